This is an optimization exercise on Yosys and OpenROAD, whose aim is small area and a short achievable clock period, not a production implementation.
Where RTL was checked, it was by simulation tests only, not by an equivalence proof against the original.
Order is by start time. A run may have started before the one above it ended, and the first run may already hold edits.
The series may have gaps, and a smaller design here may also do less where the tests do not look.
The RTL of runs 1, 2 and 7 to 11 was laid out without a check of its function.

--- design.v ---
package cd_pkg;
    localparam logic [3:0] CSR_DIV      = 4'd0;
    localparam logic [3:0] CSR_FILTER   = 4'd1;
    localparam logic [3:0] CSR_STATUS   = 4'd2;
    localparam logic [3:0] CSR_INT_MASK = 4'd3;
    localparam logic [3:0] CSR_TX_DATA  = 4'd4;
    localparam logic [3:0] CSR_TX_CTRL  = 4'd5;
    localparam logic [3:0] CSR_RX_DATA  = 4'd6;
    localparam logic [3:0] CSR_RX_CTRL  = 4'd7;
    localparam logic [3:0] CSR_RX_LEN   = 4'd8;
    localparam int STAT_RX_PENDING = 0;
    localparam int STAT_TX_PENDING = 1;
    localparam int STAT_RX_ERROR   = 2;    
    localparam int STAT_RX_LOST    = 3;
    localparam int STAT_BUS_IDLE   = 4;
    localparam int    IDLE_BITS = 12;      
    localparam int    MAX_FRAME = 64;
    localparam logic [15:0] DIV_RESET = 16'd15;
    localparam logic [15:0] CRC_INIT  = 16'hffff;
    localparam logic [7:0]  BROADCAST = 8'hff;
    localparam logic [1:0] TX_IDLE = 2'd0;
    localparam logic [1:0] TX_READ = 2'd1;
    localparam logic [1:0] TX_DATA = 2'd2;
    localparam logic [1:0] TX_CRC = 2'd3;
    localparam logic [1:0] SER_IDLE = 2'd0;
    localparam logic [1:0] SER_START = 2'd1;
    localparam logic [1:0] SER_DATA = 2'd2;
    localparam logic [1:0] SER_STOP = 2'd3;
    localparam logic [1:0] DES_IDLE = 2'd0;
    localparam logic [1:0] DES_START = 2'd1;
    localparam logic [1:0] DES_DATA = 2'd2;
    localparam logic [1:0] DES_STOP = 2'd3;
endpackage
import cd_pkg::*;
module cd_csr (
    input  logic       clk,
    input  logic       reset,
    input  logic [3:0] csr_address,
    input  logic       csr_read,
    input  logic       csr_write,
    input  logic [31:0]      csr_writedata,
    output logic [31:0]      csr_readdata,
    output logic       irq,
    output logic [15:0]       div,
    output logic [7:0]      filter,
    output logic       tx_wr_en,
    output logic [5:0]      tx_wr_addr,
    output logic       tx_start,
    output logic [5:0]      tx_len,
    input  logic       tx_done,
    input  logic       rx_frame_ok,
    input  logic [5:0]      rx_frame_len,
    input  logic       rx_frame_bad,
    input  logic       rx_frame_drop,
    output logic [5:0]      rx_rd_addr,
    input  logic [7:0]      rx_rd_byte,      
    output logic       rx_busy,
    input  logic       bus_idle,
    input  logic       bus_idle_n        
);
    logic [4:0] int_mask;
    logic       tx_pending;
    logic       rx_pending;
    logic       rx_error;
    logic       rx_lost;
    logic       rx_release;
    logic       rx_rd;
    logic [5:0] rx_len;
    logic [31:0] readdata_q;
    logic        irq_q;
    logic [4:0] int_mask_n;
    logic       tx_pending_n;
    logic       rx_pending_n;
    logic       rx_error_n;
    logic       rx_lost_n;
    assign tx_wr_en   = csr_write && csr_address == CSR_TX_DATA && !tx_pending;
    assign tx_start   = csr_write && csr_address == CSR_TX_CTRL && csr_writedata[0] && !tx_pending;
    assign tx_len     = tx_wr_addr;
    assign rx_release = csr_write && csr_address == CSR_RX_CTRL && csr_writedata[0];
    assign rx_rd      = csr_read && csr_address == CSR_RX_DATA;
    assign rx_busy    = rx_pending;
    assign irq        = irq_q;
    assign csr_readdata = readdata_q;
    always_comb begin
        int_mask_n   = int_mask;
        tx_pending_n = tx_pending;
        rx_pending_n = rx_pending;
        rx_error_n   = rx_error;
        rx_lost_n    = rx_lost;
        if (reset) begin
            int_mask_n   = '0;
            tx_pending_n = 1'b0;
            rx_pending_n = 1'b0;
            rx_error_n   = 1'b0;
            rx_lost_n    = 1'b0;
        end else begin
            if (csr_write && csr_address == CSR_INT_MASK) int_mask_n = csr_writedata[4:0];
            if (csr_write && csr_address == CSR_STATUS) begin
                if (csr_writedata[STAT_RX_ERROR]) rx_error_n = 1'b0;
                if (csr_writedata[STAT_RX_LOST]) rx_lost_n = 1'b0;
            end
            if (rx_frame_bad) rx_error_n = 1'b1;
            if (rx_frame_drop) rx_lost_n = 1'b1;
            if (tx_start) tx_pending_n = 1'b1;
            else if (tx_done) tx_pending_n = 1'b0;
            if (rx_frame_ok) rx_pending_n = 1'b1;
            else if (rx_release) rx_pending_n = 1'b0;
        end
    end
    always_ff @(posedge clk) begin
        int_mask   <= int_mask_n;
        tx_pending <= tx_pending_n;
        rx_pending <= rx_pending_n;
        rx_error   <= rx_error_n;
        rx_lost    <= rx_lost_n;
        irq_q      <= |({bus_idle_n, rx_lost_n, rx_error_n, tx_pending_n, rx_pending_n} & int_mask_n);
        if (reset) begin
            div        <= DIV_RESET;
            filter     <= '0;
            tx_wr_addr <= '0;
            rx_rd_addr <= '0;
        end else begin
            if (csr_write && csr_address == CSR_DIV) div <= csr_writedata[15:0];
            if (csr_write && csr_address == CSR_FILTER) filter <= csr_writedata[7:0];
            if (tx_start) tx_wr_addr <= '0;
            else if (tx_wr_en) tx_wr_addr <= tx_wr_addr + 1'b1;
            if (rx_frame_ok) begin
                rx_len     <= rx_frame_len;
                rx_rd_addr <= '0;
            end else if (rx_release) begin
                rx_rd_addr <= '0;
            end else if (rx_rd) begin
                rx_rd_addr <= rx_rd_addr + 1'b1;
            end
        end
    end
    always_ff @(posedge clk) begin
        if (csr_read) begin
            case (csr_address)
                CSR_DIV:      readdata_q <= {16'd0, div};
                CSR_FILTER:   readdata_q <= {24'd0, filter};
                CSR_STATUS:   readdata_q <= {27'd0, bus_idle, rx_lost, rx_error, tx_pending, rx_pending};
                CSR_INT_MASK: readdata_q <= {27'd0, int_mask};
                CSR_RX_DATA:  readdata_q <= {24'd0, rx_rd_byte};
                CSR_RX_LEN:   readdata_q <= {26'd0, rx_len};
                default:      readdata_q <= '0;
            endcase
        end
    end
endmodule
import cd_pkg::*;
module cd_frame_ram #(
    parameter int DEPTH = MAX_FRAME
) (
    input  logic  clk,
    input  logic  wr_en,
    input  logic [5:0] wr_addr,
    input  logic [7:0] wr_data,
    input  logic [5:0] rd_addr,
    output logic [7:0] rd_data
);
    logic [7:0] mem [DEPTH];
    always_ff @(posedge clk) begin
        if (wr_en && 32'(wr_addr) < DEPTH) mem[wr_addr] <= wr_data;
    end
    assign rd_data = mem[rd_addr];
endmodule
import cd_pkg::*;
module cd_tx_bytes (
    input  logic  clk,
    input  logic  reset,
    input  logic  tx_start,
    input  logic [5:0] tx_len,
    input  logic [7:0] ram_rd_data,
    output logic [5:0] ram_rd_addr,
    output logic  tx_done,
    output logic [7:0] bytes_data,
    output logic  bytes_valid,
    output logic  bytes_last,
    input  logic  bytes_ack
);
    function automatic [15:0] crc16_step(input logic [15:0] crc, input logic [7:0] data);
        logic [15:0] c;
        c = crc ^ {8'h00, data};
        for (int i = 0; i < 8; i++) begin
            c = c[0] ? ((c >> 1) ^ 16'ha001) : (c >> 1);
        end
        crc16_step = c;
    endfunction
    logic [1:0] state;
    logic [5:0]     idx;
    logic [5:0]     len;
    logic [15:0]      crc;
    logic      crc_hi;
    assign ram_rd_addr = idx;
    assign bytes_valid = (state == TX_DATA) || (state == TX_CRC);
    assign bytes_data  = (state == TX_CRC) ? (crc_hi ? crc[15:8] : crc[7:0]) : ram_rd_data;
    assign bytes_last  = (state == TX_CRC) && crc_hi;
    always_ff @(posedge clk) begin
        if (reset) begin
            state   <= TX_IDLE;
            idx     <= '0;
            crc     <= CRC_INIT;
            crc_hi  <= 1'b0;
            tx_done <= 1'b0;
        end else begin
            tx_done <= 1'b0;
            case (state)
                TX_IDLE: if (tx_start) begin
                    len    <= tx_len;
                    idx    <= '0;
                    crc    <= CRC_INIT;
                    crc_hi <= 1'b0;
                    state  <= TX_READ;
                end
                TX_READ: state <= TX_DATA;   
                TX_DATA: if (bytes_ack) begin
                    crc   <= crc16_step(crc, ram_rd_data);
                    idx   <= idx + 1'b1;
                    state <= (idx == len - 1'b1) ? TX_CRC : TX_READ;
                end
                TX_CRC: if (bytes_ack) begin
                    crc_hi <= 1'b1;
                    if (crc_hi) begin
                        tx_done <= 1'b1;
                        state   <= TX_IDLE;
                    end
                end
                default: state <= TX_IDLE;
            endcase
        end
    end
endmodule
import cd_pkg::*;
module cd_tx_ser (
    input  logic clk,
    input  logic reset,
    input  logic [15:0] div,
    input  logic bus_idle,
    output logic tx,
    input  logic [7:0] bytes_data,
    input  logic  bytes_valid,
    input  logic  bytes_last,
    output logic  bytes_ack
);
    logic [1:0] state, state_n;
    logic [15:0]       cnt;
    logic [2:0] bitn;
    logic [7:0]      shreg, shreg_n;
    logic       in_frame;    
    logic       bit_end;
    logic       load;
    assign bit_end = (cnt == div);
    assign load = bytes_valid && ((state == SER_IDLE && (in_frame || bus_idle)) ||
                                  (state == SER_STOP && bit_end && in_frame));
    assign bytes_ack = load;
    always_comb begin
        state_n = state;
        shreg_n = shreg;
        if (reset) begin
            state_n = SER_IDLE;
        end else if (load) begin
            shreg_n = bytes_data;
            state_n = SER_START;
        end else begin
            case (state)
                SER_START: if (bit_end) state_n = SER_DATA;
                SER_DATA: if (bit_end) begin
                    shreg_n = shreg >> 1;     
                    if (bitn == 3'd7) state_n = SER_STOP;
                end
                SER_STOP: if (bit_end) state_n = SER_IDLE;
                default: ;
            endcase
        end
    end
    always_ff @(posedge clk) begin
        state <= state_n;
        shreg <= shreg_n;
        tx    <= (state_n == SER_START) ? 1'b0 : (state_n == SER_DATA) ? shreg_n[0] : 1'b1;
        if (reset) begin
            cnt      <= '0;
            bitn     <= '0;
            in_frame <= 1'b0;
        end else begin
            cnt <= (state == SER_IDLE || bit_end) ? '0 : cnt + 1'b1;
            if (load) begin
                in_frame <= !bytes_last;
            end else if (state == SER_DATA && bit_end) begin
                bitn <= bitn + 1'b1;
            end
        end
    end
endmodule
import cd_pkg::*;
module cd_rx_des (
    input  logic clk,
    input  logic reset,
    input  logic [15:0] div,
    input  logic rx,
    output logic [7:0] bytes_data,
    output logic  bytes_strobe,
    output logic  bytes_frame_end,
    output logic  bytes_bus_idle,
    output logic  bytes_bus_idle_n      
);
    logic [1:0] state;
    logic [1:0] rx_sync;
    logic       rxd;
    logic [15:0]       cnt;
    logic [2:0] bitn;
    logic [7:0]      shreg;
    logic [15:0]       idle_cnt;
    logic [3:0] idle_bits;
    logic       got_byte;    
    assign rxd = rx_sync[1];
    always_comb begin
        bytes_bus_idle_n = bytes_bus_idle;
        if (reset || state != DES_IDLE || !rxd) bytes_bus_idle_n = 1'b0;
        else if (!bytes_bus_idle && idle_cnt == div && idle_bits == 4'(IDLE_BITS - 1))
            bytes_bus_idle_n = 1'b1;
    end
    assign bytes_data = shreg;
    always_ff @(posedge clk) begin
        if (reset) begin
            rx_sync         <= 2'b11;
            state           <= DES_IDLE;
            cnt             <= '0;
            bitn            <= '0;
            idle_cnt        <= '0;
            idle_bits       <= '0;
            got_byte        <= 1'b0;
            bytes_strobe    <= 1'b0;
            bytes_frame_end <= 1'b0;
            bytes_bus_idle  <= 1'b0;
        end else begin
            rx_sync         <= {rx_sync[0], rx};
            bytes_strobe    <= 1'b0;
            bytes_frame_end <= 1'b0;
            cnt             <= cnt + 1'b1;
            case (state)
                DES_IDLE: begin
                    cnt <= '0;
                    if (!rxd) state <= DES_START;
                end
                DES_START: if (cnt == (div >> 1)) begin
                    cnt   <= '0;
                    state <= rxd ? DES_IDLE : DES_DATA;      
                end
                DES_DATA: if (cnt == div) begin
                    cnt   <= '0;
                    shreg <= {rxd, shreg[7:1]};
                    bitn  <= bitn + 1'b1;
                    if (bitn == 3'd7) state <= DES_STOP;
                end
                DES_STOP: if (cnt == div) begin
                    state        <= DES_IDLE;
                    bytes_strobe <= rxd;     
                    got_byte     <= got_byte | rxd;
                end
                default: state <= DES_IDLE;
            endcase
            if (state != DES_IDLE || !rxd) begin
                idle_cnt       <= '0;
                idle_bits      <= '0;
                bytes_bus_idle <= 1'b0;
            end else if (!bytes_bus_idle) begin
                if (idle_cnt == div) begin
                    idle_cnt  <= '0;
                    idle_bits <= idle_bits + 1'b1;
                    if (idle_bits == 4'(IDLE_BITS - 1)) begin
                        bytes_bus_idle  <= 1'b1;
                        bytes_frame_end <= got_byte;
                        got_byte        <= 1'b0;
                    end
                end else begin
                    idle_cnt <= idle_cnt + 1'b1;
                end
            end
        end
    end
endmodule
import cd_pkg::*;
module cd_rx_bytes (
    input  logic  clk,
    input  logic  reset,
    input  logic [7:0] filter,
    input  logic  rx_busy,
    output logic  ram_wr_en,
    output logic [5:0] ram_wr_addr,
    output logic [7:0] ram_wr_data,
    output logic  rx_frame_ok,
    output logic [5:0] rx_frame_len,
    output logic  rx_frame_bad,
    output logic  rx_frame_drop,
    input  logic [7:0] bytes_data,
    input  logic  bytes_strobe,
    input  logic  bytes_frame_end,
    input  logic  bytes_bus_idle
);
    function automatic [15:0] crc16_step(input logic [15:0] crc, input logic [7:0] data);
        logic [15:0] c;
        c = crc ^ {8'h00, data};
        for (int i = 0; i < 8; i++) begin
            c = c[0] ? ((c >> 1) ^ 16'ha001) : (c >> 1);
        end
        crc16_step = c;
    endfunction
    logic [6:0] count;
    logic [15:0]       crc;
    logic [7:0]      len_field;
    logic       dest_ok;
    logic       skip;        
    logic       good;
    logic       good_q;      
    assign ram_wr_en   = bytes_strobe && !rx_busy && (count < 7'(MAX_FRAME));
    assign ram_wr_addr = count[5:0];
    assign ram_wr_data = bytes_data;
    assign good = (crc == '0) && (count <= 7'(MAX_FRAME)) &&
                  ({2'b00, count} == {1'b0, len_field} + 9'd5);
    assign rx_frame_bad  = bytes_frame_end && !good_q;
    assign rx_frame_drop = bytes_frame_end && good_q && dest_ok && (skip || rx_busy);
    assign rx_frame_ok   = bytes_frame_end && good_q && dest_ok && !(skip || rx_busy);
    assign rx_frame_len  = 6'(count - 7'd2);     
    always_ff @(posedge clk) good_q <= good;
    always_ff @(posedge clk) begin
        if (reset || bytes_frame_end) begin
            count   <= '0;
            crc     <= CRC_INIT;
            dest_ok <= 1'b0;
            skip    <= 1'b0;
        end else if (bytes_strobe) begin
            crc  <= crc16_step(crc, bytes_data);
            skip <= skip | rx_busy;
            if (count != 7'h7f) count <= count + 1'b1;
            if (count == 7'd1) dest_ok <= (bytes_data == filter) || (bytes_data == BROADCAST);
            if (count == 7'd2) len_field <= bytes_data;
        end
    end
endmodule
import cd_pkg::*;
module cdbus (
    input  logic       clk,
    input  logic       reset,
    input  logic [3:0] csr_address,
    input  logic       csr_read,
    input  logic       csr_write,
    input  logic [31:0]      csr_writedata,
    output logic [31:0]      csr_readdata,
    output logic       irq,
    input  logic       rx,
    output logic       tx
);
    logic [7:0] tx_byte_data;
    logic  tx_byte_valid;
    logic  tx_byte_last;
    logic  tx_byte_ack;
    logic [7:0] rx_byte_data;
    logic  rx_byte_strobe;
    logic  rx_byte_frame_end;
    logic  rx_byte_bus_idle;
    logic  rx_byte_bus_idle_n;
    logic  tx_wr_en_q;           
    logic [5:0] tx_wr_addr_q;
    logic [7:0] tx_wr_data_q;
    logic [7:0] tx_rd_comb;
    logic [15:0]  div;
    logic [7:0] filter;
    logic  bus_idle;
    logic  tx_wr_en;
    logic [5:0] tx_wr_addr;
    logic  tx_start;
    logic [5:0] tx_len;
    logic  tx_done;
    logic [5:0] tx_rd_addr;
    logic [7:0] tx_rd_data;
    logic [5:0] rx_rd_addr;
    logic [7:0] rx_rd_byte;
    logic  rx_busy;
    logic  rx_wr_en;
    logic [5:0] rx_wr_addr;
    logic [7:0] rx_wr_data;
    logic  rx_frame_ok;
    logic [5:0] rx_frame_len;
    logic  rx_frame_bad;
    logic  rx_frame_drop;
    assign bus_idle = rx_byte_bus_idle;    
    cd_csr csr0 (
        .clk, .reset, .csr_address, .csr_read, .csr_write, .csr_writedata,
        .csr_readdata, .irq, .div, .filter, .tx_wr_en, .tx_wr_addr, .tx_start,
        .tx_len, .tx_done, .rx_frame_ok, .rx_frame_len, .rx_frame_bad,
        .rx_frame_drop, .rx_rd_addr, .rx_rd_byte, .rx_busy, .bus_idle,
        .bus_idle_n(rx_byte_bus_idle_n)
    );
    always_ff @(posedge clk) begin
        tx_wr_en_q   <= tx_wr_en;
        tx_wr_addr_q <= tx_wr_addr;
        tx_wr_data_q <= csr_writedata[7:0];
        tx_rd_data   <= tx_rd_comb;
    end
    cd_frame_ram tx_ram (
        .clk, .wr_en(tx_wr_en_q), .wr_addr(tx_wr_addr_q), .wr_data(tx_wr_data_q),
        .rd_addr(tx_rd_addr), .rd_data(tx_rd_comb)
    );
    cd_frame_ram #(.DEPTH(MAX_FRAME - 2)) rx_ram (
        .clk, .wr_en(rx_wr_en), .wr_addr(rx_wr_addr), .wr_data(rx_wr_data),
        .rd_addr(rx_rd_addr), .rd_data(rx_rd_byte)
    );
    cd_tx_bytes tx_bytes0 (
        .clk, .reset, .tx_start, .tx_len, .ram_rd_data(tx_rd_data),
        .ram_rd_addr(tx_rd_addr), .tx_done, .bytes_data(tx_byte_data),
        .bytes_valid(tx_byte_valid), .bytes_last(tx_byte_last), .bytes_ack(tx_byte_ack)
    );
    cd_tx_ser tx_ser0 (
        .clk, .reset, .div, .bus_idle, .tx, .bytes_data(tx_byte_data),
        .bytes_valid(tx_byte_valid), .bytes_last(tx_byte_last), .bytes_ack(tx_byte_ack)
    );
    cd_rx_des rx_des0 (
        .clk, .reset, .div, .rx, .bytes_data(rx_byte_data), .bytes_strobe(rx_byte_strobe),
        .bytes_frame_end(rx_byte_frame_end), .bytes_bus_idle(rx_byte_bus_idle),
        .bytes_bus_idle_n(rx_byte_bus_idle_n)
    );
    cd_rx_bytes rx_bytes0 (
        .clk, .reset, .filter, .rx_busy, .ram_wr_en(rx_wr_en), .ram_wr_addr(rx_wr_addr),
        .ram_wr_data(rx_wr_data), .rx_frame_ok, .rx_frame_len, .rx_frame_bad,
        .rx_frame_drop, .bytes_data(rx_byte_data), .bytes_strobe(rx_byte_strobe),
        .bytes_frame_end(rx_byte_frame_end), .bytes_bus_idle(rx_byte_bus_idle)
    );
endmodule
--- run.sh ---
#!/bin/bash
# synth_recipe.tcl (not shown) runs the flow's synth.tcl, then flattens the netlist and writes it again
# the make line also repeats each setting of config.mk as NAME=value (left out here)
make -C /OpenROAD-flow-scripts/flow DESIGN_CONFIG=/design/flow/config.mk WORK_HOME=/design/flow/orfs CLKGATE_MAP_FILE= SYNTH_SCRIPT=/design/flow/synth_recipe.tcl finish
--- config.mk ---
export PLATFORM = sky130hd
export DESIGN_NAME = cdbus
export DESIGN_NICKNAME = cdbus
export VERILOG_FILES = /design/flow/design.v
export SDC_FILE = /design/flow/constraint.sdc
export NUM_CORES = 4
export LEC_CHECK = 0
export ABC_CLOCK_PERIOD_IN_PS = 2000
export CAP_MARGIN = 20
export CORE_MARGIN = 2
export CORE_UTILIZATION = 40
export SETUP_SLACK_MARGIN = 2.5
export SLEW_MARGIN = 20
--- constraint.sdc ---
create_clock -name core_clock -period 5.0 [get_ports {clk}]
set_input_delay 1.0000 -clock core_clock [delete_from_list [all_inputs] [get_ports {clk}]]
set_output_delay 1.0000 -clock core_clock [all_outputs]
set_load 0.01 [all_outputs]
==> impl_metrics.yaml, run 1 <==
routing:
  drtPass1Iterations: 6
  drt_iter0_drc: 2793
  vias: 27290
  remaining_drc_errors: 0
  antenna_left: 0
  wire_per_inst_um: 25.04
  routed_via_density: 5.637
  finalWirelength_mm: 121.2
worst_setup_path:
  critical_path_arrival_ps: 3270
  end_kind: "flip-flop"
  worstPathRequired_ps: 5580
  critPathBufInv: 4
  slowest_delay_ps: 560
  r2r-start: "tx_bytes0.idx[0]"
  r2r_cells: 7
  slowest_stage: "mux4_2"
  crit_fanout: 8
  path_depth: 7
  ff2ff_setup_slack_ps: 2310
  critPathLaunch: "tx_bytes0.idx[0]"
  criticalPathCategory: "flip-flop to flip-flop"
  r2r-end: "tx_rd_data[3]"
  start_kind: "flip-flop"
  crit_family: "multiplexers"
  crit_end: "tx_rd_data[3]"
  path_cells: "buf_12, buf_12, buf_12, buf_16, mux4_2, mux4_2, mux4_2"
yosys:
  synth_compound_area_share_pct: 2.560
  ys_ff_latch: 1257
  synth-simple-area-share_pct: 6.116
  ys_seq_area_share_pct: 70.69
  synth_top_area_cell: "edfxtp_1"
  synthArstFlopShare_pct: 0
  ys.flop_type: "edfxtp_1"
  synth_edf_count: 1059
  synth_cells: 2927
  synth_fa_ha_area_share_pct: 0.4946
  yosysTopAreaCellShare_pct: 62.86
  synth_top_cells_by_count: "edfxtp_1, mux4_2, nor2_1"
  synth.avg_cell_area_um2: 17.28
  synthMuxAreaShare_pct: 14.87
  synth_area_leaders: "edfxtp_1, mux4_2, dfxtp_1"
  synthXorXnorAreaFrac_pct: 3.336
  yosysUniqueCellTypes: 68
  synthMostInstantiatedCell: "edfxtp_1"
  yosysWarningCount: 8
  synth_comb_area_leader: "multiplexers"
  synth_area_um2: 50590
placement:
  portBuffers: 42
  globalplace.congestion: 0.8362
  dpl.hpwl_mm: 70.82
  postPlaceCellArea_um2: 52770
clock_network:
  clock-sinks: 1257
  worst_skew_pair.late_latency_ps: 750
  clockRootBuffer: "clkbuf_16"
  path_clk_slew_ps: 60
  clockBufferDepth: 3
  cts_buffers: 131
  cts_tree: "built"
  postCtsHoldBufs: 0
  cts_max_level: 4
global_route:
  grt_pass1_wl_mm: 179.2
  grt_max_degree: 68
  grt_usage_pct: 18.45
  antenna_found_initial: 0
  overflow: 0
  first_global_vias: 27426
finish:
  fin_area_um2: 59570
  antenna_cells: 0
  finish.net_count: 3151
  drive_gt1_share_pct: 27.04
  post-route-util_pct: 47.44
  final.fill_count: 10361
  syn_to_final_growth_pct: 17.75
floorplanning:
  coreArea_um2: 125600
  rows: 130
  die_h_um: 359.6
  initial_core_util_pct: 40.29
  num_io_pins: 75
  die-width_um: 359.6
  dieArea_um2: 129300
outcome:
  status: "timing/DRC/antenna clean"
job:
  maxCapViolCount: 0
sta:
  slew_headroom_pct: 27.60
  period_share_pct: 53.73
  tns_ps: 0
  finalCriticalPeriod_ps: 2687
  setup_viol: 0
  tightestPinTransition_ps: 1076
  final-hold-violation-count: 0
  max_freq_mhz: 372.2
  rsz0062_at_grt: "yes"
  finalClockSkew_ps: 25.43
  maxSlewViolCount: 0
worst_hold_path:
  worstHoldPathType: "flip-flop to flip-flop"
  whs_path_depth: 0
metrics by stage:
step           setup WS [ps]  cells  hold WS (ps)
2_1_floorplan           2398   2942         353.2
3_3_place_gp            1410   4499         369.0
3_5_place_dp            1320   4499         369.2
4_1_cts                 2232   4795         378.5
5_1_grt                 2286   4841         388.8
6_report                2313   4841         379.4
cell families (layout without fill, tap and decap cells):
family	count (synthesis)	after routing
xor+xnor	188	188
buf+inv	208	455
compound gates	205	206
mux	377	377
flops	1257	1257
simple gates	671	672
fa+ha+maj	20	20
other cells	1	16
cell type report:
cell class	count	area, µm²	share of cell area (%)
Timing Repair Buffer	193	2435	4.087
Clock buffer	165	3521	5.910
Clock inverter	69	648.1	1.088
Inverter	28	108.9	0.1827
Multi-Input combinational cell	1479	14970	25.13
Tap cell	1650	2064	3.466
Sequential cell	1257	35820	60.13
flip-flops by register name, summed over array words and instances (netlist names), 6 cells and up, named ones only:
name                 cells
csr0.div                16
csr0.filter              8
csr0.readdata_q         16
csr0.rx_len              6
csr0.rx_rd_addr          6
csr0.tx_wr_addr          6
rx_bytes0.count          7
rx_bytes0.crc           16
rx_bytes0.len_field      8
rx_des0.cnt             16
rx_des0.idle_cnt        16
rx_des0.shreg            8
rx_ram.mem             496
tx_bytes0.crc           16
tx_bytes0.idx            6
tx_bytes0.len            6
tx_ram.mem             512
tx_rd_data               8
tx_ser0.cnt             16
tx_ser0.shreg            8
tx_wr_addr_q             6
tx_wr_data_q             8
cell usage in the layout (no fill, tap or decap), types with 59 or more instances in the layout:
cell / instances
nor2_4: 66
edfxtp_1: 1059
xnor2_1: 112
a21oi_1: 59
nand3_1: 59
dfxtp_1: 162
nor2_1: 181
clkbuf_16: 138
buf_4: 80
xor2_1: 66
mux4_2: 298
nand2_1: 136
worst min path at each step:
stage / to / slack (ps) / from
2_1_floorplan: tx_wr_addr_q[5] / 350 / csr0.tx_wr_addr[5]
3_3_place_gp: tx_wr_addr_q[5] / 370 / csr0.tx_wr_addr[5]
3_5_place_dp: tx_wr_addr_q[5] / 370 / csr0.tx_wr_addr[5]
4_1_cts: tx_wr_addr_q[5] / 380 / csr0.tx_wr_addr[5]
5_1_grt: tx_wr_addr_q[5] / 390 / csr0.tx_wr_addr[5]
6_report: tx_wr_addr_q[5] / 380 / csr0.tx_wr_addr[5]
what timing repair did:
action	4_1_cts	5_1_grt
gates resized for setup	260	101
cloned	15	4
pin swaps	13	13
setup buffers	47	42
endpoints found under the setup margin	716	764
hold endpoints to repair	0	0
layer usage:
layer	global-route usage (%)	vias to the layer above	part of all wire, %
met5	0	-	0
met4	4.828	0	2.2
met3	3.406	196	6.5
met2	29.82	986	48
met1	25.80	14330	43
li1	-	11778	-
Power of run 1 is not shown: the default activity estimate is doubtful for this run.
==> run 2: changes to the inputs <==
==> design.v (replaced) <==
package cd_pkg;
    localparam logic [3:0] CSR_DIV      = 4'd0;
    localparam logic [3:0] CSR_FILTER   = 4'd1;
    localparam logic [3:0] CSR_STATUS   = 4'd2;
    localparam logic [3:0] CSR_INT_MASK = 4'd3;
    localparam logic [3:0] CSR_TX_DATA  = 4'd4;
    localparam logic [3:0] CSR_TX_CTRL  = 4'd5;
    localparam logic [3:0] CSR_RX_DATA  = 4'd6;
    localparam logic [3:0] CSR_RX_CTRL  = 4'd7;
    localparam logic [3:0] CSR_RX_LEN   = 4'd8;
    localparam int STAT_RX_PENDING = 0;
    localparam int STAT_TX_PENDING = 1;
    localparam int STAT_RX_ERROR   = 2;    
    localparam int STAT_RX_LOST    = 3;
    localparam int STAT_BUS_IDLE   = 4;
    localparam int    IDLE_BITS = 12;      
    localparam int    MAX_FRAME = 64;
    localparam logic [15:0] DIV_RESET = 16'd15;
    localparam logic [15:0] CRC_INIT  = 16'hffff;
    localparam logic [7:0]  BROADCAST = 8'hff;
    localparam logic [1:0] TX_IDLE = 2'd0;
    localparam logic [1:0] TX_READ = 2'd1;
    localparam logic [1:0] TX_DATA = 2'd2;
    localparam logic [1:0] TX_CRC = 2'd3;
    localparam logic [1:0] SER_IDLE = 2'd0;
    localparam logic [1:0] SER_START = 2'd1;
    localparam logic [1:0] SER_DATA = 2'd2;
    localparam logic [1:0] SER_STOP = 2'd3;
    localparam logic [1:0] DES_IDLE = 2'd0;
    localparam logic [1:0] DES_START = 2'd1;
    localparam logic [1:0] DES_DATA = 2'd2;
    localparam logic [1:0] DES_STOP = 2'd3;
endpackage
import cd_pkg::*;
module cd_csr (
    input  logic       clk,
    input  logic       reset,
    input  logic [3:0] csr_address,
    input  logic       csr_read,
    input  logic       csr_write,
    input  logic [31:0]      csr_writedata,
    output logic [31:0]      csr_readdata,
    output logic       irq,
    output logic [15:0]       div,
    output logic [7:0]      filter,
    output logic       tx_wr_en,
    output logic       tx_start,
    input  logic       tx_done,
    input  logic       rx_frame_ok,
    input  logic [5:0]      rx_frame_len,
    input  logic       rx_frame_bad,
    input  logic       rx_frame_drop,
    output logic       rx_rd,
    output logic       rx_rd_clear,
    input  logic [7:0]      rx_rd_byte,      
    output logic       rx_busy,
    input  logic       bus_idle,
    input  logic       bus_idle_n        
);
    logic [4:0] int_mask;
    logic       tx_pending;
    logic       rx_pending;
    logic       rx_error;
    logic       rx_lost;
    logic       rx_release;
    logic [5:0] rx_len;
    logic [15:0] readdata_q;
    logic        irq_q;
    logic [4:0] int_mask_n;
    logic       tx_pending_n;
    logic       rx_pending_n;
    logic       rx_error_n;
    logic       rx_lost_n;
    assign tx_wr_en   = csr_write && csr_address == CSR_TX_DATA && !tx_pending;
    assign tx_start   = csr_write && csr_address == CSR_TX_CTRL && csr_writedata[0] && !tx_pending;
    assign rx_release = csr_write && csr_address == CSR_RX_CTRL && csr_writedata[0];
    assign rx_rd      = csr_read && csr_address == CSR_RX_DATA;
    assign rx_rd_clear = reset || rx_frame_ok || rx_release;
    assign rx_busy    = rx_pending;
    assign irq        = irq_q;
    assign csr_readdata = {16'd0, readdata_q};
    always_comb begin
        int_mask_n   = int_mask;
        tx_pending_n = tx_pending;
        rx_pending_n = rx_pending;
        rx_error_n   = rx_error;
        rx_lost_n    = rx_lost;
        if (reset) begin
            int_mask_n   = '0;
            tx_pending_n = 1'b0;
            rx_pending_n = 1'b0;
            rx_error_n   = 1'b0;
            rx_lost_n    = 1'b0;
        end else begin
            if (csr_write && csr_address == CSR_INT_MASK) int_mask_n = csr_writedata[4:0];
            if (csr_write && csr_address == CSR_STATUS) begin
                if (csr_writedata[STAT_RX_ERROR]) rx_error_n = 1'b0;
                if (csr_writedata[STAT_RX_LOST]) rx_lost_n = 1'b0;
            end
            if (rx_frame_bad) rx_error_n = 1'b1;
            if (rx_frame_drop) rx_lost_n = 1'b1;
            if (tx_start) tx_pending_n = 1'b1;
            else if (tx_done) tx_pending_n = 1'b0;
            if (rx_frame_ok) rx_pending_n = 1'b1;
            else if (rx_release) rx_pending_n = 1'b0;
        end
    end
    always_ff @(posedge clk) begin
        int_mask   <= int_mask_n;
        tx_pending <= tx_pending_n;
        rx_pending <= rx_pending_n;
        rx_error   <= rx_error_n;
        rx_lost    <= rx_lost_n;
        irq_q      <= |({bus_idle_n, rx_lost_n, rx_error_n, tx_pending_n, rx_pending_n} & int_mask_n);
        if (reset) begin
            div    <= DIV_RESET;
            filter <= '0;
        end else begin
            if (csr_write && csr_address == CSR_DIV) div <= csr_writedata[15:0];
            if (csr_write && csr_address == CSR_FILTER) filter <= csr_writedata[7:0];
        end
        if (rx_frame_ok) rx_len <= rx_frame_len;      
    end
    always_ff @(posedge clk) begin
        case (csr_address)
            CSR_DIV:      readdata_q <= div;
            CSR_FILTER:   readdata_q <= {8'd0, filter};
            CSR_STATUS:   readdata_q <= {11'd0, bus_idle, rx_lost, rx_error, tx_pending, rx_pending};
            CSR_INT_MASK: readdata_q <= {11'd0, int_mask};
            CSR_RX_DATA:  readdata_q <= {8'd0, rx_rd_byte};
            CSR_RX_LEN:   readdata_q <= {10'd0, rx_len};
            default:      readdata_q <= '0;
        endcase
    end
endmodule
import cd_pkg::*;
module cd_tx_buf (
    input  logic       clk,
    input  logic       wr_en,
    input  logic [7:0] row,
    input  logic [7:0] col,
    input  logic [7:0] wr_data,
    output logic [7:0] rd_data
);
    logic [MAX_FRAME-1:0][7:0] mem;
    logic [1:0][7:0]           half;
    logic [1:0][7:0]           half_q;
    always_comb begin
        half = '0;
        for (int j = 0; j < 8; j++) begin
            logic [7:0] r;
            r = '0;
            for (int k = 0; k < 8; k++) r = r | ({8{col[k]}} & mem[8 * j + k]);
            half[j / 4] = half[j / 4] | ({8{row[j]}} & r);
        end
    end
    assign rd_data = half_q[0] | half_q[1];
    always_ff @(posedge clk) begin
        for (int j = 0; j < 8; j++)
            for (int k = 0; k < 8; k++)
                if (wr_en && row[j] && col[k]) mem[8 * j + k] <= wr_data;
        half_q <= half;
    end
endmodule
module cd_rx_buf (
    input  logic       clk,
    input  logic [7:0] wr_row,       
    input  logic [7:0] wr_col,       
    input  logic [7:0] wr_data,
    input  logic       pending,      
    input  logic       rd_clear,     
    input  logic       rd_next,      
    output logic [7:0] rd_data       
);
    localparam int DEPTH = MAX_FRAME - 2;
    logic [DEPTH-1:0][7:0] mem;
    logic [7:0] row;                 
    logic [7:0] col;                 
    logic [1:0][7:0] half;
    logic [1:0][7:0] half_q;
    always_comb begin
        half = '0;
        for (int j = 0; j < 8; j++) begin
            logic [7:0] r;
            r = '0;
            for (int k = 0; k < 8; k++)
                if (8 * j + k < DEPTH) r = r | ({8{col[k]}} & mem[8 * j + k]);
            half[j / 4] = half[j / 4] | ({8{row[j]}} & r);
        end
    end
    assign rd_data = half_q[0] | half_q[1];
    always_ff @(posedge clk) begin
        for (int i = 0; i < DEPTH; i++)
            if (wr_row[i / 8] && wr_col[i % 8]) mem[i] <= wr_data;
        if (rd_clear) begin
            row <= 8'd1;
            col <= 8'd2;
        end else if (rd_next) begin
            col <= {col[6:0], col[7]};
            if (col[7]) row <= {row[6:0], row[7]};
        end
        if (!pending) begin
            half_q[0] <= mem[0];
            half_q[1] <= '0;
        end else if (rd_next) begin
            half_q <= half;
        end
    end
endmodule
import cd_pkg::*;
module cd_tx_bytes (
    input  logic  clk,
    input  logic  reset,
    input  logic  tx_wr_en,
    input  logic  tx_wr_q,       
    input  logic  tx_start,
    input  logic [7:0] ram_rd_data,
    output logic [7:0] ram_row,      
    output logic [7:0] ram_col,      
    output logic  tx_done,
    output logic [7:0] bytes_data,
    output logic  bytes_valid,
    output logic  bytes_last,
    output logic  bytes_crc,
    input  logic  bytes_ack,
    input  logic  crc_bit_en,
    input  logic  crc_bit
);
    logic [1:0] state;
    logic [5:0] pos;
    logic [15:0] crc;
    logic      crc_hi;
    logic      last;
    logic      ack_q;        
    assign bytes_valid = (state == TX_DATA) || (state == TX_CRC);
    assign bytes_crc   = (state == TX_CRC);
    assign bytes_data  = (state == TX_CRC) ? (crc_hi ? crc[15:8] : crc[7:0]) : ram_rd_data;
    assign bytes_last  = (state == TX_CRC) && crc_hi;
    assign last        = (pos == 6'd1);
    always_ff @(posedge clk) begin
        if (tx_start) begin
            crc <= CRC_INIT;
        end else if (crc_bit_en) begin
            crc <= (crc >> 1) ^ ((crc[0] ^ crc_bit) ? 16'ha001 : 16'h0000);
        end
        ack_q <= bytes_ack && !reset;
        if (reset || tx_start || (state == TX_DATA && ack_q && last)) begin
            ram_row <= 8'd1;
            ram_col <= 8'd1;
        end else if (tx_wr_q || (state == TX_DATA && ack_q)) begin
            ram_col <= {ram_col[6:0], ram_col[7]};
            if (ram_col[7]) ram_row <= {ram_row[6:0], ram_row[7]};
        end
        if (reset) begin
            state   <= TX_IDLE;
            pos     <= '0;
            crc_hi  <= 1'b0;
            tx_done <= 1'b0;
        end else begin
            tx_done <= bytes_ack && state == TX_CRC && crc_hi;
            if (tx_wr_en) pos <= pos + 1'b1;
            case (state)
                TX_IDLE: if (tx_start) begin
                    crc_hi <= 1'b0;
                    state  <= TX_READ;
                end
                TX_READ: state <= TX_DATA;   
                TX_DATA: if (ack_q) begin
                    pos   <= pos - 1'b1;
                    state <= last ? TX_CRC : TX_READ;
                end
                TX_CRC: if (ack_q) begin
                    crc_hi <= 1'b1;
                    if (crc_hi) state <= TX_IDLE;
                end
                default: state <= TX_IDLE;
            endcase
        end
    end
endmodule
import cd_pkg::*;
module cd_tx_ser (
    input  logic clk,
    input  logic reset,
    input  logic [15:0] div,
    input  logic bus_idle,
    output logic tx,
    input  logic [7:0] bytes_data,
    input  logic  bytes_valid,
    input  logic  bytes_last,
    input  logic  bytes_crc,
    output logic  bytes_ack,
    output logic  crc_bit_en,    
    output logic  crc_bit
);
    logic [1:0] state, state_n;
    logic [15:0]       cnt;
    logic [2:0] bitn;
    logic [7:0]      shreg, shreg_n;
    logic       in_frame;    
    logic       bit_end;
    logic       load;
    logic       is_crc;      
    assign bit_end = (cnt == div);
    assign load = bytes_valid && ((state == SER_IDLE && (in_frame || bus_idle)) ||
                                  (state == SER_STOP && bit_end && in_frame));
    assign bytes_ack = load;
    assign crc_bit_en = state == SER_DATA && bit_end && !is_crc;
    assign crc_bit = shreg[0];
    always_comb begin
        state_n = state;
        shreg_n = shreg;
        if (reset) begin
            state_n = SER_IDLE;
        end else if (load) begin
            shreg_n = bytes_data;
            state_n = SER_START;
        end else begin
            case (state)
                SER_START: if (bit_end) state_n = SER_DATA;
                SER_DATA: if (bit_end) begin
                    shreg_n = shreg >> 1;     
                    if (bitn == 3'd7) state_n = SER_STOP;
                end
                SER_STOP: if (bit_end) state_n = SER_IDLE;
                default: ;
            endcase
        end
    end
    always_ff @(posedge clk) begin
        state <= state_n;
        shreg <= shreg_n;
        tx    <= (state_n == SER_START) ? 1'b0 : (state_n == SER_DATA) ? shreg_n[0] : 1'b1;
        cnt <= (state == SER_IDLE || bit_end) ? '0 : cnt + 1'b1;
        if (reset) begin
            bitn     <= '0;
            in_frame <= 1'b0;
        end else begin
            if (load) begin
                in_frame <= !bytes_last;
                is_crc   <= bytes_crc;
            end else if (state == SER_DATA && bit_end) begin
                bitn <= bitn + 1'b1;
            end
        end
    end
endmodule
import cd_pkg::*;
module cd_rx_des (
    input  logic clk,
    input  logic reset,
    input  logic [15:0] div,
    input  logic rx,
    output logic [7:0] bytes_data,
    output logic  bytes_strobe,
    output logic  bytes_frame_end,
    output logic  bytes_bus_idle,
    output logic  bytes_bus_idle_n      
);
    logic [1:0] state;
    logic [1:0] rx_sync;
    logic       rxd;
    logic [15:0] cnt;        
    logic [3:0] bitn;        
    logic [7:0] shreg;
    logic       got_byte;    
    logic       eq_full;     
    logic       eq_half;     
    logic       at_end;      
    logic       idle_done;   
    assign rxd = rx_sync[1];
    assign bytes_data = shreg;
    assign eq_full = (cnt == div);
    assign eq_half = (cnt == (div >> 1));
    assign at_end = (state == DES_START) ? eq_half : eq_full;
    assign idle_done = state == DES_IDLE && rxd && !bytes_bus_idle && eq_full &&
                       bitn == 4'(IDLE_BITS - 1);
    always_comb begin
        bytes_bus_idle_n = bytes_bus_idle;
        if (reset || state != DES_IDLE || !rxd) bytes_bus_idle_n = 1'b0;
        else if (idle_done) bytes_bus_idle_n = 1'b1;
    end
    always_ff @(posedge clk) begin
        shreg          <= (state == DES_DATA && eq_full) ? {rxd, shreg[7:1]} : shreg;
        bytes_bus_idle <= bytes_bus_idle_n;
        if (reset) begin
            rx_sync         <= 2'b11;
            state           <= DES_IDLE;
            cnt             <= '0;
            bitn            <= '0;
            got_byte        <= 1'b0;
            bytes_strobe    <= 1'b0;
            bytes_frame_end <= 1'b0;
        end else begin
            rx_sync         <= {rx_sync[0], rx};
            bytes_strobe    <= 1'b0;
            bytes_frame_end <= idle_done && got_byte;
            cnt             <= at_end ? '0 : cnt + 1'b1;
            case (state)
                DES_IDLE: begin
                    if (!rxd) begin
                        state <= DES_START;
                        cnt   <= '0;
                        bitn  <= '0;
                    end else if (bytes_bus_idle) begin
                        cnt   <= cnt;
                    end else if (eq_full) begin
                        bitn  <= bitn + 1'b1;
                        if (bitn == 4'(IDLE_BITS - 1)) got_byte <= 1'b0;
                    end
                end
                DES_START: if (eq_half) state <= rxd ? DES_IDLE : DES_DATA;      
                DES_DATA: if (eq_full) begin
                    bitn <= bitn + 1'b1;
                    if (bitn[2:0] == 3'd7) state <= DES_STOP;
                end
                DES_STOP: begin
                    bitn <= '0;
                    if (eq_full) begin
                        state        <= DES_IDLE;
                        bytes_strobe <= rxd;     
                        got_byte     <= got_byte | rxd;
                    end
                end
                default: state <= DES_IDLE;
            endcase
        end
    end
endmodule
import cd_pkg::*;
module cd_rx_bytes (
    input  logic  clk,
    input  logic  reset,
    input  logic [7:0] filter,
    input  logic  rx_busy,
    output logic [7:0] ram_wr_row,   
    output logic [7:0] ram_wr_col,   
    output logic [7:0] ram_wr_data,
    output logic  rx_frame_ok,
    output logic [5:0] rx_frame_len,
    output logic  rx_frame_bad,
    output logic  rx_frame_drop,
    input  logic [7:0] bytes_data,
    input  logic  bytes_strobe,
    input  logic  bytes_frame_end,
    input  logic  bytes_bus_idle
);
    function automatic [15:0] crc16_step(input logic [15:0] crc, input logic [7:0] data);
        logic [15:0] c;
        c = crc ^ {8'h00, data};
        for (int i = 0; i < 8; i++) begin
            c = c[0] ? ((c >> 1) ^ 16'ha001) : (c >> 1);
        end
        crc16_step = c;
    endfunction
    logic [6:0] count;
    logic [15:0]       crc;
    logic [7:0]      len_field;
    logic       dest_ok;
    logic       skip;        
    logic       good;
    logic       good_q;      
    assign ram_wr_data = bytes_data;
    always_ff @(posedge clk) begin
        for (int j = 0; j < 8; j++)
            ram_wr_row[j] <= bytes_strobe && !rx_busy && count < 7'(MAX_FRAME - 2) &&
                             count[5:3] == 3'(j);
        for (int k = 0; k < 8; k++) ram_wr_col[k] <= count[2:0] == 3'(k);
    end
    assign good = (crc == '0) && (count <= 7'(MAX_FRAME)) &&
                  ({2'b00, count} == {1'b0, len_field} + 9'd5);
    assign rx_frame_bad  = bytes_frame_end && !good_q;
    assign rx_frame_drop = bytes_frame_end && good_q && dest_ok && (skip || rx_busy);
    assign rx_frame_ok   = bytes_frame_end && good_q && dest_ok && !(skip || rx_busy);
    assign rx_frame_len  = 6'(count - 7'd2);     
    always_ff @(posedge clk) good_q <= good;
    always_ff @(posedge clk) begin
        if (reset || bytes_frame_end) begin
            count   <= '0;
            crc     <= CRC_INIT;
            dest_ok <= 1'b0;
            skip    <= 1'b0;
        end else if (bytes_strobe) begin
            crc  <= crc16_step(crc, bytes_data);
            skip <= skip | rx_busy;
            if (count != 7'h7f) count <= count + 1'b1;
            if (count == 7'd1) dest_ok <= (bytes_data == filter) || (bytes_data == BROADCAST);
            if (count == 7'd2) len_field <= bytes_data;
        end
    end
endmodule
import cd_pkg::*;
module cdbus (
    input  logic       clk,
    input  logic       reset,
    input  logic [3:0] csr_address,
    input  logic       csr_read,
    input  logic       csr_write,
    input  logic [31:0]      csr_writedata,
    output logic [31:0]      csr_readdata,
    output logic       irq,
    input  logic       rx,
    output logic       tx
);
    logic [7:0] tx_byte_data;
    logic  tx_byte_valid;
    logic  tx_byte_last;
    logic  tx_byte_crc;
    logic  tx_byte_ack;
    logic  tx_crc_bit_en;
    logic  tx_crc_bit;
    logic [7:0] rx_byte_data;
    logic  rx_byte_strobe;
    logic  rx_byte_frame_end;
    logic  rx_byte_bus_idle;
    logic  rx_byte_bus_idle_n;
    logic [15:0]  div;
    logic [7:0] filter;
    logic  tx_wr_en;
    logic  tx_wr_q;          
    logic [7:0] tx_wr_data_q;    
    logic  tx_start;
    logic  tx_done;
    logic [7:0] tx_row;
    logic [7:0] tx_col;
    logic [7:0] tx_rd_data;
    logic  rx_rd;
    logic  rx_rd_clear;
    logic [7:0] rx_rd_byte;
    logic  rx_busy;
    logic [7:0] rx_wr_row;
    logic [7:0] rx_wr_col;
    logic [7:0] rx_wr_data;
    logic  rx_frame_ok;
    logic [5:0] rx_frame_len;
    logic  rx_frame_bad;
    logic  rx_frame_drop;
    cd_csr csr0 (
        .clk, .reset, .csr_address, .csr_read, .csr_write, .csr_writedata,
        .csr_readdata, .irq, .div, .filter, .tx_wr_en, .tx_start,
        .tx_done, .rx_frame_ok, .rx_frame_len, .rx_frame_bad,
        .rx_frame_drop, .rx_rd, .rx_rd_clear, .rx_rd_byte, .rx_busy,
        .bus_idle(rx_byte_bus_idle), .bus_idle_n(rx_byte_bus_idle_n)
    );
    always_ff @(posedge clk) begin
        tx_wr_q      <= tx_wr_en;
        tx_wr_data_q <= csr_writedata[7:0];
    end
    cd_tx_buf tx_buf0 (
        .clk, .wr_en(tx_wr_q), .row(tx_row), .col(tx_col), .wr_data(tx_wr_data_q),
        .rd_data(tx_rd_data)
    );
    cd_rx_buf rx_buf0 (
        .clk, .wr_row(rx_wr_row), .wr_col(rx_wr_col), .wr_data(rx_wr_data),
        .pending(rx_busy), .rd_clear(rx_rd_clear), .rd_next(rx_rd), .rd_data(rx_rd_byte)
    );
    cd_tx_bytes tx_bytes0 (
        .clk, .reset, .tx_wr_en, .tx_wr_q, .tx_start, .ram_rd_data(tx_rd_data),
        .ram_row(tx_row), .ram_col(tx_col), .tx_done, .bytes_data(tx_byte_data),
        .bytes_valid(tx_byte_valid), .bytes_last(tx_byte_last), .bytes_crc(tx_byte_crc),
        .bytes_ack(tx_byte_ack), .crc_bit_en(tx_crc_bit_en), .crc_bit(tx_crc_bit)
    );
    cd_tx_ser tx_ser0 (
        .clk, .reset, .div, .bus_idle(rx_byte_bus_idle), .tx, .bytes_data(tx_byte_data),
        .bytes_valid(tx_byte_valid), .bytes_last(tx_byte_last), .bytes_crc(tx_byte_crc),
        .bytes_ack(tx_byte_ack), .crc_bit_en(tx_crc_bit_en), .crc_bit(tx_crc_bit)
    );
    cd_rx_des rx_des0 (
        .clk, .reset, .div, .rx, .bytes_data(rx_byte_data), .bytes_strobe(rx_byte_strobe),
        .bytes_frame_end(rx_byte_frame_end), .bytes_bus_idle(rx_byte_bus_idle),
        .bytes_bus_idle_n(rx_byte_bus_idle_n)
    );
    cd_rx_bytes rx_bytes0 (
        .clk, .reset, .filter, .rx_busy, .ram_wr_row(rx_wr_row), .ram_wr_col(rx_wr_col),
        .ram_wr_data(rx_wr_data), .rx_frame_ok, .rx_frame_len, .rx_frame_bad,
        .rx_frame_drop, .bytes_data(rx_byte_data), .bytes_strobe(rx_byte_strobe),
        .bytes_frame_end(rx_byte_frame_end), .bytes_bus_idle(rx_byte_bus_idle)
    );
endmodule
==> flow/run.sh (new file) <==
#!/bin/bash
# The standard layout, with the port buffers made from a plain buffer
# (buf_4) rather than the default delay buffer, so that paths from the
# inputs and to the outputs are not slowed by the port buffers.
set -euo pipefail
export BUFFER_PORTS_ARGS="-buffer_cell sky130_fd_sc_hd__buf_4"
bash standard.sh > standard.log 2>&1
==> standard.sh (new file) <==
#!/bin/bash
# synth_recipe.tcl (not shown) runs the flow's synth.tcl, then flattens the netlist and writes it again
# the make line also repeats each setting of config.mk as NAME=value (left out here)
make -C /OpenROAD-flow-scripts/flow DESIGN_CONFIG=/design/flow/config.mk WORK_HOME=/design/flow/orfs CLKGATE_MAP_FILE= SYNTH_SCRIPT=/design/flow/synth_recipe.tcl "${@:-finish}"
--- a/config.mk
+++ b/config.mk
@@ -6,8 +6,10 @@
 export NUM_CORES = 4
 export LEC_CHECK = 0
-export ABC_CLOCK_PERIOD_IN_PS = 2000
 export CAP_MARGIN = 20
 export CORE_MARGIN = 2
-export CORE_UTILIZATION = 40
-export SETUP_SLACK_MARGIN = 2.5
+export CORE_UTILIZATION = 60
+export CTS_BUF_LIST = sky130_fd_sc_hd__clkbuf_16
+export CTS_CLUSTER_DIAMETER = 100
+export CTS_CLUSTER_SIZE = 25
+export SETUP_SLACK_MARGIN = 2.8
 export SLEW_MARGIN = 20
removed: run.sh
==> run 2 against run 1 <==
Still clean. Sequential cell count increased by 25. Design area decreased by 12%. Critical path depth decreased by 5. Die area decreased by 36%. Worst setup slack improved by 530 ps. Clock skew increased by 8.5 ps. Synthesized area decreased by 3.8%. Register-to-register slack improved by 530 ps. Non-clock buffer count decreased by 76. Core utilization increased by 18 points. Critical path type unchanged. Largest cell class unchanged.
==> impl_metrics.yaml, run 2 <==
outcome:
  status: "timing/DRC/antenna clean"
yosys:
  ys_ff_latch: 1282
  yosysWarningCount: 8
  synth.avg_cell_area_um2: 14.83
  ys_seq_area_share_pct: 74.25
  synth_area_leaders: "edfxtp_1, dfxtp_1, a22oi_1"
  synth_top_cells_by_count: "edfxtp_1, a22oi_1, dfxtp_1"
  synthMostInstantiatedCell: "edfxtp_1"
  synth_edf_count: 1046
  yosysTopAreaCellShare_pct: 64.54
  synth_top_area_cell: "edfxtp_1"
  ys.flop_type: "edfxtp_1"
  yosysUniqueCellTypes: 70
  synth_area_um2: 48670
  synthArstFlopShare_pct: 0
  synth_cells: 3281
routing:
  antenna_left: 0
  drt_iter0_drc: 2943
  routed_via_density: 6.558
  wire_per_inst_um: 27.41
  drtPass1Iterations: 6
  finalWirelength_mm: 118.9
  vias: 28453
  remaining_drc_errors: 0
clock_network:
  clock-sinks: 1282
  clockRootBuffer: "clkbuf_16"
  path_clk_slew_ps: 100
  postCtsHoldBufs: 0
  cts_buffers: 57
  cts_max_level: 2
  cts_tree: "built"
  worst_skew_pair.late_latency_ps: 680
  clockBufferDepth: 3
global_route:
  grt_max_degree: 68
  grt_usage_pct: 27.75
  first_global_vias: 27442
  grt_pass1_wl_mm: 172.3
  overflow: 0
  antenna_found_initial: 2
worst_setup_path:
  crit_fanout: 28
  end_kind: "flip-flop"
  r2r-start: "tx_bytes0.ram_col[6]"
  r2r_cells: 2
  critPathLaunch: "tx_bytes0.ram_col[6]"
  start_kind: "flip-flop"
  critical_path_arrival_ps: 2470
  criticalPathCategory: "flip-flop to flip-flop"
  worstPathRequired_ps: 5310
sta:
  finalCriticalPeriod_ps: 2161
  finalClockSkew_ps: 33.96
  rsz0062_at_grt: "yes"
  max_freq_mhz: 462.7
  tightestPinTransition_ps: 1048
  maxSlewViolCount: 0
  period_share_pct: 43.22
  tns_ps: 0
  timing.final.ws_setup_ps: 2839
  slew_headroom_pct: 29.86
  setup_viol: 0
  final-hold-violation-count: 0
worst_hold_path:
  worstHoldPathType: "flip-flop to flip-flop"
  whs_path_depth: 1
  hold_start: "rx_des0.rx_sync[0]"
finish:
  drive_gt1_share_pct: 8.481
  finish.net_count: 3293
  regMostFlops: "tx_buf0.mem"
  largest_reg_flops: 512
  layout_commonest_cell: "edfxtp_1"
  layout.cells.most_common_list: "edfxtp_1, a22oi_1, nand2_1, dfxtp_1, nand4_1"
  fin_area_um2: 52250
  syn_to_final_growth_pct: 7.355
  reg_top3: "tx_buf0.mem (512), rx_buf0.mem (496)"
job:
  maxCapViolCount: 0
placement:
  dp_slack_ps: 1814
  dpl.hpwl_mm: 68.21
  globalplace.congestion: 0.8495
  postPlaceCellArea_um2: 49850
  portBuffers: 42
floorplanning:
  rows: 104
  coreArea_um2: 80420
  num_io_pins: 75
  initial_core_util_pct: 60.52
  die_h_um: 288.8
  die-width_um: 288.8
  dieArea_um2: 83410
## run 2: cell count changes after synthesis, sizes merged, moves of 62 or more
cell    change
mux4      -298
and2       +64
clkbuf     +83
nor2      -180
a22oi     +565
nand4     +107
xnor2      -62
## run 2: layer usage
layer	track usage (%)	vias to the layer above	share of wire [%]
li1	-	12689	-
met1	38.22	14444	41
met2	46.08	1105	49
met3	3.420	211	6.2
met4	9.897	4	3.5
met5	0	-	0.025
## run 2: path summary, 6_finish.rpt
path                                           end  slack (ps)
worst max-delay path              tx_buf0.mem[433]        2840
worst min-delay path            rx_des0.rx_sync[1]         460
worst max register to register    tx_buf0.mem[433]        2840
worst min register to register  rx_des0.rx_sync[1]         460
## run 2: area by class of cell
class                   count  area [µm²]
inverters                  21       78.83
clock buffers              58        1451
diodes                      1       2.502
well taps                1060        1326
clock inverters            50       236.5
repair buffers            117        1132
multi-input cells        1750       11790
fillers                  5821       28170
flip-flops and latches   1282       36230
## run 2: repair_timing
item,4_1_cts,5_1_grt
resized for setup,42,39
pin swaps,4,11
setup endpoints to repair,204,155
hold endpoints to repair,0,0
gates cloned,2,3
setup buffers,14,15
## run 2: cell families after synthesis
group	Yosys count	synth area share, %
XOR/XNOR	117	2.196
flip-flops	1282	74.25
multiplexers	44	0.9049
buffers and inverters	265	2.286
AND/OR/NAND/NOR	757	8.237
other	1	0.007705
adder cells (fa/ha/maj)	23	0.5913
AO/OA/AOI/OAI	792	11.53
## run 2: critical path, stage by stage, from the launching register on
cell and delay, ps:
dfxtp_2 720, buf_4 480, and3_1 590
## run 2: stage by stage
stage                     utilization [%]  hold WS, ps  instances
after CTS                           64.47        454.4       4320
after global routing                64.97        466.6       4338
after global placement              61.97        417.3       4195
after detailed placement            61.99        429.9       4196
after floorplan                         -        389.5       3296
final                               64.97        456.9       4339
Power of run 2 is not shown: the default activity estimate is doubtful for this run.
==> run 3: changes to the inputs <==
--- a/design.v
+++ b/design.v
@@ -52,5 +52,4 @@
     input  logic       rx_frame_drop,
     output logic       rx_rd,
-    output logic       rx_rd_clear,
     input  logic [7:0]      rx_rd_byte,      
     output logic       rx_busy,
@@ -76,5 +75,4 @@
     assign rx_release = csr_write && csr_address == CSR_RX_CTRL && csr_writedata[0];
     assign rx_rd      = csr_read && csr_address == CSR_RX_DATA;
-    assign rx_rd_clear = reset || rx_frame_ok || rx_release;
     assign rx_busy    = rx_pending;
     assign irq        = irq_q;
@@ -165,44 +163,33 @@
 module cd_rx_buf (
     input  logic       clk,
-    input  logic [7:0] wr_row,       
-    input  logic [7:0] wr_col,       
+    input  logic       wr_en,        
     input  logic [7:0] wr_data,
-    input  logic       pending,      
-    input  logic       rd_clear,     
-    input  logic       rd_next,      
+    input  logic       rd,           
+    input  logic       tap_set,      
+    input  logic [5:0] tap_pos,      
     output logic [7:0] rd_data       
 );
     localparam int DEPTH = MAX_FRAME - 2;
-    logic [DEPTH-1:0][7:0] mem;
+    logic [DEPTH-1:0][7:0] ring;
     logic [7:0] row;                 
     logic [7:0] col;                 
-    logic [1:0][7:0] half;
-    logic [1:0][7:0] half_q;
     always_comb begin
-        half = '0;
+        rd_data = '0;
         for (int j = 0; j < 8; j++) begin
             logic [7:0] r;
             r = '0;
             for (int k = 0; k < 8; k++)
-                if (8 * j + k < DEPTH) r = r | ({8{col[k]}} & mem[8 * j + k]);
-            half[j / 4] = half[j / 4] | ({8{row[j]}} & r);
+                if (8 * j + k < DEPTH) r = r | ({8{col[k]}} & ring[8 * j + k]);
+            rd_data = rd_data | ({8{row[j]}} & r);
         end
     end
-    assign rd_data = half_q[0] | half_q[1];
     always_ff @(posedge clk) begin
-        for (int i = 0; i < DEPTH; i++)
-            if (wr_row[i / 8] && wr_col[i % 8]) mem[i] <= wr_data;
-        if (rd_clear) begin
-            row <= 8'd1;
-            col <= 8'd2;
-        end else if (rd_next) begin
-            col <= {col[6:0], col[7]};
-            if (col[7]) row <= {row[6:0], row[7]};
-        end
-        if (!pending) begin
-            half_q[0] <= mem[0];
-            half_q[1] <= '0;
-        end else if (rd_next) begin
-            half_q <= half;
+        if (wr_en || rd) begin
+            ring[0] <= wr_en ? wr_data : ring[DEPTH-1];
+            for (int i = 1; i < DEPTH; i++) ring[i] <= ring[i-1];
+        end
+        if (tap_set) begin
+            for (int j = 0; j < 8; j++) row[j] <= tap_pos[5:3] == 3'(j);
+            for (int k = 0; k < 8; k++) col[k] <= tap_pos[2:0] == 3'(k);
         end
     end
@@ -434,6 +421,6 @@
     input  logic [7:0] filter,
     input  logic  rx_busy,
-    output logic [7:0] ram_wr_row,   
-    output logic [7:0] ram_wr_col,   
+    output logic  ram_wr_en,
+    output logic [5:0] rx_frame_tap,     
     output logic [7:0] ram_wr_data,
     output logic  rx_frame_ok,
@@ -463,9 +450,7 @@
     assign ram_wr_data = bytes_data;
     always_ff @(posedge clk) begin
-        for (int j = 0; j < 8; j++)
-            ram_wr_row[j] <= bytes_strobe && !rx_busy && count < 7'(MAX_FRAME - 2) &&
-                             count[5:3] == 3'(j);
-        for (int k = 0; k < 8; k++) ram_wr_col[k] <= count[2:0] == 3'(k);
+        ram_wr_en <= bytes_strobe && !rx_busy && count < 7'(MAX_FRAME - 2);
     end
+    assign rx_frame_tap = (count >= 7'(MAX_FRAME - 2)) ? 6'(MAX_FRAME - 3) : 6'(count - 1'b1);
     assign good = (crc == '0) && (count <= 7'(MAX_FRAME)) &&
                   ({2'b00, count} == {1'b0, len_field} + 9'd5);
@@ -526,9 +511,8 @@
     logic [7:0] tx_rd_data;
     logic  rx_rd;
-    logic  rx_rd_clear;
     logic [7:0] rx_rd_byte;
     logic  rx_busy;
-    logic [7:0] rx_wr_row;
-    logic [7:0] rx_wr_col;
+    logic  rx_wr_en;
+    logic [5:0] rx_frame_tap;
     logic [7:0] rx_wr_data;
     logic  rx_frame_ok;
@@ -540,5 +524,5 @@
         .csr_readdata, .irq, .div, .filter, .tx_wr_en, .tx_start,
         .tx_done, .rx_frame_ok, .rx_frame_len, .rx_frame_bad,
-        .rx_frame_drop, .rx_rd, .rx_rd_clear, .rx_rd_byte, .rx_busy,
+        .rx_frame_drop, .rx_rd, .rx_rd_byte, .rx_busy,
         .bus_idle(rx_byte_bus_idle), .bus_idle_n(rx_byte_bus_idle_n)
     );
@@ -552,6 +536,6 @@
     );
     cd_rx_buf rx_buf0 (
-        .clk, .wr_row(rx_wr_row), .wr_col(rx_wr_col), .wr_data(rx_wr_data),
-        .pending(rx_busy), .rd_clear(rx_rd_clear), .rd_next(rx_rd), .rd_data(rx_rd_byte)
+        .clk, .wr_en(rx_wr_en), .wr_data(rx_wr_data), .rd(rx_rd && rx_busy),
+        .tap_set(rx_frame_ok), .tap_pos(rx_frame_tap), .rd_data(rx_rd_byte)
     );
     cd_tx_bytes tx_bytes0 (
@@ -572,5 +556,5 @@
     );
     cd_rx_bytes rx_bytes0 (
-        .clk, .reset, .filter, .rx_busy, .ram_wr_row(rx_wr_row), .ram_wr_col(rx_wr_col),
+        .clk, .reset, .filter, .rx_busy, .ram_wr_en(rx_wr_en), .rx_frame_tap,
         .ram_wr_data(rx_wr_data), .rx_frame_ok, .rx_frame_len, .rx_frame_bad,
         .rx_frame_drop, .bytes_data(rx_byte_data), .bytes_strobe(rx_byte_strobe),
--- a/config.mk
+++ b/config.mk
@@ -8,5 +8,5 @@
 export CAP_MARGIN = 20
 export CORE_MARGIN = 2
-export CORE_UTILIZATION = 60
+export CORE_UTILIZATION = 70
 export CTS_BUF_LIST = sky130_fd_sc_hd__clkbuf_16
 export CTS_CLUSTER_DIAMETER = 100
==> run 3 against run 2 <==
Count of clock-buffer cells in the layout down 2. Design area shrank 2.6%. Routed wire length decreased by 11%. Synthesized area down 2.4%. Worst setup slack lost 47 ps. Maximum frequency decreased by 2.1%. Register-to-register slack got worse by 50 ps. Die area fell by 16%. Via count decreased by 2.5%. First-iteration DRC count increased by 2.7%. Core utilization rose by 11 points. Synthesized cell count decreased by 5.0%.
==> impl_metrics.yaml, run 3 <==
outcome:
  status: "timing/DRC/antenna clean"
sta:
  tns_ps: 0
  slew_headroom_pct: 43.55
  period_share_pct: 44.16
  final-hold-violation-count: 0
  finalClockSkew_ps: 29.94
  timing.final.ws_setup_ps: 2792
  finalCriticalPeriod_ps: 2208
  maxSlewViolCount: 0
  rsz0062_at_grt: "yes"
  tightestPinTransition_ps: 846.7
  max_freq_mhz: 452.9
  setup_viol: 0
finish:
  reg_top3: "tx_buf0.mem (512), rx_buf0.ring (496)"
  regMostFlops: "tx_buf0.mem"
  seqCellArea_um2: 35710
  antenna_cells: 0
  layout.cells.most_common_list: "edfxtp_1, a22oi_1, nand2_1"
  post-route-util_pct: 75.79
  final.fill_count: 3923
  fin_area_um2: 50900
  drive_gt1_share_pct: 10.17
  multi_input_area_um2: 11120
  layout_commonest_cell: "edfxtp_1"
  largest_reg_flops: 512
  finish.net_count: 3153
  syn_to_final_growth_pct: 7.154
yosys:
  ys_seq_area_share_pct: 74.94
  synthMostInstantiatedCell: "edfxtp_1"
  synth_edf_count: 1054
  yosysUniqueCellTypes: 68
  synthArstFlopShare_pct: 0
  yosysTopAreaCellShare_pct: 66.64
  ys_ff_latch: 1251
  synth_area_leaders: "edfxtp_1, a22oi_1, dfxtp_1"
  synth_cells: 3116
  synth_top_area_cell: "edfxtp_1"
  ys.flop_type: "edfxtp_1"
  synth_area_um2: 47500
  synth.avg_cell_area_um2: 15.24
  yosysWarningCount: 8
  synth_top_cells_by_count: "edfxtp_1, a22oi_1, dfxtp_1"
routing:
  remaining_drc_errors: 0
  finalWirelength_mm: 106.4
  vias: 27732
  drtPass1Iterations: 8
  drt_iter0_drc: 3023
  routed_via_density: 6.933
  wire_per_inst_um: 26.60
  antenna_left: 0
clock_network:
  clockRootBuffer: "clkbuf_16"
  cts_tree: "built"
  cts_buffers: 56
  clock-sinks: 1251
  cts_max_level: 2
  path_clk_slew_ps: 100
  worst_skew_pair.late_latency_ps: 670
  postCtsHoldBufs: 0
  clockBufferDepth: 3
worst_setup_path:
  r2r_cells: 8
  r2r-start: "csr0.div[6]"
  criticalPathCategory: "flip-flop to flip-flop"
  end_kind: "flip-flop"
  worstPathRequired_ps: 5550
  r2r-end: "tx_bytes0.crc[4]"
  start_kind: "flip-flop"
  critPathLaunch: "csr0.div[6]"
  ff2ff_setup_slack_ps: 2790
  critical_path_arrival_ps: 2760
  crit_end: "tx_bytes0.crc[4]"
  crit_fanout: 8
global_route:
  antenna_found_initial: 0
  overflow: 0
  grt_max_degree: 65
  first_global_vias: 27214
  grt_pass1_wl_mm: 160.6
  grt_usage_pct: 30.01
placement:
  globalplace.congestion: 0.8485
  dpl.hpwl_mm: 62.66
  postPlaceCellArea_um2: 48700
  portBuffers: 42
  dp_slack_ps: 1630
floorplanning:
  rows: 95
  dieArea_um2: 69960
  die_h_um: 264.5
  num_io_pins: 75
  initial_core_util_pct: 70.73
  coreArea_um2: 67160
  die-width_um: 264.5
worst_hold_path:
  worstHoldPathType: "flip-flop to flip-flop"
job:
  maxCapViolCount: 0
## run 3: changes by cell type after synthesis, moves of 8 or more
cell / change
and2_1: -67
dfxtp_1: -39
a21oi_1: -29
nor2_1: +12
o22ai_1: +10
mux2_2: +8
nand2_1: -30
xnor2_1: +10
clkbuf_1: -13
edfxtp_1: +8
xor2_1: -9
## run 3: final cells by class
type	instances	area share, %
multi-input cells	1629	21.84
well taps	873	2.146
clock inverters	38	0.3982
flip-flops and latches	1251	70.17
repair buffers	132	2.539
inverters	21	0.1549
clock buffers	56	2.753
## run 3: what timing repair did
| action | CTS | global route |
|---|---|---|
| hold endpoints to repair | 0 | 0 |
| pin swaps | 5 | 11 |
| setup buffers | 18 | 13 |
| cloned | 0 | 1 |
| gates resized for setup | 26 | 69 |
| setup endpoints to repair | 867 | 110 |
## run 3: worst min path at each step
| stage | startpoint | endpoint | cells past startpoint |
|---|---|---|---|
| 5_1_grt | rx_des0.rx_sync[0] | rx_des0.rx_sync[1] | 1 |
| 3_3_place_gp | rx_des0.rx_sync[0] | rx_des0.rx_sync[1] | 1 |
| 4_1_cts | rx_des0.rx_sync[0] | rx_des0.rx_sync[1] | 1 |
| 6_report | rx_des0.rx_sync[0] | rx_des0.rx_sync[1] | 1 |
| 2_1_floorplan | rx_des0.rx_sync[0] | rx_des0.rx_sync[1] | 1 |
| 3_5_place_dp | rx_des0.rx_sync[0] | rx_des0.rx_sync[1] | 1 |
## run 3: metal layers
| layer | vias up | GRT usage (%) | share of wire [%] |
|---|---|---|---|
| li1 | 12197 | - | - |
| met4 | 0 | 8.369 | 2.7 |
| met5 | - | 0 | 0 |
| met2 | 1254 | 51.45 | 50 |
| met3 | 178 | 3.261 | 7.0 |
| met1 | 14103 | 41.57 | 40 |
## run 3: kinds of logic after synthesis
group	count (synthesis)	share of synthesized area, %
AO/OA/AOI/OAI	743	11.22
XOR/XNOR	115	2.150
adder cells (fa/ha/maj)	21	0.5532
buffers and inverters	251	2.236
flip-flops	1251	74.94
multiplexers	63	1.480
other	1	0.007895
AND/OR/NAND/NOR	671	7.410
## run 3: stage by stage
step           std cells  hold slack (ps)
3_5_place_dp        3873            403.2
6_report            4000            426.2
5_1_grt             4000            450.0
2_1_floorplan       3131            389.5
3_3_place_gp        3872            401.2
4_1_cts             3985            429.2
## run 3: worst max-delay path: stages (launching register included)
cell     delay (ps)
dfxtp_2         400
xor2_1          200
nor4_4          310
nand4_2         230
buf_6           190
nor3_4          280
buf_12          190
mux2i_2         230
nand2_1          70
Power of run 3 is not shown: the default activity estimate is doubtful for this run.
==> run 4: changes to the inputs <==
--- a/config.mk
+++ b/config.mk
@@ -8,5 +8,5 @@
 export CAP_MARGIN = 20
 export CORE_MARGIN = 2
-export CORE_UTILIZATION = 70
+export CORE_UTILIZATION = 60
 export CTS_BUF_LIST = sky130_fd_sc_hd__clkbuf_16
 export CTS_CLUSTER_DIAMETER = 100
==> run 4 against run 3 <==
Routed wire length grew 4.7%. Design area grew 0.86%. Synthesized cell count is the same. Worst setup slack gained 17 ps. Sequential cell count is the same. Largest cell class unchanged. Clock skew shrank 7.5 ps. Highest routed layer unchanged. Worst hold slack gained 4.3 ps. Count of clock-buffer cells in the layout is the same.
==> impl_metrics.yaml, run 4 <==
worst_setup_path:
  criticalPathCategory: "input port to flip-flop"
  crit_family: "buffers and inverters"
  path_cells: "buf_4, nor2b_4, nand3b_1, o21bai_4, buf_12, buf_16"
  end_kind: "flip-flop"
  slowest_stage: "buf_16"
  slowest_delay_ps: 390
  start_kind: "input port"
  critical_path_arrival_ps: 2500
  critPathBufInv: 3
  worstPathRequired_ps: 5310
  crit_fanout: 109
clock_network:
  clockRootBuffer: "clkbuf_16"
  clock-sinks: 1251
  clockBufferDepth: 3
  cts_buffers: 56
  cts_max_level: 2
  path_clk_slew_ps: 100
  worst_skew_pair.late_latency_ps: 680
  cts_tree: "built"
sta:
  rsz0062_at_grt: "yes"
  maxSlewViolCount: 0
  tightestPinTransition_ps: 883.3
  max_freq_mhz: 456.5
  period_share_pct: 43.81
  finalCriticalPeriod_ps: 2191
  slew_headroom_pct: 41.12
  final-hold-violation-count: 0
  setup_viol: 0
  finalClockSkew_ps: 22.45
yosys:
  synthArstFlopShare_pct: 0
  synth_edf_count: 1054
  synth_area_um2: 47500
  synth_cells: 3116
  synth.avg_cell_area_um2: 15.24
  synth_top_cells_by_count: "edfxtp_1, a22oi_1, dfxtp_1"
  synth_top_area_cell: "edfxtp_1"
  ys_ff_latch: 1251
  ys_seq_area_share_pct: 74.94
  synthMostInstantiatedCell: "edfxtp_1"
  synth_area_leaders: "edfxtp_1, a22oi_1, dfxtp_1"
  yosysUniqueCellTypes: 68
  ys.flop_type: "edfxtp_1"
  yosysWarningCount: 8
  yosysTopAreaCellShare_pct: 66.64
floorplanning:
  dieArea_um2: 81430
  coreArea_um2: 78740
  die_h_um: 285.4
  rows: 103
  initial_core_util_pct: 60.32
  num_io_pins: 75
  die-width_um: 285.4
routing:
  remaining_drc_errors: 0
  routed_via_density: 6.549
  finalWirelength_mm: 111.4
  vias: 27403
  drt_iter0_drc: 2697
  antenna_left: 0
  wire_per_inst_um: 26.63
  drtPass1Iterations: 5
finish:
  fin_area_um2: 51330
  reg_top3: "tx_buf0.mem (512), rx_buf0.ring (496)"
  largest_reg_flops: 512
  layout_commonest_cell: "edfxtp_1"
  syn_to_final_growth_pct: 8.074
  antenna_cells: 0
  layout.cells.most_common_list: "edfxtp_1, a22oi_1, nand2_1"
  regMostFlops: "tx_buf0.mem"
  drive_gt1_share_pct: 10.40
  finish.net_count: 3161
global_route:
  grt_use_met3_pct: 2.656
  met1_usage_pct: 37.00
  overflow: 0
  first_global_vias: 27118
  antenna_found_initial: 0
  grt_max_degree: 110
  grt_busiest_layer: "met2"
  grt_pass1_wl_mm: 166.9
  grt_usage_pct: 26.85
  use_met2_pct: 46.14
placement:
  portBuffers: 42
  postPlaceCellArea_um2: 48840
  dpl.hpwl_mm: 63.41
  globalplace.congestion: 0.8359
worst_hold_path:
  worstHoldPathType: "flip-flop to flip-flop"
job:
  maxCapViolCount: 0
outcome:
  status: "timing/DRC/antenna clean"
## run 4: area by class of cell
cell class | instances | area, µm²
clock buffer | 56 | 1401
clock inverter | 37 | 198.9
fill | 5593 | 27410
inverter | 21 | 78.83
multi-input combinational | 1630 | 11160
sequential | 1251 | 35740
tap | 1050 | 1314
timing repair buffer | 139 | 1445
## run 4: path summary, 6_finish.rpt
check                                        start                 end  slack (ps)  depth (start not counted)
worst max-delay path                csr_address[1]   rx_buf0.ring[364]        2810                          6
worst min-delay path            rx_des0.rx_sync[0]  rx_des0.rx_sync[1]         430                          1
worst max register to register         csr0.div[0]    tx_bytes0.crc[3]        2810                          8
worst min register to register  rx_des0.rx_sync[0]  rx_des0.rx_sync[1]         430                          1
## run 4: timing repair
item	in CTS	in global routing
hold buffers	0	0
resized for setup	48	83
endpoints found under the hold margin	0	0
setup buffers	25	12
gates cloned	3	5
pin swaps	10	12
setup endpoints to repair	648	304
## run 4: kinds of logic (layout without fill, tap and decap cells)
kind of cell	after synthesis	in the layout	share of synthesized area, %
adder cells (fa/ha/maj)	21	21	0.5532
flip-flops	1251	1251	74.94
AO/OA/AOI/OAI	743	744	11.22
XOR/XNOR	115	115	2.150
multiplexers	63	63	1.480
AND/OR/NAND/NOR	671	671	7.410
other	1	16	0.007895
buffers and inverters	251	253	2.236
## run 4: routing by layer
metal	vias to the layer above	wire, µm
met5	-	0
met4	0	2684
met3	151	6618
met2	1017	56400
met1	14012	45710
li1	12223	-
## run 4: metrics by stage
stage / hold WS [ps] / std cells / utilization (%) / TNS, ps / worst slack (ps)
floorplan: 389.5 / 3131 / - / -2280030 / -4597
global placement: 398.6 / 4046 / 62.03 / 0 / 1505
detailed placement: 403.5 / 4046 / 62.03 / 0 / 1404
CTS: 429.1 / 4167 / 64.60 / 0 / 2658
global route: 452.0 / 4184 / 65.19 / 0 / 2724
finish: 430.5 / 4184 / 65.19 / 0 / 2809
Power of run 4 is not shown: the default activity estimate is doubtful for this run.
==> run 5: changes to the inputs <==
--- a/config.mk
+++ b/config.mk
@@ -8,8 +8,8 @@
 export CAP_MARGIN = 20
 export CORE_MARGIN = 2
-export CORE_UTILIZATION = 60
+export CORE_UTILIZATION = 75
 export CTS_BUF_LIST = sky130_fd_sc_hd__clkbuf_16
 export CTS_CLUSTER_DIAMETER = 100
-export CTS_CLUSTER_SIZE = 25
+export CTS_CLUSTER_SIZE = 30
 export SETUP_SLACK_MARGIN = 2.8
 export SLEW_MARGIN = 20
==> run 5 against run 4 <==
Critical path type is now flip-flop to flip-flop. Register-to-register slack lost 90 ps. Largest cell class unchanged. Highest routed layer is now met5. Still clean on timing, DRC and antenna. Cell count shrank 5.3%. Sequential cell count is the same. Synthesized area is the same.
==> impl_metrics.yaml, run 5 <==
routing:
  remaining_drc_errors: 0
  drtPass1Iterations: 7
  antenna_left: 0
  vias: 27977
  wire_per_inst_um: 27.05
  finalWirelength_mm: 107.2
  routed_via_density: 7.058
  drt_iter0_drc: 3541
yosys:
  ys_ff_latch: 1251
  synthArstFlopShare_pct: 0
  yosysWarningCount: 8
  synthMostInstantiatedCell: "edfxtp_1"
  synth_top_cells_by_count: "edfxtp_1, a22oi_1, dfxtp_1"
  synth_cells: 3116
  synth_top_area_cell: "edfxtp_1"
  ys.flop_type: "edfxtp_1"
  synth_area_leaders: "edfxtp_1, a22oi_1, dfxtp_1"
  synth_edf_count: 1054
  yosysTopAreaCellShare_pct: 66.64
  synth.avg_cell_area_um2: 15.24
  ys_seq_area_share_pct: 74.94
  yosysUniqueCellTypes: 68
  synth_area_um2: 47500
worst_hold_path:
  worstHoldPathType: "flip-flop to flip-flop"
clock_network:
  cts_buffers: 47
  cts_max_level: 2
  clockBufferDepth: 3
  cts_tree: "built"
  clockRootBuffer: "clkbuf_16"
  clock-sinks: 1251
  path_clk_slew_ps: 110
  worst_skew_pair.late_latency_ps: 650
finish:
  syn_to_final_growth_pct: 6.862
  largest_reg_flops: 512
  antenna_cells: 0
  regMostFlops: "tx_buf0.mem"
  drive_gt1_share_pct: 10.13
  layout.cells.most_common_list: "edfxtp_1, a22oi_1, nand2_1"
  reg_top3: "tx_buf0.mem (512), rx_buf0.ring (496)"
  post-route-util_pct: 80.76
  finish.net_count: 3152
  layout_commonest_cell: "edfxtp_1"
  final.fill_count: 3373
placement:
  portBuffers: 42
  dpl.hpwl_mm: 61.98
  globalplace.congestion: 0.8766
floorplanning:
  coreArea_um2: 62850
  num_io_pins: 75
  die-width_um: 255.7
  dieArea_um2: 65360
  die_h_um: 255.7
  initial_core_util_pct: 75.57
  rows: 92
sta:
  slew_headroom_pct: 41.31
  maxSlewViolCount: 0
  max_freq_mhz: 438.6
  rsz0062_at_grt: "yes"
  finalClockSkew_ps: 36.02
  final-hold-violation-count: 0
  setup_viol: 0
  period_share_pct: 45.60
  tightestPinTransition_ps: 880.3
  finalCriticalPeriod_ps: 2280
worst_setup_path:
  start_kind: "flip-flop"
  criticalPathCategory: "flip-flop to flip-flop"
  end_kind: "flip-flop"
  worstPathRequired_ps: 5550
  critical_path_arrival_ps: 2830
  crit_fanout: 43
global_route:
  first_global_vias: 27424
  overflow: 0
  grt_usage_pct: 32.14
  antenna_found_initial: 1
  grt_pass1_wl_mm: 161.4
  grt_max_degree: 79
job:
  maxCapViolCount: 0
outcome:
  status: "timing/DRC/antenna clean"
==> run 5: cell count changes in the layout (fill, tap and decap cells not counted), moves of 4 or more <==
cell and change:
clkbuf_16 -9, buf_12 -8, dfxtp_4 -8, inv_1 -8, buf_6 +5, dfxtp_1 +5, buf_4 +4
==> run 5: layout make-up <==
cell class | count | area [µm²] | share of cell area, %
sequential | 1251 | 35710 | 70.36
multi-input combinational | 1629 | 11180 | 22.02
timing repair buffer | 140 | 1376 | 2.712
clock buffer | 48 | 1201 | 2.366
tap | 846 | 1059 | 2.085
clock inverter | 29 | 155.1 | 0.3057
inverter | 21 | 78.83 | 0.1553
==> run 5: cells by family after synthesis <==
group,count (synthesis),share of synthesized area (%)
compound gates,743,11.22
mux,63,1.480
xor+xnor,115,2.150
fa+ha+maj,21,0.5532
flops,1251,74.94
buf+inv,251,2.236
other cells,1,0.007895
simple gates,671,7.410
==> run 5: metrics by stage <==
stage / setup TNS, ps / instance area, µm² / cells / hold slack, ps / worst slack [ps]
floorplan: -2280030 / 47670 / 3131 / 389.5 / -4597
global placement: 0 / 48450 / 3835 / 403.6 / 1661
detailed placement: 0 / 48450 / 3835 / 419.5 / 1565
CTS: 0 / 50280 / 3943 / 450.9 / 2684
global route: 0 / 50760 / 3964 / 455.6 / 2683
finish: 0 / 50760 / 3964 / 444.2 / 2720
==> run 5: final timing paths <==
check | startpoint | endpoint | slack (ps) | depth (start not counted)
hold reg to reg | rx_des0.rx_sync[0] | rx_des0.rx_sync[1] | 440 | 1
setup reg to reg | rx_buf0.col[4] | csr0.readdata_q[5] | 2720 | 7
hold / removal | rx_des0.rx_sync[0] | rx_des0.rx_sync[1] | 440 | 1
setup / recovery | rx_buf0.col[4] | csr0.readdata_q[5] | 2720 | 7
==> run 5: per-layer routing <==
layer  track usage [%]  part of all wire, %
met1             44.43                   38
met5                 0                0.018
met3             3.803                  8.6
met2             53.18                   49
met4             13.11                  3.9
==> run 5: worst max-delay path: stages (launching register included) <==
cell and delay [ps]:
edfxtp_1 510, buf_6 300, a22oi_1 240, nand4_1 120
a22o_1 280, a221oi_4 350, a31oi_1 180, a21o_1 190
==> run 5: repair_timing <==
action | in CTS | in global routing
endpoints found under the setup margin | 658 | 518
hold endpoints to repair | 0 | 0
resized for setup | 46 | 79
pin swaps | 6 | 15
setup buffers | 29 | 19
hold buffers | 0 | 0
cloned | 2 | 2
Power of run 5 is not shown: the default activity estimate is doubtful for this run.
==> run 6: changes to the inputs <==
--- a/config.mk
+++ b/config.mk
@@ -12,4 +12,4 @@
 export CTS_CLUSTER_DIAMETER = 100
 export CTS_CLUSTER_SIZE = 30
-export SETUP_SLACK_MARGIN = 2.8
+export SETUP_SLACK_MARGIN = 3.0
 export SLEW_MARGIN = 20
==> run 6 against run 5 <==
Still clean on timing, DRC and antenna. Critical path depth is 1 higher. Clock skew is 9.0 ps lower. Synthesized cell count stayed put. Cell count is 1.4% higher. Count of clock-buffer cells in the layout is 1 higher. Highest routed layer is now met4.
==> impl_metrics.yaml, run 6 <==
finish:
  syn_to_final_growth_pct: 10.47
  antenna_cells: 0
  multi_input_area_um2: 11820
  drive_gt1_share_pct: 16.47
  largest_reg_flops: 512
  reg_top3: "tx_buf0.mem (512), rx_buf0.ring (496)"
  seqCellArea_um2: 35770
  fin_area_um2: 52470
  final.fill_count: 3052
  finish.net_count: 3209
  layout_commonest_cell: "edfxtp_1"
  regMostFlops: "tx_buf0.mem"
  layout.cells.most_common_list: "edfxtp_1, a22oi_1, nand2_1"
  finalNonFillerCells: 4021
clock_network:
  path_clk_slew_ps: 120
  postCtsHoldBufs: 0
  clock-sinks: 1251
  clockRootBuffer: "clkbuf_16"
  cts_buffers: 47
  clockBufferDepth: 3
  worst_skew_pair.late_latency_ps: 640
  cts_max_level: 2
  cts_tree: "built"
placement:
  portBuffers: 42
  dpl.cell_count: 3834
  globalplace.congestion: 0.8863
  postPlaceCellArea_um2: 48460
  dpl.hpwl_mm: 62.62
worst_setup_path:
  worstPathRequired_ps: 5540
  end_kind: "flip-flop"
  critical_path_arrival_ps: 2730
  crit_fanout: 8
  criticalPathCategory: "flip-flop to flip-flop"
  start_kind: "flip-flop"
yosys:
  ys_seq_area_share_pct: 74.94
  ys_ff_latch: 1251
  synthArstFlopShare_pct: 0
  synth_top_cells_by_count: "edfxtp_1, a22oi_1, dfxtp_1"
  synth_area_leaders: "edfxtp_1, a22oi_1, dfxtp_1"
  ys.flop_type: "edfxtp_1"
  synth_area_um2: 47500
  yosysTopAreaCellShare_pct: 66.64
  yosysUniqueCellTypes: 68
  yosysWarningCount: 8
  synth_top_area_cell: "edfxtp_1"
  synth.avg_cell_area_um2: 15.24
  synth_cells: 3116
  synth_edf_count: 1054
  synthMostInstantiatedCell: "edfxtp_1"
routing:
  drt_iter0_drc: 3925
  vias: 29020
  routed_via_density: 7.217
  antenna_left: 0
  drtPass1Iterations: 7
  wire_per_inst_um: 28.47
  finalWirelength_mm: 114.5
  remaining_drc_errors: 0
global_route:
  grt_usage_pct: 33.34
  overflow: 0
  antenna_found_initial: 0
  grt_pass1_wl_mm: 166.0
  first_global_vias: 27931
  grt_max_degree: 77
floorplanning:
  rows: 92
  dieArea_um2: 65360
  die-width_um: 255.7
  die_h_um: 255.7
  initial_core_util_pct: 75.57
  num_io_pins: 75
  coreArea_um2: 62850
sta:
  finalCriticalPeriod_ps: 2186
  period_share_pct: 43.72
  tightestPinTransition_ps: 996.3
  finalClockSkew_ps: 27.04
  maxSlewViolCount: 0
  setup_viol: 0
  rsz0062_at_grt: "yes"
  slew_headroom_pct: 33.58
  max_freq_mhz: 457.4
  final-hold-violation-count: 0
worst_hold_path:
  worstHoldPathType: "flip-flop to flip-flop"
outcome:
  status: "timing/DRC/antenna clean"
job:
  maxCapViolCount: 0
-- run 6: final timing paths --
path                                          from            endpoint  slack (ps)  cells past startpoint
worst max-delay path                rx_buf0.col[4]  csr0.readdata_q[5]        2810                      8
worst min-delay path            rx_des0.rx_sync[0]  rx_des0.rx_sync[1]         430                      1
worst max register to register      rx_buf0.col[4]  csr0.readdata_q[5]        2810                      8
worst min register to register  rx_des0.rx_sync[0]  rx_des0.rx_sync[1]         430                      1
-- run 6: through the flow --
step                      worst slack [ps]  hold WS, ps  util [%]  TNS (ps)
after floorplan                      -4597        389.5         -  -2280010
after global placement                1583        406.9     77.10         0
after detailed placement              1504        395.4     77.10         0
after CTS                             2841        430.3     81.29         0
after global routing                  2805        444.2     83.48         0
final                                 2814        430.7     83.48         0
-- run 6: final cells by class --
type / count / area share, %
clock inverter: 28 / 0.2122
tap: 846 / 2.017
sequential: 1251 / 68.17
timing repair buffer: 197 / 4.593
clock buffer: 49 / 2.337
multi-input combinational: 1629 / 22.52
inverter: 21 / 0.1502
-- run 6: logic make-up (layout without fill, tap and decap cells) --
| kind of cell | after synthesis | after routing | synth area share (%) |
|---|---|---|---|
| buffers and inverters | 251 | 295 | 2.236 |
| adder cells (fa/ha/maj) | 21 | 21 | 0.5532 |
| multiplexers | 63 | 63 | 1.480 |
| AO/OA/AOI/OAI | 743 | 743 | 11.22 |
| flip-flops | 1251 | 1251 | 74.94 |
| XOR/XNOR | 115 | 115 | 2.150 |
| AND/OR/NAND/NOR | 671 | 671 | 7.410 |
| other | 1 | 16 | 0.007895 |
-- run 6: timing repair --
item | 4_1_cts | 5_1_grt
setup buffers | 51 | 35
resized for setup | 183 | 187
cloned | 10 | 14
pin swaps | 37 | 81
endpoints found under the setup margin | 932 | 536
-- run 6: worst max-delay path, cell delays in order (launching register included) --
cell and delay (ps):
edfxtp_1 540, buf_6 190, buf_12 130, a22oi_2 170, nand4_1 110, a22o_1 240
a221oi_4 300, a31oi_4 190, a21o_1 200
-- run 6: metal layers --
| metal | vias to the layer above | wire length, µm | GRT usage [%] | share of wire (%) |
|---|---|---|---|---|
| li1 | 12320 | - | - | - |
| met1 | 14474 | 41640 | 45.93 | 36 |
| met2 | 1913 | 55960 | 54.79 | 49 |
| met3 | 313 | 11240 | 4.258 | 9.8 |
| met4 | 0 | 5644 | 14.38 | 4.9 |
| met5 | - | 0 | 0 | 0 |
Power of run 6 is not shown: the default activity estimate is doubtful for this run.
==> run 7: changes to the inputs <==
--- a/design.v
+++ b/design.v
@@ -293,5 +293,4 @@
                                   (state == SER_STOP && bit_end && in_frame));
     assign bytes_ack = load;
-    assign crc_bit_en = state == SER_DATA && bit_end && !is_crc;
     assign crc_bit = shreg[0];
     always_comb begin
@@ -319,4 +318,6 @@
         shreg <= shreg_n;
         tx    <= (state_n == SER_START) ? 1'b0 : (state_n == SER_DATA) ? shreg_n[0] : 1'b1;
+        crc_bit_en <= !reset && ((load && !bytes_crc) ||
+                                 (state == SER_DATA && bit_end && bitn != 3'd7 && !is_crc));
         cnt <= (state == SER_IDLE || bit_end) ? '0 : cnt + 1'b1;
         if (reset) begin
--- a/config.mk
+++ b/config.mk
@@ -8,8 +8,8 @@
 export CAP_MARGIN = 20
 export CORE_MARGIN = 2
-export CORE_UTILIZATION = 75
+export CORE_UTILIZATION = 70
 export CTS_BUF_LIST = sky130_fd_sc_hd__clkbuf_16
 export CTS_CLUSTER_DIAMETER = 100
-export CTS_CLUSTER_SIZE = 30
-export SETUP_SLACK_MARGIN = 3.0
+export CTS_CLUSTER_SIZE = 25
+export SETUP_SLACK_MARGIN = 2.8
 export SLEW_MARGIN = 20
==> run 7 against run 6 <==
Synthesized area fell by 0.47%. Global-route usage is 3.5 points lower. Non-clock buffer count down 57. Worst hold slack got worse by 5.5 ps. Cell count is 0.90% lower. Worst setup slack got worse by 38 ps. Critical path type unchanged. First-iteration DRC count shrank 18%.
==> impl_metrics.yaml, run 7 <==
outcome:
  status: "timing/DRC/antenna clean"
clock_network:
  clock-sinks: 1252
  cts_buffers: 56
  clockRootBuffer: "clkbuf_16"
  cts_max_level: 2
  path_clk_slew_ps: 100
  postCtsHoldBufs: 0
  cts_tree: "built"
  worst_skew_pair.late_latency_ps: 670
  clockBufferDepth: 3
worst_hold_path:
  worstHoldPathType: "flip-flop to flip-flop"
worst_setup_path:
  slowest_stage: "edfxtp_1"
  crit_fanout: 25
  slowest_delay_ps: 520
  end_kind: "flip-flop"
  cp_common_cell: "nand4_1"
  crit_family: "simple AND/OR/NAND/NOR gates"
  worstPathRequired_ps: 5540
  criticalPathCategory: "flip-flop to flip-flop"
  path_cells: "buf_12, a22oi_1, nand4_1, a22oi_2, nand4_1, nand2_1, o221ai_1"
  critPathBufInv: 1
  critical_path_arrival_ps: 2760
  start_kind: "flip-flop"
placement:
  postPlaceCellArea_um2: 48270
  dpl.hpwl_mm: 60.49
  portBuffers: 42
  globalplace.congestion: 0.8487
yosys:
  synth_fa_ha_area_share_pct: 0.5558
  synth_area_leaders: "edfxtp_1, a22oi_1, dfxtp_1"
  ys.flop_type: "edfxtp_1"
  yosysTopAreaCellShare_pct: 66.95
  synth_top_cells_by_count: "edfxtp_1, a22oi_1, dfxtp_1"
  yosysWarningCount: 8
  synthMostInstantiatedCell: "edfxtp_1"
  ys_ff_latch: 1252
  synthXorXnorAreaFrac_pct: 2.512
  synth.avg_cell_area_um2: 15.29
  synthMuxAreaShare_pct: 1.408
  synthArstFlopShare_pct: 0
  synth_cells: 3091
  synth_edf_count: 1054
  synth-simple-area-share_pct: 6.972
  synth_area_um2: 47270
  synth_comb_area_leader: "compound AO/OA/AOI/OAI gates"
  synth_top_area_cell: "edfxtp_1"
  yosysUniqueCellTypes: 67
  ys_seq_area_share_pct: 75.34
  synth_compound_area_share_pct: 11.03
finish:
  fin_area_um2: 50830
  antenna_cells: 0
  largest_reg_flops: 512
  drive_gt1_share_pct: 9.576
  syn_to_final_growth_pct: 7.533
  multi_input_area_um2: 10940
  final.fill_count: 3924
  layout_commonest_cell: "edfxtp_1"
  reg_top3: "tx_buf0.mem (512), rx_buf0.ring (496)"
  finish.net_count: 3139
  regMostFlops: "tx_buf0.mem"
  post-route-util_pct: 75.83
  seqCellArea_um2: 35680
  layout.cells.most_common_list: "edfxtp_1, a22oi_1, nand2_1"
floorplanning:
  die_h_um: 263.9
  initial_core_util_pct: 70.52
  num_io_pins: 75
  die-width_um: 263.9
  coreArea_um2: 67040
  rows: 95
  dieArea_um2: 69630
sta:
  maxSlewViolCount: 0
  setup_viol: 0
  finalClockSkew_ps: 21.02
  tns_ps: 0
  finalCriticalPeriod_ps: 2225
  max_freq_mhz: 449.5
  rsz0062_at_grt: "yes"
  slew_headroom_pct: 39.90
  final-hold-violation-count: 0
  period_share_pct: 44.49
  tightestPinTransition_ps: 900.3
global_route:
  antenna_found_initial: 0
  first_global_vias: 26907
  grt_pass1_wl_mm: 159.4
  grt_max_degree: 68
  overflow: 0
  grt_usage_pct: 29.81
routing:
  drt_iter0_drc: 3229
  drtPass1Iterations: 5
  wire_per_inst_um: 26.54
  remaining_drc_errors: 0
  finalWirelength_mm: 105.8
  routed_via_density: 6.910
  vias: 27535
  antenna_left: 0
job:
  maxCapViolCount: 0
run 7: cell count changes in the layout (fill, tap and decap cells not counted), moves of 21 or more:
cell	delta
a22oi_2	-56
nor2_1	+28
dfxtp_1	+44
dfxtp_4	-22
a22oi_1	+59
buf_6	-41
dfxtp_2	-21
xor2_1	+23
run 7: final cells by class:
| class | instances | area share (%) |
|---|---|---|
| Tap cell | 873 | 2.149 |
| Inverter | 25 | 0.1846 |
| Timing Repair Buffer | 140 | 2.818 |
| Sequential cell | 1252 | 70.19 |
| Clock inverter | 37 | 0.3914 |
| Multi-Input combinational cell | 1602 | 21.51 |
| Clock buffer | 56 | 2.757 |
run 7: final timing paths:
kind                 startpoint                 end  slack [ps]  cells after the start
max              rx_buf0.col[0]  csr0.readdata_q[1]        2780                      7
min          rx_des0.rx_sync[0]  rx_des0.rx_sync[1]         430                      1
max reg2reg      rx_buf0.col[0]  csr0.readdata_q[1]        2780                      7
min reg2reg  rx_des0.rx_sync[0]  rx_des0.rx_sync[1]         430                      1
run 7: cells by family after synthesis:
group,after synthesis
compound gates,719
xor+xnor,133
fa+ha+maj,21
buf+inv,252
flops,1252
mux,63
other cells,1
simple gates,650
run 7: repair_timing:
action                                  in CTS  in global routing
endpoints found under the setup margin     855                368
gates cloned                                 3                  6
gates resized for setup                     55                 57
setup buffers                               22                 22
pin swaps                                   10                 16
run 7: through the flow:
stage / hold slack, ps / worst slack (ps) / std cells
6_report: 425.2 / 2776 / 3985
5_1_grt: 435.3 / 2643 / 3985
4_1_cts: 426.9 / 2689 / 3957
3_5_place_dp: 399.9 / 1744 / 3839
3_3_place_gp: 397.2 / 1822 / 3839
2_1_floorplan: 389.5 / -785.5 / 3106
run 7: routing by layer:
layer	GRT usage [%]	wire length, µm	vias up
met5	0	0	-
met4	8.891	2674	0
met3	3.244	7646	171
met2	50.07	52960	1287
met1	42.06	42470	13975
li1	-	-	12102
Power of run 7 is not shown: the default activity estimate is doubtful for this run.
==> run 8: changes to the inputs <==
--- a/config.mk
+++ b/config.mk
@@ -14,2 +14,3 @@
 export SETUP_SLACK_MARGIN = 2.8
 export SLEW_MARGIN = 20
+export TNS_END_PERCENT = 20
==> run 8 against run 7 <==
Sequential cell count stayed put. Worst setup slack got worse by 97 ps. Count of clock-buffer cells in the layout unchanged. Design area is 0.49% higher. Register-to-register slack got worse by 97 ps. Critical path depth grew 2. Die area is the same. Critical endpoint is now csr0.readdata_q[7].
==> impl_metrics.yaml, run 8 <==
worst_setup_path:
  r2r-start: "rx_buf0.col[7]"
  start_kind: "flip-flop"
  path_cells: "buf_6, buf_12, buf_4, a22oi_1, nand4_1, a22oi_1, nand4_1, nand2_1, o21ai_0"
  end_kind: "flip-flop"
  crit_fanout: 9
  critPathLaunch: "rx_buf0.col[7]"
  critical_path_arrival_ps: 2850
  worstPathRequired_ps: 5530
  r2r_cells: 9
  slowest_delay_ps: 430
  criticalPathCategory: "flip-flop to flip-flop"
  slowest_stage: "edfxtp_1"
floorplanning:
  die-width_um: 263.9
  rows: 95
  initial_core_util_pct: 70.52
  coreArea_um2: 67040
  num_io_pins: 75
  dieArea_um2: 69630
  die_h_um: 263.9
yosys:
  synthMostInstantiatedCell: "edfxtp_1"
  yosysUniqueCellTypes: 67
  yosysTopAreaCellShare_pct: 66.95
  synthArstFlopShare_pct: 0
  ys_seq_area_share_pct: 75.34
  synth_area_um2: 47270
  ys.flop_type: "edfxtp_1"
  synth_top_area_cell: "edfxtp_1"
  synth_edf_count: 1054
  ys_ff_latch: 1252
  synth.avg_cell_area_um2: 15.29
  yosysWarningCount: 8
  synth_top_cells_by_count: "edfxtp_1, a22oi_1, dfxtp_1"
  synth_cells: 3091
  synth_area_leaders: "edfxtp_1, a22oi_1, dfxtp_1"
routing:
  vias: 28000
  wire_per_inst_um: 27.14
  remaining_drc_errors: 0
  routed_via_density: 6.984
  finalWirelength_mm: 108.8
  antenna_left: 0
  drtPass1Iterations: 6
  drt_iter0_drc: 3380
global_route:
  grt_usage_pct: 30.09
  first_global_vias: 27125
  grt_pass1_wl_mm: 160.9
  grt_max_degree: 90
  antenna_found_initial: 1
  overflow: 0
sta:
  slew_headroom_pct: 38.87
  period_share_pct: 46.43
  finalClockSkew_ps: 23.71
  max_freq_mhz: 430.8
  setup_viol: 0
  final-hold-violation-count: 0
  worst_hold_slack_ps: 424.1
  tightestPinTransition_ps: 915.7
  maxSlewViolCount: 0
  finalCriticalPeriod_ps: 2321
  rsz0062_at_grt: "yes"
clock_network:
  clockRootBuffer: "clkbuf_16"
  cts_tree: "built"
  path_clk_slew_ps: 100
  cts_buffers: 56
  postCtsHoldBufs: 0
  clockBufferDepth: 3
  cts_max_level: 2
  clock-sinks: 1252
  worst_skew_pair.late_latency_ps: 670
finish:
  reg_top3: "tx_buf0.mem (512), rx_buf0.ring (496)"
  layout.cells.most_common_list: "edfxtp_1, a22oi_1, dfxtp_1"
  largest_reg_flops: 512
  syn_to_final_growth_pct: 8.062
  drive_gt1_share_pct: 9.375
  regMostFlops: "tx_buf0.mem"
  antenna_cells: 0
  final.fill_count: 3917
  finish.net_count: 3150
  layout_commonest_cell: "edfxtp_1"
placement:
  dpl.hpwl_mm: 61.48
  globalplace.congestion: 0.8577
  portBuffers: 42
outcome:
  status: "timing/DRC/antenna clean"
worst_hold_path:
  hold_start: "rx_des0.rx_sync[0]"
  worstHoldPathType: "flip-flop to flip-flop"
  whs_path_depth: 1
job:
  maxCapViolCount: 0
==> run 8: metal layers <==
metal / up-vias / global-route usage (%) / routed length, µm
met4: 0 / 9.536 / 3503
met5: - / 0 / 0
met2: 1397 / 50.41 / 53770
met1: 14252 / 42.49 / 43220
li1: 12140 / - / -
met3: 211 / 3.011 / 8327
==> run 8: through the flow <==
| stage | TNS [ps] | util (%) | cell area [µm²] | setup slack [ps] | std cells |
|---|---|---|---|---|---|
| after floorplan | -390140 | - | 47380 | -786.6 | 3106 |
| after global placement | 0 | 72.07 | 48320 | 1618 | 3845 |
| after detailed placement | 0 | 72.08 | 48320 | 1503 | 3845 |
| after CTS | 0 | 75.29 | 50470 | 2647 | 3969 |
| after global routing | 0 | 76.20 | 51080 | 2621 | 4009 |
| final | 0 | 76.20 | 51080 | 2679 | 4009 |
==> run 8: path summary, 6_finish.rpt <==
path                                            to  slack [ps]
worst min register to register  rx_des0.rx_sync[1]         420
worst min-delay path            rx_des0.rx_sync[1]         420
worst max-delay path            csr0.readdata_q[7]        2680
worst max register to register  csr0.readdata_q[7]        2680
==> run 8: layout make-up <==
cell class                 count  area (µm²)  share of cell area [%]
timing repair buffer         150        1683                   3.294
clock inverter                50       247.7                  0.4850
clock buffer                  56        1401                   2.743
multi-input combinational   1603       10920                   21.37
sequential                  1252       35650                   69.78
inverter                      25       93.84                  0.1837
tap                          873        1092                   2.138
==> run 8: kinds of logic (layout without fill, tap and decap cells) <==
kind of cell	after synthesis	in the layout	share of synthesized area, %
buffers and inverters	252	281	2.173
AOI/OAI and AO/OA	719	720	11.03
DFF	1252	1252	75.34
adders and majority gates	21	21	0.5558
muxes	63	63	1.408
and+or+nand+nor	650	650	6.972
other	1	16	0.007933
xor gates and xnor gates	133	133	2.512
==> run 8: critical path: cells and delay by family, from the launching register on <==
kind / cells / cell delay [ps]
DFF: 1 / 430
and+or+nand+nor: 3 / 740
buffers and inverters: 3 / 500
AOI/OAI and AO/OA: 3 / 510
==> run 8: repair_timing <==
item                       CTS  global route
pin swaps                   18            19
setup buffers               13            26
gates resized for setup     62            41
setup endpoints to repair  568           437
cloned                       5            14
Power of run 8 is not shown: the default activity estimate is doubtful for this run.
==> run 9: changes to the inputs <==
--- a/design.v
+++ b/design.v
@@ -168,5 +168,6 @@
     input  logic       tap_set,      
     input  logic [5:0] tap_pos,      
-    output logic [7:0] rd_data       
+    input  logic [7:0] first,        
+    output logic [7:0] cur           
 );
     localparam int DEPTH = MAX_FRAME - 2;
@@ -174,6 +175,7 @@
     logic [7:0] row;                 
     logic [7:0] col;                 
+    logic [7:0] tap;
     always_comb begin
-        rd_data = '0;
+        tap = '0;
         for (int j = 0; j < 8; j++) begin
             logic [7:0] r;
@@ -181,5 +183,5 @@
             for (int k = 0; k < 8; k++)
                 if (8 * j + k < DEPTH) r = r | ({8{col[k]}} & ring[8 * j + k]);
-            rd_data = rd_data | ({8{row[j]}} & r);
+            tap = tap | ({8{row[j]}} & r);
         end
     end
@@ -192,4 +194,7 @@
             for (int j = 0; j < 8; j++) row[j] <= tap_pos[5:3] == 3'(j);
             for (int k = 0; k < 8; k++) col[k] <= tap_pos[2:0] == 3'(k);
+            cur <= first;
+        end else if (rd) begin
+            cur <= tap;
         end
     end
@@ -424,4 +429,5 @@
     output logic  ram_wr_en,
     output logic [5:0] rx_frame_tap,     
+    output logic [7:0] rx_frame_first,   
     output logic [7:0] ram_wr_data,
     output logic  rx_frame_ok,
@@ -453,5 +459,5 @@
         ram_wr_en <= bytes_strobe && !rx_busy && count < 7'(MAX_FRAME - 2);
     end
-    assign rx_frame_tap = (count >= 7'(MAX_FRAME - 2)) ? 6'(MAX_FRAME - 3) : 6'(count - 1'b1);
+    assign rx_frame_tap = (count >= 7'(MAX_FRAME - 2)) ? 6'(MAX_FRAME - 4) : 6'(count - 7'd2);
     assign good = (crc == '0) && (count <= 7'(MAX_FRAME)) &&
                   ({2'b00, count} == {1'b0, len_field} + 9'd5);
@@ -473,4 +479,5 @@
             if (count == 7'd1) dest_ok <= (bytes_data == filter) || (bytes_data == BROADCAST);
             if (count == 7'd2) len_field <= bytes_data;
+            if (count == 7'd0) rx_frame_first <= bytes_data;
         end
     end
@@ -516,4 +523,5 @@
     logic  rx_wr_en;
     logic [5:0] rx_frame_tap;
+    logic [7:0] rx_frame_first;
     logic [7:0] rx_wr_data;
     logic  rx_frame_ok;
@@ -538,5 +546,6 @@
     cd_rx_buf rx_buf0 (
         .clk, .wr_en(rx_wr_en), .wr_data(rx_wr_data), .rd(rx_rd && rx_busy),
-        .tap_set(rx_frame_ok), .tap_pos(rx_frame_tap), .rd_data(rx_rd_byte)
+        .tap_set(rx_frame_ok), .tap_pos(rx_frame_tap), .first(rx_frame_first),
+        .cur(rx_rd_byte)
     );
     cd_tx_bytes tx_bytes0 (
@@ -557,5 +566,5 @@
     );
     cd_rx_bytes rx_bytes0 (
-        .clk, .reset, .filter, .rx_busy, .ram_wr_en(rx_wr_en), .rx_frame_tap,
+        .clk, .reset, .filter, .rx_busy, .ram_wr_en(rx_wr_en), .rx_frame_tap, .rx_frame_first,
         .ram_wr_data(rx_wr_data), .rx_frame_ok, .rx_frame_len, .rx_frame_bad,
         .rx_frame_drop, .bytes_data(rx_byte_data), .bytes_strobe(rx_byte_strobe),
--- a/config.mk
+++ b/config.mk
@@ -14,3 +14,2 @@
 export SETUP_SLACK_MARGIN = 2.8
 export SLEW_MARGIN = 20
-export TNS_END_PERCENT = 20
==> run 9 against run 8 <==
Worst setup slack improved by 120 ps. Routed wire length about the same. Die area up 1.4%. Register-to-register slack improved by 120 ps. Non-clock buffer count shrank 12. Design area is 1.0% higher. Global-route usage rose by 0.32 points. Cell count grew 1.2%. Synthesized cell count rose by 2.6%. Critical path type unchanged.
==> impl_metrics.yaml, run 9 <==
finish:
  regMostFlops: "tx_buf0.mem"
  final.fill_count: 3918
  multi_input_area_um2: 11240
  largest_reg_flops: 512
  antenna_cells: 0
  layout.cells.most_common_list: "edfxtp_1, a22oi_1, nand2_1"
  syn_to_final_growth_pct: 7.599
  layout_commonest_cell: "edfxtp_1"
  reg_top3: "tx_buf0.mem (512), rx_buf0.ring (496)"
  seqCellArea_um2: 36210
  finish.net_count: 3213
  drive_gt1_share_pct: 10.30
sta:
  tns_ps: 0
  setup_viol: 0
  max_freq_mhz: 454.7
  tightestPinTransition_ps: 916.5
  maxSlewViolCount: 0
  finalCriticalPeriod_ps: 2199
  period_share_pct: 43.99
  rsz0062_at_grt: "yes"
  final-hold-violation-count: 0
  finalClockSkew_ps: 29.24
  slew_headroom_pct: 38.82
yosys:
  yosysTopAreaCellShare_pct: 66.99
  synth_area_leaders: "edfxtp_1, a22oi_1, dfxtp_1"
  synth_cells: 3172
  synthMostInstantiatedCell: "edfxtp_1"
  synth_edf_count: 1070
  synthArstFlopShare_pct: 0
  synth_top_cells_by_count: "edfxtp_1, a22oi_1, nand2_1"
  ys_ff_latch: 1268
  ys_seq_area_share_pct: 75.26
  yosysUniqueCellTypes: 61
  synth_area_um2: 47960
  synth.avg_cell_area_um2: 15.12
  synth_top_area_cell: "edfxtp_1"
  ys.flop_type: "edfxtp_1"
  yosysWarningCount: 8
worst_setup_path:
  r2r-end: "tx_buf0.half_q[6]"
  worstPathRequired_ps: 5510
  start_kind: "flip-flop"
  end_kind: "flip-flop"
  cp_common_cell: "a22oi_1"
  criticalPathCategory: "flip-flop to flip-flop"
  critical_path_arrival_ps: 2710
  ff2ff_setup_slack_ps: 2800
  path_cells: "clkbuf_8, a22oi_1, nand4_1, a22oi_1, nand2_1"
  slowest_delay_ps: 470
  r2r-start: "tx_bytes0.ram_col[7]"
  r2r_cells: 5
  slowest_stage: "dfxtp_2"
  critPathLaunch: "tx_bytes0.ram_col[7]"
  crit_fanout: 60
floorplanning:
  die-width_um: 265.8
  coreArea_um2: 67510
  rows: 95
  num_io_pins: 75
  initial_core_util_pct: 71.04
  die_h_um: 265.8
  dieArea_um2: 70630
routing:
  finalWirelength_mm: 108.9
  drt_iter0_drc: 3929
  remaining_drc_errors: 0
  vias: 28707
  routed_via_density: 7.072
  antenna_left: 0
  drtPass1Iterations: 6
  wire_per_inst_um: 26.82
placement:
  dpl.hpwl_mm: 61.65
  portBuffers: 42
  globalplace.congestion: 0.8853
global_route:
  antenna_found_initial: 0
  grt_max_degree: 67
  met1_usage_pct: 45.95
  grt_busiest_layer: "met2"
  grt_usage_pct: 30.40
  grt_use_met3_pct: 4.547
  use_met2_pct: 46.92
  overflow: 0
  first_global_vias: 27946
  grt_pass1_wl_mm: 164.3
job:
  maxCapViolCount: 0
worst_hold_path:
  worstHoldPathType: "flip-flop to flip-flop"
  worstHoldEndpoint: "rx_buf0.ring[366]"
  whs_path_depth: 0
  hold_start: "rx_buf0.ring[358]"
clock_network:
  cts_max_level: 2
  cts_tree: "built"
  clock-sinks: 1268
  clockRootBuffer: "clkbuf_16"
  clockBufferDepth: 3
  cts_buffers: 56
  path_clk_slew_ps: 90
  worst_skew_pair.late_latency_ps: 670
outcome:
  status: "timing/DRC/antenna clean"
[run 9: changes by cell type in the layout (fill, tap and decap cells not counted), sizes merged, moves of 12 or more]
cell    change
a21oi      +27
and2       +16
edfxtp     +16
inv        -18
mux2i      -12
nand2      +39
nand3      +24
nor2       -31
xor2       -19
[run 9: worst max-delay path by stage]
stage	end	slack, ps
2_1_floorplan	rx_buf0.ring[0]	-490
3_3_place_gp	rx_buf0.ring[468]	1610
3_5_place_dp	rx_buf0.ring[4]	1500
4_1_cts	rx_buf0.row[1]	2700
5_1_grt	rx_buf0.cur[1]	2760
6_report	tx_buf0.half_q[6]	2800
[run 9: per-layer routing]
| metal | part of all wire (%) | wire, µm |
|---|---|---|
| met1 | 41 | 44350 |
| met2 | 47 | 50880 |
| met5 | 0 | 0 |
| met4 | 2.6 | 2816 |
| met3 | 9.9 | 10810 |
[run 9: cells by family after synthesis]
| kind of cell | after synthesis | share of synthesized area [%] |
|---|---|---|
| multiplexers | 53 | 1.137 |
| buffers and inverters | 256 | 2.152 |
| XOR/XNOR | 118 | 2.212 |
| AND/OR/NAND/NOR | 701 | 7.511 |
| flip-flops | 1268 | 75.26 |
| adder cells (fa/ha/maj) | 20 | 0.5218 |
| AO/OA/AOI/OAI | 755 | 11.20 |
| other | 1 | 0.007819 |
[run 9: area by class of cell]
class | instances | share of cell area (%)
timing repair buffer | 138 | 2.694
clock inverter | 35 | 0.2958
inverter | 21 | 0.1600
multi-input combinational | 1666 | 21.79
sequential | 1268 | 70.17
timing repair inverter | 1 | 0.009698
clock buffer | 57 | 2.764
tap | 873 | 2.117
[run 9: per-stage QoR]
step	hold WS (ps)	instances	setup WS [ps]	area (µm²)	utilization [%]
final	449.5	4059	2801	51610	76.44
after global routing	460.9	4059	2758	51610	76.44
after CTS	455.2	4039	2700	51130	75.73
after detailed placement	424.7	3914	1501	48990	72.57
after global placement	428.0	3914	1605	48990	72.57
after floorplan	389.5	3187	-489.5	48090	-
[run 9: worst max-delay path, delay by kind of cell (launching register included)]
| family | cells | cell delay, ps |
|---|---|---|
| compound gates | 2 | 830 |
| buf+inv | 1 | 410 |
| flops | 1 | 470 |
| simple gates | 2 | 320 |
[run 9: what timing repair did]
action,CTS,global route
gates resized for setup,74,71
endpoints found under the setup margin,737,354
hold buffers,0,0
pin swaps,9,21
setup buffers,28,17
cloned,5,3
Power of run 9 is not shown: the default activity estimate is doubtful for this run.
==> run 10: changes to the inputs <==
--- a/config.mk
+++ b/config.mk
@@ -12,4 +12,4 @@
 export CTS_CLUSTER_DIAMETER = 100
 export CTS_CLUSTER_SIZE = 25
-export SETUP_SLACK_MARGIN = 2.8
+export SETUP_SLACK_MARGIN = 2.9
 export SLEW_MARGIN = 20
==> run 10 against run 9 <==
Design area up 1.6%. Still clean on timing, DRC and antenna. Clock skew down 7.9 ps. Maximum frequency up 0.96%. Via count about the same. Critical endpoint is now tx_ser0.tx. Register-to-register slack better by 20 ps. Largest cell class unchanged. Highest routed layer unchanged. First-iteration DRC count down 7.8%. Synthesized area unchanged. Core utilization up 1.3 points. Worst setup slack better by 21 ps.
==> impl_metrics.yaml, run 10 <==
finish:
  final.fill_count: 3824
  seqCellArea_um2: 36270
  syn_to_final_growth_pct: 9.373
  multi_input_area_um2: 11450
  finalNonFillerCells: 4093
  finish.net_count: 3246
  reg_top3: "tx_buf0.mem (512), rx_buf0.ring (496)"
  regMostFlops: "tx_buf0.mem"
  largest_reg_flops: 512
  layout_commonest_cell: "edfxtp_1"
  layout.cells.most_common_list: "edfxtp_1, a22oi_1, nand2_1"
  drive_gt1_share_pct: 13.73
outcome:
  status: "timing/DRC/antenna clean"
clock_network:
  clockRootBuffer: "clkbuf_16"
  cts_buffers: 56
  path_clk_slew_ps: 100
  clock-sinks: 1268
  clockBufferDepth: 3
  worst_skew_pair.late_latency_ps: 660
  cts_max_level: 2
  cts_tree: "built"
global_route:
  antenna_found_initial: 1
  grt_usage_pct: 30.32
  grt_pass1_wl_mm: 163.4
  overflow: 0
  grt_max_degree: 84
  first_global_vias: 27924
worst_hold_path:
  hold_start: "rx_buf0.ring[302]"
  whs_path_depth: 0
  worstHoldEndpoint: "rx_buf0.ring[310]"
  worstHoldPathType: "flip-flop to flip-flop"
placement:
  dpl.cell_count: 3907
  dpl.hpwl_mm: 60.88
  globalplace.congestion: 0.8579
  portBuffers: 42
floorplanning:
  rows: 95
  die_h_um: 265.8
  initial_core_util_pct: 71.04
  coreArea_um2: 67510
  dieArea_um2: 70630
  die-width_um: 265.8
  num_io_pins: 75
yosys:
  synth_top_area_cell: "edfxtp_1"
  synthMostInstantiatedCell: "edfxtp_1"
  synthMuxAreaShare_pct: 1.137
  synth_area_um2: 47960
  ys.flop_type: "edfxtp_1"
  synth_top_cells_by_count: "edfxtp_1, a22oi_1, nand2_1"
  synth_edf_count: 1070
  synth-simple-area-share_pct: 7.511
  synthArstFlopShare_pct: 0
  yosysTopAreaCellShare_pct: 66.99
  synth.avg_cell_area_um2: 15.12
  yosysUniqueCellTypes: 61
  yosysWarningCount: 8
  synth_comb_area_leader: "compound AO/OA/AOI/OAI gates"
  synth_area_leaders: "edfxtp_1, a22oi_1, dfxtp_1"
  ys_seq_area_share_pct: 75.26
  synth_cells: 3172
  synth_fa_ha_area_share_pct: 0.5218
  synthXorXnorAreaFrac_pct: 2.212
  synth_compound_area_share_pct: 11.20
  ys_ff_latch: 1268
routing:
  routed_via_density: 7.011
  drt_iter0_drc: 3624
  antenna_left: 0
  remaining_drc_errors: 0
  finalWirelength_mm: 109.7
  wire_per_inst_um: 26.80
  drtPass1Iterations: 6
  vias: 28696
worst_setup_path:
  cp_common_cell: "or4_4"
  criticalPathCategory: "flip-flop to flip-flop"
  slowest_stage: "or4_4"
  critical_path_arrival_ps: 2760
  r2r-end: "tx_ser0.tx"
  crit_fanout: 4
  r2r-start: "csr0.div[8]"
  ff2ff_setup_slack_ps: 2820
  end_kind: "flip-flop"
  slowest_delay_ps: 610
  start_kind: "flip-flop"
  worstPathRequired_ps: 5580
  path_cells: "xnor2_2, nand4_1, or4_4, or4_4, mux2i_2, a22oi_1"
  r2r_cells: 6
sta:
  finalCriticalPeriod_ps: 2179
  maxSlewViolCount: 0
  tightestPinTransition_ps: 873.1
  final-hold-violation-count: 0
  max_freq_mhz: 459.0
  rsz0062_at_grt: "yes"
  tns_ps: 0
  finalClockSkew_ps: 21.32
  setup_viol: 0
  slew_headroom_pct: 41.72
  period_share_pct: 43.57
job:
  maxCapViolCount: 0
==> run 10: cell count changes in the layout (fill, tap and decap cells not counted), moves of 6 or more <==
cell and delta:
o21ai_0 -6, a22oi_2 +7, dfxtp_4 +10, buf_16 +6, dfxtp_1 -26, and3_1 -17, nand2_2 +9, and3_2 +17
dfxtp_2 +16, nand2_1 -11, buf_6 +18, a22oi_1 -7
==> run 10: layout make-up <==
cell class	instances	share of cell area [%]
clock buffer	57	2.719
sequential	1268	69.14
tap	873	2.082
antenna	1	0.004770
timing repair buffer	171	3.764
clock inverter	35	0.2910
inverter	21	0.1646
timing repair inverter	1	0.009541
multi-input combinational	1666	21.82
==> run 10: timing repair <==
action | CTS | global route
hold endpoints to repair | 0 | 0
gates resized for setup | 142 | 122
pin swaps | 15 | 33
hold buffers | 0 | 0
cloned | 9 | 9
setup buffers | 47 | 28
endpoints found under the setup margin | 979 | 654
==> run 10: how the worst max path moves through the flow <==
stage	start	to	slack [ps]
after floorplan	csr_address[2]	rx_buf0.ring[0]	-490
after global placement	csr_address[2]	rx_buf0.ring[305]	1690
after detailed placement	csr_address[2]	rx_buf0.ring[297]	1610
after CTS	tx_ser0.tx	tx	2860
after global routing	rx_des0.shreg[5]	rx_bytes0.crc[0]	2690
final	csr0.div[8]	tx_ser0.tx	2820
==> run 10: through the flow <==
| stage | area (µm²) | hold slack, ps | worst slack [ps] | utilization (%) |
|---|---|---|---|---|
| floorplan | 48130 | 389.5 | -489.5 | - |
| global placement | 49050 | 429.5 | 1694 | 72.65 |
| detailed placement | 49050 | 434.3 | 1607 | 72.65 |
| CTS | 51640 | 443.4 | 2857 | 76.48 |
| global route | 52460 | 455.9 | 2693 | 77.70 |
| finish | 52460 | 443.9 | 2821 | 77.70 |
==> run 10: cell families after synthesis <==
logic type | after synthesis
xor+xnor | 118
other cells | 1
buf+inv | 256
mux | 53
flops | 1268
fa+ha+maj | 20
simple gates | 701
compound gates | 755
==> run 10: layer usage <==
layer  vias up  global-route usage (%)  part of all wire, %
met5         -                       0                    0
met4         0                   9.034                  3.0
met3       210                   3.623                  8.3
met2      1492                   50.42                   49
met1     14510                   42.97                   40
li1      12484                       -                    -
==> run 10: worst max-delay path, delay by kind of cell, from the launching register on <==
family	cells	cell delay [ps]
flops	1	380
simple gates	3	1200
compound gates	1	200
xor+xnor	1	150
mux	1	170
Power of run 10 is not shown: the default activity estimate is doubtful for this run.
==> run 11: changes to the inputs <==
--- a/design.v
+++ b/design.v
@@ -164,38 +164,51 @@
     input  logic       clk,
     input  logic       wr_en,        
+    input  logic [5:0] wr_slot,
     input  logic [7:0] wr_data,
     input  logic       rd,           
-    input  logic       tap_set,      
-    input  logic [5:0] tap_pos,      
-    input  logic [7:0] first,        
-    output logic [7:0] cur           
+    input  logic       start,        
+    output logic [7:0] rd_data       
 );
-    localparam int DEPTH = MAX_FRAME - 2;
-    logic [DEPTH-1:0][7:0] ring;
+    logic [MAX_FRAME-1:0][7:0] drum;
+    logic [5:0] t;
+    logic [7:0] wbyte;               
+    logic [5:0] wslot;
+    logic       wpend;
+    logic [5:0] wpos;                
+    logic       wnow;
+    logic [5:0] q;                   
+    logic [5:0] q_n;
     logic [7:0] row;                 
     logic [7:0] col;                 
-    logic [7:0] tap;
+    assign wpos = t + 6'd1 + wslot;
+    assign wnow = wpend && wpos[2:0] == 3'd0;
+    assign q_n  = start ? t + 6'd1 : q + 6'd1 + 6'(rd);
     always_comb begin
-        tap = '0;
+        rd_data = '0;
         for (int j = 0; j < 8; j++) begin
             logic [7:0] r;
             r = '0;
-            for (int k = 0; k < 8; k++)
-                if (8 * j + k < DEPTH) r = r | ({8{col[k]}} & ring[8 * j + k]);
-            tap = tap | ({8{row[j]}} & r);
+            for (int k = 0; k < 8; k++) r = r | ({8{col[k]}} & drum[8 * j + k]);
+            rd_data = rd_data | ({8{row[j]}} & r);
         end
     end
     always_ff @(posedge clk) begin
-        if (wr_en || rd) begin
-            ring[0] <= wr_en ? wr_data : ring[DEPTH-1];
-            for (int i = 1; i < DEPTH; i++) ring[i] <= ring[i-1];
-        end
-        if (tap_set) begin
-            for (int j = 0; j < 8; j++) row[j] <= tap_pos[5:3] == 3'(j);
-            for (int k = 0; k < 8; k++) col[k] <= tap_pos[2:0] == 3'(k);
-            cur <= first;
-        end else if (rd) begin
-            cur <= tap;
-        end
+        t <= t + 1'b1;
+        for (int i = 0; i < MAX_FRAME; i++) begin
+            if (i % 8 == 0 && wnow && wpos[5:3] == 3'(i / 8))
+                drum[i] <= wbyte;
+            else
+                drum[i] <= drum[(i + MAX_FRAME - 1) % MAX_FRAME];
+        end
+        if (wr_en) begin
+            wbyte <= wr_data;
+            wslot <= wr_slot;
+            wpend <= 1'b1;
+        end else if (wnow) begin
+            wpend <= 1'b0;
+        end
+        q <= q_n;
+        for (int j = 0; j < 8; j++) row[j] <= q_n[5:3] == 3'(j);
+        for (int k = 0; k < 8; k++) col[k] <= q_n[2:0] == 3'(k);
     end
 endmodule
@@ -298,4 +311,5 @@
                                   (state == SER_STOP && bit_end && in_frame));
     assign bytes_ack = load;
+    assign crc_bit_en = state == SER_DATA && bit_end && !is_crc;
     assign crc_bit = shreg[0];
     always_comb begin
@@ -323,6 +337,4 @@
         shreg <= shreg_n;
         tx    <= (state_n == SER_START) ? 1'b0 : (state_n == SER_DATA) ? shreg_n[0] : 1'b1;
-        crc_bit_en <= !reset && ((load && !bytes_crc) ||
-                                 (state == SER_DATA && bit_end && bitn != 3'd7 && !is_crc));
         cnt <= (state == SER_IDLE || bit_end) ? '0 : cnt + 1'b1;
         if (reset) begin
@@ -428,6 +440,5 @@
     input  logic  rx_busy,
     output logic  ram_wr_en,
-    output logic [5:0] rx_frame_tap,     
-    output logic [7:0] rx_frame_first,   
+    output logic [5:0] ram_wr_slot,
     output logic [7:0] ram_wr_data,
     output logic  rx_frame_ok,
@@ -455,9 +466,7 @@
     logic       good;
     logic       good_q;      
+    assign ram_wr_en   = bytes_strobe && !rx_busy && count < 7'(MAX_FRAME);
+    assign ram_wr_slot = count[5:0];
     assign ram_wr_data = bytes_data;
-    always_ff @(posedge clk) begin
-        ram_wr_en <= bytes_strobe && !rx_busy && count < 7'(MAX_FRAME - 2);
-    end
-    assign rx_frame_tap = (count >= 7'(MAX_FRAME - 2)) ? 6'(MAX_FRAME - 4) : 6'(count - 7'd2);
     assign good = (crc == '0) && (count <= 7'(MAX_FRAME)) &&
                   ({2'b00, count} == {1'b0, len_field} + 9'd5);
@@ -479,5 +488,4 @@
             if (count == 7'd1) dest_ok <= (bytes_data == filter) || (bytes_data == BROADCAST);
             if (count == 7'd2) len_field <= bytes_data;
-            if (count == 7'd0) rx_frame_first <= bytes_data;
         end
     end
@@ -522,6 +530,5 @@
     logic  rx_busy;
     logic  rx_wr_en;
-    logic [5:0] rx_frame_tap;
-    logic [7:0] rx_frame_first;
+    logic [5:0] rx_wr_slot;
     logic [7:0] rx_wr_data;
     logic  rx_frame_ok;
@@ -545,7 +552,6 @@
     );
     cd_rx_buf rx_buf0 (
-        .clk, .wr_en(rx_wr_en), .wr_data(rx_wr_data), .rd(rx_rd && rx_busy),
-        .tap_set(rx_frame_ok), .tap_pos(rx_frame_tap), .first(rx_frame_first),
-        .cur(rx_rd_byte)
+        .clk, .wr_en(rx_wr_en), .wr_slot(rx_wr_slot), .wr_data(rx_wr_data),
+        .rd(rx_rd && rx_busy), .start(rx_frame_ok), .rd_data(rx_rd_byte)
     );
     cd_tx_bytes tx_bytes0 (
@@ -566,5 +572,5 @@
     );
     cd_rx_bytes rx_bytes0 (
-        .clk, .reset, .filter, .rx_busy, .ram_wr_en(rx_wr_en), .rx_frame_tap, .rx_frame_first,
+        .clk, .reset, .filter, .rx_busy, .ram_wr_en(rx_wr_en), .ram_wr_slot(rx_wr_slot),
         .ram_wr_data(rx_wr_data), .rx_frame_ok, .rx_frame_len, .rx_frame_bad,
         .rx_frame_drop, .bytes_data(rx_byte_data), .bytes_strobe(rx_byte_strobe),
--- a/config.mk
+++ b/config.mk
@@ -12,4 +12,4 @@
 export CTS_CLUSTER_DIAMETER = 100
 export CTS_CLUSTER_SIZE = 25
-export SETUP_SLACK_MARGIN = 2.9
+export SETUP_SLACK_MARGIN = 2.8
 export SLEW_MARGIN = 20
==> run 11 against run 10 <==
Still clean. Worst hold slack worse by 97 ps. Core utilization down 0.93 points. Die area decreased by 7.2%. Sequential share of layout area decreased by 3.9 points. Count of clock-buffer cells in the layout increased by 1. Routed wire length fell by 4.2%.
==> impl_metrics.yaml, run 11 <==
clock_network:
  cts_tree: "built"
  worst_skew_pair.late_latency_ps: 680
  path_clk_slew_ps: 100
  clockRootBuffer: "clkbuf_16"
  clock-sinks: 1293
  cts_buffers: 57
  cts_max_level: 2
  clockBufferDepth: 3
yosys:
  yosysTopAreaCellShare_pct: 37.54
  ys_ff_latch: 1293
  synth_top_area_cell: "edfxtp_1"
  synth-simple-area-share_pct: 8.077
  synthXorXnorAreaFrac_pct: 2.737
  synthMuxAreaShare_pct: 2.937
  synth_cells: 3282
  synth_edf_count: 556
  synthMostInstantiatedCell: "dfxtp_1"
  ys.flop_type: "dfxtp_1"
  synth_fa_ha_area_share_pct: 0.8327
  ys_seq_area_share_pct: 70.71
  synth_comb_area_leader: "compound AO/OA/AOI/OAI gates"
  yosysUniqueCellTypes: 76
  synth_compound_area_share_pct: 12.30
  synth_area_um2: 44480
  synth_top_cells_by_count: "dfxtp_1, a22oi_1, edfxtp_1"
  synth.avg_cell_area_um2: 13.55
  yosysWarningCount: 8
  synth_area_leaders: "edfxtp_1, dfxtp_1, a22oi_1"
  synthArstFlopShare_pct: 0
placement:
  dp_slack_ps: 1833
  portBuffers: 42
  dpl.hpwl_mm: 60.49
  globalplace.congestion: 0.8628
worst_hold_path:
  worstHoldEndpoint: "rx_buf0.drum[204]"
  whs_path_depth: 0
  hold_start: "rx_buf0.drum[196]"
  worstHoldPathType: "flip-flop to flip-flop"
worst_setup_path:
  r2r-start: "rx_buf0.t[1]"
  r2r-end: "rx_buf0.drum[390]"
  worstPathRequired_ps: 5570
  path_cells: "ha_4, fa_2, a21o_1, a21oi_2, xnor2_2, and3_4, nand3_4, mux2_2"
  r2r_cells: 8
  slowest_stage: "fa_2"
  end_kind: "flip-flop"
  critical_path_arrival_ps: 3120
  crit_fanout: 8
  start_kind: "flip-flop"
  slowest_delay_ps: 380
  ff2ff_setup_slack_ps: 2440
  criticalPathCategory: "flip-flop to flip-flop"
finish:
  antenna_cells: 0
  layout.cells.most_common_list: "dfxtp_1, a22oi_1, edfxtp_1"
  post-route-util_pct: 76.77
  layout_commonest_cell: "dfxtp_1"
  drive_gt1_share_pct: 12.40
  seqCellArea_um2: 31560
  finish.net_count: 3315
  syn_to_final_growth_pct: 8.687
  reg_top3: "rx_buf0.drum (512), tx_buf0.mem (512)"
  multi_input_area_um2: 12720
  final.fill_count: 3801
sta:
  finalCriticalPeriod_ps: 2556
  tightestPinTransition_ps: 847.5
  final-hold-violation-count: 0
  maxSlewViolCount: 0
  finalClockSkew_ps: 23.02
  setup_viol: 0
  rsz0062_at_grt: "yes"
  slew_headroom_pct: 43.50
  period_share_pct: 51.11
  timing.final.ws_setup_ps: 2444
  tns_ps: 0
  worst_hold_slack_ps: 347.1
  max_freq_mhz: 391.3
routing:
  wire_per_inst_um: 25.51
  finalWirelength_mm: 105.1
  antenna_left: 0
  routed_via_density: 6.630
  vias: 27322
  remaining_drc_errors: 0
  drt_iter0_drc: 3149
  drtPass1Iterations: 6
outcome:
  status: "timing/DRC/antenna clean"
floorplanning:
  die_h_um: 256.1
  die-width_um: 256.1
  dieArea_um2: 65570
  rows: 92
  coreArea_um2: 62970
  num_io_pins: 75
  initial_core_util_pct: 70.63
global_route:
  first_global_vias: 27150
  grt_max_degree: 75
  overflow: 0
  grt_pass1_wl_mm: 159.2
  grt_usage_pct: 31.23
  antenna_found_initial: 1
job:
  maxCapViolCount: 0
==> run 11: layer usage <==
layer  global-route usage [%]  up-vias  routed length (µm)
li1                         -    12295                   -
met1                    42.22    13638               41930
met2                    53.18     1161               52360
met3                    3.327      228                6995
met4                    10.80        0                3835
met5                        0        -                   0
==> run 11: logic make-up (layout without fill, tap and decap cells) <==
kind of cell	Yosys count	in the layout
flip-flops	1293	1293
adder cells (fa/ha/maj)	29	29
buffers and inverters	262	240
AND/OR/NAND/NOR	681	681
XOR/XNOR	134	134
multiplexers	121	121
AO/OA/AOI/OAI	761	761
other	1	16
==> run 11: area by class of cell <==
| cell class | count | area share (%) |
|---|---|---|
| clock inverters | 31 | 0.3158 |
| inverters | 32 | 0.2563 |
| repair buffers | 119 | 2.640 |
| clock buffers | 58 | 3.003 |
| multi-input cells | 1742 | 26.32 |
| well taps | 846 | 2.190 |
| flip-flops and latches | 1293 | 65.28 |
==> run 11: worst max path at each step <==
stage                        start           endpoint  slack, ps  cells past startpoint
detailed placement  csr_address[1]     rx_buf0.row[4]       1830                     12
CTS                   rx_buf0.t[0]   rx_buf0.drum[69]       2470                     12
floorplan           csr_address[0]     rx_buf0.row[1]       2250                     13
global placement    csr_address[1]     rx_buf0.col[1]       1910                     10
finish                rx_buf0.t[1]  rx_buf0.drum[390]       2440                      8
global route          rx_buf0.t[1]  rx_buf0.drum[384]       2380                      8
==> run 11: critical path: cells and delay by family, from the launching register on <==
kind | cells | cell delay [ps]
fa+ha+maj | 2 | 640
simple gates | 2 | 540
xor+xnor | 1 | 160
mux | 1 | 350
compound gates | 2 | 370
flops | 1 | 370
==> run 11: stage by stage <==
stage | instance area, µm² | cells
after floorplan | 44900 | 3297
after CTS | 47800 | 4095
after global routing | 48340 | 4121
after detailed placement | 45510 | 3976
after global placement | 45510 | 3976
final | 48340 | 4121
==> run 11: repair_timing <==
item                       CTS  global route
hold buffers                 0             0
setup endpoints to repair  225           153
pin swaps                   27            31
setup buffers               30            26
gates resized for setup     64            61
Power of run 11 is not shown: the default activity estimate is doubtful for this run.
==> run 12: changes to the inputs <==
--- a/design.v
+++ b/design.v
@@ -173,5 +173,4 @@
     logic [5:0] t;
     logic [7:0] wbyte;               
-    logic [5:0] wslot;
     logic       wpend;
     logic [5:0] wpos;                
@@ -179,9 +178,15 @@
     logic [5:0] q;                   
     logic [5:0] q_n;
+    logic [5:0] q_1, q_2, t_1;
     logic [7:0] row;                 
     logic [7:0] col;                 
-    assign wpos = t + 6'd1 + wslot;
     assign wnow = wpend && wpos[2:0] == 3'd0;
-    assign q_n  = start ? t + 6'd1 : q + 6'd1 + 6'(rd);
+    assign t_1  = t + 6'd1;
+    assign q_1  = q + 6'd1;
+    assign q_2  = q + 6'd2;
+    assign q_n  = start ? t_1 : rd ? q_2 : q_1;
+    function automatic [7:0] onehot3(input logic [2:0] v);
+        onehot3 = 8'd1 << v;
+    endfunction
     always_comb begin
         rd_data = '0;
@@ -203,12 +208,13 @@
         if (wr_en) begin
             wbyte <= wr_data;
-            wslot <= wr_slot;
+            wpos  <= t + 6'd2 + wr_slot;
             wpend <= 1'b1;
-        end else if (wnow) begin
-            wpend <= 1'b0;
+        end else begin
+            wpos  <= wpos + 1'b1;
+            if (wnow) wpend <= 1'b0;
         end
-        q <= q_n;
-        for (int j = 0; j < 8; j++) row[j] <= q_n[5:3] == 3'(j);
-        for (int k = 0; k < 8; k++) col[k] <= q_n[2:0] == 3'(k);
+        q   <= q_n;
+        row <= start ? onehot3(t_1[5:3]) : rd ? onehot3(q_2[5:3]) : onehot3(q_1[5:3]);
+        col <= start ? onehot3(t_1[2:0]) : rd ? onehot3(q_2[2:0]) : onehot3(q_1[2:0]);
     end
 endmodule
==> run 12 against run 11 <==
Still clean on timing, DRC and antenna. Synthesized area is essentially flat. Core utilization is 1.3 points lower. Design area fell by 1.7%. First-iteration DRC count down 14%. Global-route usage fell by 0.75 points. Count of clock-buffer cells in the layout decreased by 1. Routed wire length decreased by 3.1%. Sequential share of layout area is 1.0 points higher. Critical endpoint is now csr0.readdata_q[4]. Highest routed layer unchanged.
==> impl_metrics.yaml, run 12 <==
sta:
  slew_headroom_pct: 26.73
  tightestPinTransition_ps: 1099
  setup_viol: 0
  rsz0062_at_grt: "yes"
  tns_ps: 0
  finalClockSkew_ps: 27.24
  final-hold-violation-count: 0
  max_freq_mhz: 466.5
  period_share_pct: 42.88
  finalCriticalPeriod_ps: 2144
  maxSlewViolCount: 0
clock_network:
  clock-sinks: 1293
  postCtsHoldBufs: 0
  clockBufferDepth: 3
  clockRootBuffer: "clkbuf_16"
  cts_tree: "built"
  worst_skew_pair.late_latency_ps: 680
  cts_buffers: 57
  path_clk_slew_ps: 100
  cts_max_level: 2
global_route:
  grt_max_degree: 70
  overflow: 0
  first_global_vias: 26824
  grt_usage_pct: 30.48
  grt_pass1_wl_mm: 156.0
  antenna_found_initial: 2
worst_setup_path:
  criticalPathCategory: "flip-flop to flip-flop"
  r2r-end: "csr0.readdata_q[4]"
  start_kind: "flip-flop"
  critical_path_arrival_ps: 2690
  worstPathRequired_ps: 5540
  crit_fanout: 15
  end_kind: "flip-flop"
  r2r_cells: 7
  r2r-start: "rx_buf0.col[3]"
  ff2ff_setup_slack_ps: 2860
finish:
  syn_to_final_growth_pct: 6.785
  layout_commonest_cell: "dfxtp_1"
  layout.cells.most_common_list: "dfxtp_1, a22oi_1, edfxtp_1"
  reg_top3: "rx_buf0.drum (512), tx_buf0.mem (512)"
  finish.net_count: 3341
  final.fill_count: 3920
  drive_gt1_share_pct: 10.05
floorplanning:
  dieArea_um2: 65570
  coreArea_um2: 62970
  rows: 92
  die-width_um: 256.1
  die_h_um: 256.1
  num_io_pins: 75
  initial_core_util_pct: 70.64
placement:
  dpl.hpwl_mm: 60.02
  portBuffers: 42
  globalplace.congestion: 0.8662
yosys:
  synth_top_area_cell: "edfxtp_1"
  yosysWarningCount: 8
  synthArstFlopShare_pct: 0
  ys_seq_area_share_pct: 70.59
  synth_area_leaders: "edfxtp_1, dfxtp_1, a22oi_1"
  yosysTopAreaCellShare_pct: 37.20
  synthMostInstantiatedCell: "dfxtp_1"
  ys.flop_type: "dfxtp_1"
  synth_cells: 3325
  synth_area_um2: 44480
  yosysUniqueCellTypes: 67
  ys_ff_latch: 1293
  synth_top_cells_by_count: "dfxtp_1, a22oi_1, edfxtp_1"
  synth.avg_cell_area_um2: 13.38
  synth_edf_count: 551
worst_hold_path:
  hold_start: "rx_buf0.drum[453]"
  whs_path_depth: 0
  worstHoldPathType: "flip-flop to flip-flop"
  worstHoldEndpoint: "rx_buf0.drum[461]"
routing:
  wire_per_inst_um: 24.59
  antenna_left: 0
  finalWirelength_mm: 101.8
  routed_via_density: 6.593
  drtPass1Iterations: 6
  remaining_drc_errors: 0
  vias: 27302
  drt_iter0_drc: 2719
outcome:
  status: "timing/DRC/antenna clean"
job:
  maxCapViolCount: 0
==> run 12: cell count changes after synthesis, sizes merged, moves of 14 or more <==
cell / change
mux2i: -25
o21ai: -15
xor2: +22
nor3: +14
nand3: +26
nand2: +22
==> run 12: repair_timing <==
action | in CTS | in global routing
setup buffers | 12 | 18
setup endpoints to repair | 190 | 116
pin swaps | 7 | 10
gates resized for setup | 49 | 39
==> run 12: area by class of cell <==
cell class | instances | area, µm² | share of cell area, %
Tap cell | 846 | 1059 | 2.229
Multi-Input combinational cell | 1771 | 12220 | 25.72
Timing Repair Buffer | 104 | 968.4 | 2.039
Clock buffer | 57 | 1426 | 3.003
Sequential cell | 1293 | 31500 | 66.32
Antenna cell | 1 | 2.502 | 0.005268
Clock inverter | 32 | 180.2 | 0.3793
Inverter | 37 | 145.1 | 0.3056
==> run 12: worst max-delay path by stage <==
stage / startpoint / end
global route: rx_buf0.col[3] / csr0.readdata_q[4]
CTS: rx_bytes0.count[1] / rx_buf0.wpos[5]
finish: rx_buf0.col[3] / csr0.readdata_q[4]
detailed placement: csr_address[3] / tx_bytes0.pos[5]
global placement: csr_address[3] / tx_bytes0.pos[5]
floorplan: csr_address[0] / rx_buf0.row[6]
==> run 12: critical path, cell delays in order (launching register included) <==
cell      delay, ps
dfxtp_2         470
buf_4           280
a22oi_1         190
nand4_1         140
a22oi_1         250
nand4_1         350
nand2_1         200
o211ai_1        120
==> run 12: cell families after synthesis <==
kind of cell	count (synthesis)	synth area share, %
xor+xnor	150	2.987
mux	99	2.425
flops	1293	70.59
fa+ha+maj	36	1.030
buf+inv	276	2.540
other cells	1	0.008431
compound gates	742	11.99
simple gates	728	8.430
==> run 12: layer usage <==
metal | routed length (µm) | part of all wire (%) | GRT usage [%]
met1 | 41730 | 41 | 41.73
met2 | 49570 | 49 | 50.94
met3 | 6922 | 6.8 | 3.446
met4 | 3605 | 3.5 | 10.98
met5 | 0 | 0 | 0
==> run 12: stage by stage <==
stage	util [%]	area (µm²)	setup slack [ps]	hold WS [ps]	instances
after floorplan	-	44650	2537	331.1	3340
after detailed placement	71.94	45300	1871	336.1	4021
after global routing	75.43	47500	2789	346.5	4140
final	75.44	47500	2856	336.7	4141
after global placement	71.94	45300	1885	332.2	4021
after CTS	74.97	47210	2805	338.1	4122
Power of run 12 is not shown: the default activity estimate is doubtful for this run.

port drivers added, routing unchanged:
Ports are ideal in the flow. The routed layouts listed here were re-timed in OpenROAD. Step 1 assumes that a clkbuf_16 drives the clock port and a buf_2 every other input. Step 2 also shifts input and output timing later by t, the mid clock arrival at the registers, as if the neighbouring blocks saw the same clock. Slacks: no drivers / after step 1 / after step 2; pairs: no drivers / after step 1.
run | t (ns) | slack for setup (ns) | worst slew at a driven data input, ns
run 1 | 0.806 | 2.313 / 2.313 / 1.705 | 0.05
run 2 | 0.720 | 2.839 / 2.796 / 2.206 | 0.04
run 3 | 0.722 | 2.792 / 2.770 / 2.186 | 0.04
run 4 | 0.734 | 2.809 / 2.762 / 2.120 | 0.05
run 5 | 0.703 | 2.720 / 2.720 / 2.107 | 0.04
run 6 | 0.696 | 2.814 / 2.814 / 2.278 | 0.06
run 7 | 0.728 | 2.775 / 2.775 / 2.128 | 0.05
run 8 | 0.729 | 2.679 / 2.679 / 2.119 | 0.04
run 9 | 0.724 | 2.801 / 2.801 / 2.169 | 0.04
run 10 | 0.724 | 2.821 / 2.813 / 2.157 | 0.08
run 11 | 0.735 | 2.444 / 2.444 / 2.010 | 0.06
run 12 | 0.730 | 2.856 / 2.793 / 2.177 | 0.04
After both steps every run listed still meets setup and hold. For run 4, which loses most, drivers alone change the setup slack by -0.047 ns; drivers and shift together by -0.689 ns.
